This is an optimization exercise on Yosys and OpenROAD, whose aim is small area, not a production implementation. RTL that was checked went through simulation tests only; none was proved equivalent to the original. Order is by start time. A run may have started before the one above it ended, and the first run may already hold edits. Some runs may be left out. An edit can pass the tests and still lose a function that they never use. For runs 1 to 4, only the layout was checked, not whether the RTL still works. Power is estimated from default activity; no workload was simulated.

[flow/flow/run.sh]
#!/bin/bash
# Own layout flow: the standard synthesis, then a netlist clean-up (ABC's buffers removed and
# combinational cells set to their smallest drive strength; registers untouched), then the
# standard layout from floorplan to finish on that netlist.
set -euo pipefail
R=orfs/results/${FLOW_PLATFORM}/prog_mem/base
bash standard.sh synth > synth.log 2>&1
cp $R/1_2_yosys.v $R/1_2_yosys.std.v
python3 flow/tune.py $R/1_2_yosys.std.v $R/1_2_yosys.v flow/cells.txt > tune.log 2>&1
touch $R/1_2_yosys.v
bash standard.sh > layout.log 2>&1
[flow/flow/cells.txt]
a2111o_1 a2111o_2 a2111o_4 a2111oi_0 a2111oi_1 a2111oi_2 a2111oi_4 a211o_1 a211o_2 a211o_4 a211oi_1 a211oi_2 a211oi_4 a21bo_1 a21bo_2 a21bo_4 a21boi_0 a21boi_1 a21boi_2 a21boi_4 a21o_1 a21o_2 a21o_4 a21oi_1 a21oi_2 a21oi_4 a221o_1 a221o_2 a221o_4 a221oi_1 a221oi_2 a221oi_4 a222oi_1 a22o_1 a22o_2 a22o_4 a22oi_1 a22oi_2 a22oi_4 a2bb2o_1 a2bb2o_2 a2bb2o_4 a2bb2oi_1 a2bb2oi_2 a2bb2oi_4 a311o_1 a311o_2 a311o_4 a311oi_1 a311oi_2 a311oi_4 a31o_1 a31o_2 a31o_4 a31oi_1 a31oi_2 a31oi_4 a32o_1 a32o_2 a32o_4 a32oi_1 a32oi_2 a32oi_4 a41o_1 a41o_2 a41o_4 a41oi_1 a41oi_2 a41oi_4 and2_0 and2_1 and2_2 and2_4 and2b_1 and2b_2 and2b_4 and3_1 and3_2 and3_4 and3b_1 and3b_2 and3b_4 and4_1 and4_2 and4_4 and4b_1 and4b_2 and4b_4 and4bb_1 and4bb_2 and4bb_4 buf_1 buf_12 buf_16 buf_2 buf_4 buf_6 buf_8 bufbuf_16 bufbuf_8 bufinv_16 bufinv_8 clkbuf_1 clkbuf_16 clkbuf_2 clkbuf_4 clkbuf_8 clkdlybuf4s15_1 clkdlybuf4s15_2 clkdlybuf4s18_1 clkdlybuf4s18_2 clkdlybuf4s25_1 clkdlybuf4s25_2 clkdlybuf4s50_1 clkdlybuf4s50_2 clkinv_1 clkinv_16 clkinv_2 clkinv_4 clkinv_8 clkinvlp_2 clkinvlp_4 conb_1 decap_12 decap_3 decap_4 decap_6 decap_8 dfbbn_1 dfbbn_2 dfbbp_1 dfrbp_1 dfrbp_2 dfrtn_1 dfrtp_1 dfrtp_2 dfrtp_4 dfsbp_1 dfsbp_2 dfstp_1 dfstp_2 dfstp_4 dfxbp_1 dfxbp_2 dfxtp_1 dfxtp_2 dfxtp_4 diode_2 dlclkp_1 dlclkp_2 dlclkp_4 dlrbn_1 dlrbn_2 dlrbp_1 dlrbp_2 dlrtn_1 dlrtn_2 dlrtn_4 dlrtp_1 dlrtp_2 dlrtp_4 dlxbn_1 dlxbn_2 dlxbp_1 dlxtn_1 dlxtn_2 dlxtn_4 dlxtp_1 dlygate4sd1_1 dlygate4sd2_1 dlygate4sd3_1 dlymetal6s2s_1 dlymetal6s4s_1 dlymetal6s6s_1 ebufn_1 ebufn_2 ebufn_4 ebufn_8 edfxbp_1 edfxtp_1 einvn_0 einvn_1 einvn_2 einvn_4 einvn_8 einvp_1 einvp_2 einvp_4 einvp_8 fa_1 fa_2 fa_4 fah_1 fahcin_1 fahcon_1 ha_1 ha_2 ha_4 inv_1 inv_12 inv_16 inv_2 inv_4 inv_6 inv_8 lpflow_bleeder_1 lpflow_clkbufkapwr_1 lpflow_clkbufkapwr_16 lpflow_clkbufkapwr_2 lpflow_clkbufkapwr_4 lpflow_clkbufkapwr_8 lpflow_clkinvkapwr_1 lpflow_clkinvkapwr_16 lpflow_clkinvkapwr_2 lpflow_clkinvkapwr_4 lpflow_clkinvkapwr_8 lpflow_decapkapwr_12 lpflow_decapkapwr_3 lpflow_decapkapwr_4 lpflow_decapkapwr_6 lpflow_decapkapwr_8 lpflow_inputiso0n_1 lpflow_inputiso0p_1 lpflow_inputiso1n_1 lpflow_inputiso1p_1 lpflow_inputisolatch_1 lpflow_isobufsrc_1 lpflow_isobufsrc_16 lpflow_isobufsrc_2 lpflow_isobufsrc_4 lpflow_isobufsrc_8 lpflow_isobufsrckapwr_16 lpflow_lsbuf_lh_hl_isowell_tap_1 lpflow_lsbuf_lh_hl_isowell_tap_2 lpflow_lsbuf_lh_hl_isowell_tap_4 lpflow_lsbuf_lh_isowell_4 lpflow_lsbuf_lh_isowell_tap_1 lpflow_lsbuf_lh_isowell_tap_2 lpflow_lsbuf_lh_isowell_tap_4 macro_sparecell maj3_1 maj3_2 maj3_4 mux2_1 mux2_2 mux2_4 mux2_8 mux2i_1 mux2i_2 mux2i_4 mux4_1 mux4_2 mux4_4 nand2_1 nand2_2 nand2_4 nand2_8 nand2b_1 nand2b_2 nand2b_4 nand3_1 nand3_2 nand3_4 nand3b_1 nand3b_2 nand3b_4 nand4_1 nand4_2 nand4_4 nand4b_1 nand4b_2 nand4b_4 nand4bb_1 nand4bb_2 nand4bb_4 nor2_1 nor2_2 nor2_4 nor2_8 nor2b_1 nor2b_2 nor2b_4 nor3_1 nor3_2 nor3_4 nor3b_1 nor3b_2 nor3b_4 nor4_1 nor4_2 nor4_4 nor4b_1 nor4b_2 nor4b_4 nor4bb_1 nor4bb_2 nor4bb_4 o2111a_1 o2111a_2 o2111a_4 o2111ai_1 o2111ai_2 o2111ai_4 o211a_1 o211a_2 o211a_4 o211ai_1 o211ai_2 o211ai_4 o21a_1 o21a_2 o21a_4 o21ai_0 o21ai_1 o21ai_2 o21ai_4 o21ba_1 o21ba_2 o21ba_4 o21bai_1 o21bai_2 o21bai_4 o221a_1 o221a_2 o221a_4 o221ai_1 o221ai_2 o221ai_4 o22a_1 o22a_2 o22a_4 o22ai_1 o22ai_2 o22ai_4 o2bb2a_1 o2bb2a_2 o2bb2a_4 o2bb2ai_1 o2bb2ai_2 o2bb2ai_4 o311a_1 o311a_2 o311a_4 o311ai_0 o311ai_1 o311ai_2 o311ai_4 o31a_1 o31a_2 o31a_4 o31ai_1 o31ai_2 o31ai_4 o32a_1 o32a_2 o32a_4 o32ai_1 o32ai_2 o32ai_4 o41a_1 o41a_2 o41a_4 o41ai_1 o41ai_2 o41ai_4 or2_0 or2_1 or2_2 or2_4 or2b_1 or2b_2 or2b_4 or3_1 or3_2 or3_4 or3b_1 or3b_2 or3b_4 or4_1 or4_2 or4_4 or4b_1 or4b_2 or4b_4 or4bb_1 or4bb_2 or4bb_4 probe_p_8 probec_p_8 sdfbbn_1 sdfbbn_2 sdfbbp_1 sdfrbp_1 sdfrbp_2 sdfrtn_1 sdfrtp_1 sdfrtp_2 sdfrtp_4 sdfsbp_1 sdfsbp_2 sdfstp_1 sdfstp_2 sdfstp_4 sdfxbp_1 sdfxbp_2 sdfxtp_1 sdfxtp_2 sdfxtp_4 sdlclkp_1 sdlclkp_2 sdlclkp_4 sedfxbp_1 sedfxbp_2 sedfxtp_1 sedfxtp_2 sedfxtp_4 xnor2_1 xnor2_2 xnor2_4 xnor3_1 xnor3_2 xnor3_4 xor2_1 xor2_2 xor2_4 xor3_1 xor3_2 xor3_4 
[flow/flow/tune.py]
#!/usr/bin/env python3
"""Post-process the standard synthesis netlist: remove the buffers ABC inserted between
internal nets and set every combinational cell to its smallest drive strength. Registers are
left exactly as synthesised. Later repair steps resize and buffer where timing needs it.
usage: tune.py IN.v OUT.v CELLS.txt"""
import re, sys

src, dst, cells_file = sys.argv[1:4]
cells = set(open(cells_file).read().split())
text = open(src).read()

m = re.search(r'\bmodule\s+(\S+)\s*\((.*?)\);', text, re.S)
hdr_end = m.end()
body_start = hdr_end
end = text.rfind('endmodule')
body = text[body_start:end]

ports = set()
for d in re.finditer(r'^\s*(input|output|inout)\s+(?:\[[^\]]*\]\s*)?(\S+)\s*;', body, re.M):
    ports.add(d.group(2))

inst_re = re.compile(r'^(\s*)sky130_fd_sc_hd__(\w+)\s+(\S+)\s*\((.*?)\);\n', re.S | re.M)
pin_re = re.compile(r'\.(\w+)\(\s*(.*?)\s*\)(?=\s*,|\s*$)', re.S)

def base_net(n):
    n = n.strip()
    mm = re.match(r'^(\\\S+|\w+)', n)
    return mm.group(1) if mm else n

assigns = set()
for a in re.finditer(r'^\s*assign\s+(.*?);', body, re.M | re.S):
    for tok in re.findall(r'\\\S+|[A-Za-z_]\w*', a.group(1)):
        assigns.add(tok)

insts = []
for im in inst_re.finditer(body):
    pins = [(p.group(1), p.group(2).strip()) for p in pin_re.finditer(im.group(4))]
    insts.append([im.start(), im.end(), im.group(1), im.group(2), im.group(3), pins])

# buffers to remove: output not a port and not used in an assign
subst = {}
removed = set()
for k, (s, e, ind, typ, name, pins) in enumerate(insts):
    if re.match(r'(clk)?buf_\d+$', typ):
        pd = dict(pins)
        a, x = pd.get('A'), pd.get('X')
        if a is None or x is None:
            continue
        if base_net(x) in ports or base_net(x) in assigns or x in assigns:
            continue
        if a.startswith("1'") or x.startswith("1'"):
            continue
        subst[x] = a
        removed.add(k)

def resolve(n):
    seen = 0
    while n in subst and seen < 10000:
        n = subst[n]; seen += 1
    return n

def small(typ):
    mm = re.match(r'(.+)_(\d+)$', typ)
    if not mm:
        return typ
    b, sz = mm.group(1), int(mm.group(2))
    if re.match(r'(df|edf|sdf|dl|sedf)', b) or b in ('conb', 'tapvpwrvgnd', 'decap', 'fill', 'diode'):
        return typ
    for cand in (1, 0, 2):
        if cand < sz and f'{b}_{cand}' in cells:
            return f'{b}_{cand}'
    return typ

out = []
pos = 0
nrem = nsize = 0
for k, (s, e, ind, typ, name, pins) in enumerate(insts):
    out.append(body[pos:s])
    pos = e
    if k in removed:
        nrem += 1
        continue
    t2 = small(typ)
    if t2 != typ:
        nsize += 1
    pl = ',\n'.join(f'{ind}  .{p}({resolve(n)})' for p, n in pins)
    out.append(f'{ind}sky130_fd_sc_hd__{t2} {name} (\n{pl}\n{ind});\n')
out.append(body[pos:])
newbody = ''.join(out)
# nets only declared as wires can stay declared; unused wires are harmless.
open(dst, 'w').write(text[:body_start] + newbody + text[end:])
print(f'removed {nrem} buffers, downsized {nsize} cells, kept {len(insts)-nrem} cells')
[flow/standard.sh]
#!/bin/bash
# synth_recipe.tcl (not shown) runs the flow's synth.tcl, then flattens the netlist and writes it again
# the make line also repeats each setting of config.mk as NAME=value (left out here)
make -C /OpenROAD-flow-scripts/flow DESIGN_CONFIG=/design/flow/config.mk WORK_HOME=/design/flow/orfs CLKGATE_MAP_FILE= SYNTH_SCRIPT=/design/flow/synth_recipe.tcl "${@:-finish}"
[flow/config.mk]
export PLATFORM = sky130hd
export DESIGN_NAME = prog_mem
export DESIGN_NICKNAME = prog_mem
export VERILOG_FILES = /design/flow/design.v
export SDC_FILE = /design/flow/constraint.sdc
export NUM_CORES = 4
export LEC_CHECK = 0
export CAP_MARGIN = 20
export CORE_MARGIN = 2
export CORE_UTILIZATION = 55
export SLEW_MARGIN = 20
export SYNTH_HIERARCHICAL = 1
[flow/constraint.sdc]
create_clock -name core_clock -period 8.0 [get_ports {clk}]
set_input_delay 1.6000 -clock core_clock [delete_from_list [all_inputs] [get_ports {clk}]]
set_output_delay 1.6000 -clock core_clock [all_outputs]
set_load 0.01 [all_outputs]
[flow/design.v]
module prog_mem #(
  parameter logic [7:0] NOP_OPCODE = 8'h00,
  parameter int         DEPTH      = 256
) (
  input  logic       clk,
  input  logic       CLB,
  input  logic [7:0] PC,
  output logic [7:0] INST,
  input  logic       load_start,
  input  logic [7:0] load_len,
  input  logic       ld_valid,
  input  logic [7:0] ld_data,
  output logic       ld_ready,
  output logic       busy,
  output logic       done,
  output logic       run
);
  logic       loadQ, doneQ, runQ;
  logic [7:0] wrAddr, lenQ;
  logic [7:0] wrInc;
  logic       ph;
  logic       start, accept, last;
  assign wrInc    = wrAddr + 8'h01;
  assign start    = load_start & ~loadQ & ~doneQ;
  assign accept   = ld_valid & loadQ;
  assign last     = (wrInc == lenQ);
  assign ld_ready = loadQ;
  assign busy     = loadQ;
  assign done     = doneQ;
  assign run      = runQ;
  always_ff @(posedge clk or negedge CLB) begin
    if (!CLB) begin
      loadQ <= 1'b0;
      doneQ <= 1'b0;
      runQ  <= 1'b0;
    end else begin
      loadQ <= start | (loadQ & ~(accept & last));
      doneQ <= accept & last;
      runQ  <= doneQ | (runQ & ~load_start);
    end
  end
  always_ff @(posedge clk) ph <= ~ph;
  always_ff @(posedge clk) begin
    if (start) begin
      wrAddr <= 8'h00;
      lenQ   <= load_len;
    end else if (accept) begin
      wrAddr <= wrInc;
    end
  end
  logic [15:0] wLo, wLoN, wHi, wHiN;
  pm_dec4 u_wlo (.a(wrAddr[3:0]), .en(accept), .y(wLo), .yn(wLoN));
  pm_dec4 u_whi (.a(wrAddr[7:4]), .en(1'b1),   .y(wHi), .yn(wHiN));
  logic [15:0] rLo, rLoN, rHi, rHiN;
  pm_dec4 u_rlo (.a(PC[3:0]), .en(1'b1), .y(rLo), .yn(rLoN));
  pm_dec4 u_rhi (.a(PC[7:4]), .en(1'b1), .y(rHi), .yn(rHiN));
  logic [7:0] wData;
  assign wData = ld_data ^ {8{ph}};
  logic [8*DEPTH-1:0] memN, memD;   
  logic [DEPTH-1:0]   selN;
  for (genvar i = 0; i < DEPTH; i++) begin : g_word
    logic we, web;
    pm_wdec u_wdec (.lo(wLo[i % 16]), .hi(wHi[i / 16]), .lon(wLoN[i % 16]), .hin(wHiN[i / 16]),
                    .we(we), .web(web));
    pm_hold8 u_hold (.q(memN[8*i +: 8]), .we(we), .web(web), .y(wData), .d(memD[8*i +: 8]));
    pm_nand2 u_sel (.a(rLo[i % 16]), .b(rHi[i / 16]), .y(selN[i]));
  end
  always_ff @(posedge clk) memN <= memD;
  logic [7:0] t1 [128];
  logic [7:0] t2 [32];
  logic [7:0] t3 [8];
  logic [7:0] t4 [2];
  for (genvar k = 0; k < 128; k++) begin : g_rd
    pm_rd2 u_rd (.sa(selN[2*k]), .qa(memN[16*k +: 8]), .sb(selN[2*k+1]), .qb(memN[16*k+8 +: 8]), .y(t1[k]));
  end
  for (genvar k = 0; k < 32; k++) begin : g_t2
    pm_nor4 u_n (.a(t1[4*k]), .b(t1[4*k+1]), .c(t1[4*k+2]), .d(t1[4*k+3]), .y(t2[k]));
  end
  for (genvar k = 0; k < 8; k++) begin : g_t3
    pm_nand4 u_n (.a(t2[4*k]), .b(t2[4*k+1]), .c(t2[4*k+2]), .d(t2[4*k+3]), .y(t3[k]));
  end
  for (genvar k = 0; k < 2; k++) begin : g_t4
    pm_nor4 u_n (.a(t3[4*k]), .b(t3[4*k+1]), .c(t3[4*k+2]), .d(t3[4*k+3]), .y(t4[k]));
  end
  assign INST = {8{runQ}} & ((t4[0] & t4[1]) ^ {8{ph}});
endmodule
module pm_dec4 (
  input  logic [3:0]  a,
  input  logic        en,
  output logic [15:0] y,
  output logic [15:0] yn
);
  for (genvar j = 0; j < 16; j++) begin : g
    assign y[j]  = en & (a == j);
    assign yn[j] = ~(en & (a == j));
  end
endmodule
module pm_wdec (
  input  logic lo,
  input  logic hi,
  input  logic lon,
  input  logic hin,
  output logic we,
  output logic web
);
  assign we  = ~(lon | hin);
  assign web = ~(lo & hi);
endmodule
module pm_hold8 (
  input  logic [7:0] q,
  input  logic       we,
  input  logic       web,
  input  logic [7:0] y,
  output logic [7:0] d
);
  assign d = ~((q | {8{we}}) & (y | {8{web}}));
endmodule
module pm_nand2 (
  input  logic a,
  input  logic b,
  output logic y
);
  assign y = ~(a & b);
endmodule
module pm_rd2 (
  input  logic       sa,
  input  logic [7:0] qa,
  input  logic       sb,
  input  logic [7:0] qb,
  output logic [7:0] y
);
  assign y = ~(({8{sa}} | qa) & ({8{sb}} | qb));
endmodule
module pm_nor4 (
  input  logic [7:0] a, b, c, d,
  output logic [7:0] y
);
  assign y = ~(a | b | c | d);
endmodule
module pm_nand4 (
  input  logic [7:0] a, b, c, d,
  output logic [7:0] y
);
  assign y = ~(a & b & c & d);
endmodule
==> flow_summary.toml, run 1 <==
[synthesis]
yosysWarnings = 11

[outcome]
failing_step = "netlist read-in after synthesis (1_synth)"
status = "did not finish"
firstError = "[ERROR STA-0171] /design/flow/orfs/results/sky130hd/prog_mem/base/1_2_yosys.v line 7294, syntax error"
==> inputs of run 2 (changes only) <==
--- a/flow/design.v
+++ b/flow/design.v
@@ -18,7 +18,6 @@
   logic       loadQ, doneQ, runQ;
   logic [7:0] wrAddr, lenQ;
   logic [7:0] wrInc;
-  logic       ph;
   logic       start, accept, last;
   assign wrInc    = wrAddr + 8'h01;
   assign start    = load_start & ~loadQ & ~doneQ;
@@ -39,7 +38,6 @@
       runQ  <= doneQ | (runQ & ~load_start);
     end
   end
-  always_ff @(posedge clk) ph <= ~ph;
   always_ff @(posedge clk) begin
     if (start) begin
       wrAddr <= 8'h00;
@@ -52,11 +50,11 @@
   pm_dec4 u_wlo (.a(wrAddr[3:0]), .en(accept), .y(wLo), .yn(wLoN));
   pm_dec4 u_whi (.a(wrAddr[7:4]), .en(1'b1),   .y(wHi), .yn(wHiN));
   logic [15:0] rLo, rLoN, rHi, rHiN;
-  pm_dec4 u_rlo (.a(PC[3:0]), .en(1'b1), .y(rLo), .yn(rLoN));
+  pm_dec4 u_rlo (.a(PC[3:0]), .en(runQ), .y(rLo), .yn(rLoN));
   pm_dec4 u_rhi (.a(PC[7:4]), .en(1'b1), .y(rHi), .yn(rHiN));
   logic [7:0] wData;
-  assign wData = ld_data ^ {8{ph}};
-  logic [8*DEPTH-1:0] memN, memD;   
+  assign wData = ~ld_data;
+  logic [8*DEPTH-1:0] memN, memD;
   logic [DEPTH-1:0]   selN;
   for (genvar i = 0; i < DEPTH; i++) begin : g_word
     logic we, web;
@@ -82,7 +80,7 @@
   for (genvar k = 0; k < 2; k++) begin : g_t4
     pm_nor4 u_n (.a(t3[4*k]), .b(t3[4*k+1]), .c(t3[4*k+2]), .d(t3[4*k+3]), .y(t4[k]));
   end
-  assign INST = {8{runQ}} & ((t4[0] & t4[1]) ^ {8{ph}});
+  assign INST = ~(t4[0] & t4[1]);
 endmodule
 module pm_dec4 (
   input  logic [3:0]  a,
@@ -113,7 +111,7 @@
   input  logic [7:0] y,
   output logic [7:0] d
 );
-  assign d = ~((q | {8{we}}) & (y | {8{web}}));
+  assign d = (q & {8{web}}) | (y & {8{we}});
 endmodule
 module pm_nand2 (
   input  logic a,
==> run 2 against run 1 <==
The flow again stops in netlist read-in after synthesis (1_synth).
==> flow_summary.toml, run 2 <==
[outcome]
failing_step = "netlist read-in after synthesis (1_synth)"
status = "did not finish"
firstError = "[ERROR STA-0171] /design/flow/orfs/results/sky130hd/prog_mem/base/1_2_yosys.v line 7277, syntax error"

[synthesis]
yosysWarnings = 11
==> inputs of run 3 (changes only) <==
--- a/flow/flow/tune.py
+++ b/flow/flow/tune.py
@@ -83,7 +83,7 @@
     t2 = small(typ)
     if t2 != typ:
         nsize += 1
-    pl = ',\n'.join(f'{ind}  .{p}({resolve(n)})' for p, n in pins)
+    pl = ',\n'.join(f'{ind}  .{p}({resolve(n)} )' for p, n in pins)
     out.append(f'{ind}sky130_fd_sc_hd__{t2} {name} (\n{pl}\n{ind});\n')
 out.append(body[pos:])
 newbody = ''.join(out)
==> run 3 against run 2 <==
Now fails the layout checks on negative setup slack.
==> flow_summary.toml, run 3 <==
[cells_and_area]
regArea_sq_mm = 0.0415
largest_reg_flops = 2048
syn2layout_area_growth_pct = 15.2
final_common_cell = "dfxtp_1"
reg_top3 = "memN: 2048 flops, lenQ: 8 flops, wrAddr: 8 flops"
multi_input_area_sq_mm = 0.0309
fillCellCount = 10381
final_cells = 8754
final_cell_mix = "dfxtp_1 (2056), a22o_1 (2049), o22ai_1 (1025)"
drive_gt1_share_pct = 7.23
nNetsFinal = 6878
registers.top_by_ff_count = "memN"

[power]
power.density_mw_per_mm2 = 265
design_power_total_mw = 22.0
p_sw_share_pct = 23.8
leakage_nw = 31.9
clkPwrFrac_pct = 44.6
ir_drop_mv = 0.243
internal-power_mw = 16.7
power_switching_mw = 5.23
seq_power_share_pct = 49.5
combPwrFrac_pct = 5.9

[timing]
setup_ws_ns = -0.161
min_period_ns = 8.16
fin_hold_ws_ns = 0.485
rsz0062_at_grt = "no"
hold_viol = 0
worst_pin_slew_ns = 1.23
slew_headroom_pct = 17.8
timing.final.crit_share_pct = 102
setup_viol = 3
fmax_ghz = 0.123
fin_skew_ns = 0.0235
tns_ns = -0.368
maxSlewViolCount = 0

[die]
die_area_sq_mm = 0.134
die_x_um = 366
rows = 132
core-area_sq_mm = 0.130
start_util_pct = 55.5
die_h_um = 366
ioPinCount = 40

[global_route]
grt_util_all_layers_pct = 40.1
grt_overflow = 0
grt_max_degree = 143
antenna_found_initial = 15
grt_pass1_vias = 59149
grt_pass1_wl_um = 407000

[clocking]
cts_buffers = 202
root_buffer = "clkbuf_16"
clock-sinks = 2067
htree_levels = 4
clkTransAtPathRegs_ns = 0.06
cts_tree = "done"
clk_latency_ns = 0.83
cts_buffer_depth = 3

[setup_path]
slowest_delay_ns = 0.72
r2r_cells = 6
start_kind = "input port"
end_kind = "primary output"
r2r_start = "loadQ"
ff2ff_setup_slack_ns = 4.13
path_class = "input port to primary output"
required_ns = 6.40
crit_fanout = 9
path_cells = "clkdlybuf4s50_1 -> nand2b_1 -> nor2_4 -> buf_4 -> nand2_1 -> o22ai_1 -> nor4_1 -> nand4_1 -> nor4_2 -> buf_4 -> nand2_1 -> clkdlybuf4s50_1"
crit_slowest_cell = "nor4_1"
reg2reg_to = "memN[641]"
arrival_ns = 6.56

[routing]
detail_route.wl_per_cell_um = 32.2
route.vias.total = 64399
drc_errors = 0
viasPerCell = 7.36
ant_nets = 0
dr.pass1.iters = 7
drt-initial-drc-count = 8980
totalWireLength_um = 282000

[place]
hpwlAfterDp_um = 176000
io_buffers = 39
place_inst = 8385
place_ws_ns = -0.196
place_congestion = 1.00

[min_path]
hold_path_depth = 1
holdCritStartpoint = "memN[1037]"
hold_class = "register to register"
min_to = "memN[1037]"

[job]
maxCapViolCount = 0

[synthesis]
yosysWarnings = 11
netlist_area_sq_mm = 0.0720
synth.avg_cell_area_sq_um = 11.1
synth_cells = 6472

[outcome]
violations = "negative setup slack"
status = "failed layout checks"
-- run 3: worst max path at each step --
stage                          start  endpoint  slack (ns)  cells past startpoint
after floorplan           ld_data[0]   memN[0]        2.29                      2
after global placement         PC[0]   INST[0]       -0.22                     12
after detailed placement       PC[0]   INST[0]       -0.20                     12
after CTS                      PC[0]   INST[0]        0.01                     12
after global routing           PC[1]   INST[0]        0.02                     12
final                          PC[1]   INST[0]       -0.16                     12
-- run 3: metrics by stage --
step | cell area, sq um | utilization, %
2_1_floorplan | 72000 | -
3_3_place_gp | 76000 | 58.6
3_5_place_dp | 76000 | 58.6
4_1_cts | 82800 | 63.9
5_1_grt | 82900 | 63.9
6_report | 82900 | 63.9
-- run 3: layout make-up --
class                   count  area share (%)
flip-flops and latches   2067            50.0
repair buffers            163            1.79
multi-input cells        4404            37.3
clock inverters            66            1.08
diodes                      4          0.0121
inverters                  11           0.122
well taps                1742            2.63
clock buffers             297            7.09
-- run 3: repair_timing --
item / CTS / global route
hold buffers: 0 / 0
setup endpoints to repair: 4 / 1
pin swaps: 0 / 1
resized for setup: 4 / 2
setup buffers: 0 / 0
-- run 3: power by group through the flow --
stage               Combinational, mW  Clock (mW)  Sequential, mW
global route                     1.30        10.2            10.9
global placement                 1.22           0            11.1
CTS                              1.24        9.83            10.9
detailed placement               1.24           0            11.1
finish                           1.30        9.79            10.9
floorplan                       0.611           0            11.0
-- run 3: layer usage --
layer	up-vias	share of wire (%)	global-route usage, %	routed length, um
met4	10	5.4	19.8	15300
li1	27603	-	-	-
met2	4412	41	56.4	115000
met5	-	0.031	0	86
met3	803	12	9.99	33700
met1	31571	42	57.0	117000
-- run 3: critical path, delay by kind of cell --
| kind | cells | cell delay (ns) |
|---|---|---|
| AND/OR/NAND/NOR | 7 | 3.07 |
| buffers and inverters | 4 | 1.68 |
| AO/OA/AOI/OAI | 1 | 0.14 |
==> inputs of run 4 (changes only) <==
--- a/flow/design.v
+++ b/flow/design.v
@@ -65,22 +65,22 @@
   end
   always_ff @(posedge clk) memN <= memD;
   logic [7:0] t1 [128];
-  logic [7:0] t2 [32];
-  logic [7:0] t3 [8];
-  logic [7:0] t4 [2];
+  logic [7:0] t2 [64];
+  logic [7:0] t3 [16];
+  logic [7:0] t4 [4];
   for (genvar k = 0; k < 128; k++) begin : g_rd
     pm_rd2 u_rd (.sa(selN[2*k]), .qa(memN[16*k +: 8]), .sb(selN[2*k+1]), .qb(memN[16*k+8 +: 8]), .y(t1[k]));
   end
-  for (genvar k = 0; k < 32; k++) begin : g_t2
-    pm_nor4 u_n (.a(t1[4*k]), .b(t1[4*k+1]), .c(t1[4*k+2]), .d(t1[4*k+3]), .y(t2[k]));
+  for (genvar k = 0; k < 64; k++) begin : g_t2
+    pm_nor2 u_n (.a(t1[2*k]), .b(t1[2*k+1]), .y(t2[k]));
   end
-  for (genvar k = 0; k < 8; k++) begin : g_t3
+  for (genvar k = 0; k < 16; k++) begin : g_t3
     pm_nand4 u_n (.a(t2[4*k]), .b(t2[4*k+1]), .c(t2[4*k+2]), .d(t2[4*k+3]), .y(t3[k]));
   end
-  for (genvar k = 0; k < 2; k++) begin : g_t4
+  for (genvar k = 0; k < 4; k++) begin : g_t4
     pm_nor4 u_n (.a(t3[4*k]), .b(t3[4*k+1]), .c(t3[4*k+2]), .d(t3[4*k+3]), .y(t4[k]));
   end
-  assign INST = ~(t4[0] & t4[1]);
+  assign INST = ~(t4[0] & t4[1] & t4[2] & t4[3]);
 endmodule
 module pm_dec4 (
   input  logic [3:0]  a,
@@ -129,6 +129,12 @@
 );
   assign y = ~(({8{sa}} | qa) & ({8{sb}} | qb));
 endmodule
+module pm_nor2 (
+  input  logic [7:0] a, b,
+  output logic [7:0] y
+);
+  assign y = ~(a | b);
+endmodule
 module pm_nor4 (
   input  logic [7:0] a, b, c, d,
   output logic [7:0] y
==> flow/flow/run.sh (replaced) <==
#!/bin/bash
# Own layout flow: the standard synthesis, then a netlist clean-up (ABC's buffers removed and
# combinational cells set to their smallest drive strength; registers untouched), then the
# standard layout from floorplan to finish on that netlist, with a clock tree built from
# smaller clock buffers and no dummy loads.
set -euo pipefail
R=orfs/results/${FLOW_PLATFORM}/prog_mem/base
bash standard.sh synth > synth.log 2>&1
cp $R/1_2_yosys.v $R/1_2_yosys.std.v
python3 flow/tune.py $R/1_2_yosys.std.v $R/1_2_yosys.v flow/cells.txt > tune.log 2>&1
touch $R/1_2_yosys.v
export CTS_ARGS="-sink_clustering_enable -repair_clock_nets -dont_use_dummy_load -buf_list {sky130_fd_sc_hd__clkbuf_8} -sink_clustering_size 16 -sink_clustering_max_diameter 50"
bash standard.sh > layout.log 2>&1
--- a/flow/config.mk
+++ b/flow/config.mk
@@ -7,6 +7,7 @@
 export LEC_CHECK = 0
 export CAP_MARGIN = 20
 export CORE_MARGIN = 2
-export CORE_UTILIZATION = 55
+export CORE_UTILIZATION = 60
+export SETUP_SLACK_MARGIN = 0.15
 export SLEW_MARGIN = 20
 export SYNTH_HIERARCHICAL = 1
==> run 4 against run 3 <==
The layout still fails its checks (negative setup slack). Die area shrank 7.2%. Via count grew 0.20%. Non-clock buffer count shrank 4. Global-route usage grew 1.9 points. Synthesized cell count grew 5.2%. Critical path depth shrank 1. Sequential power is essentially flat. First-iteration DRC count grew 3.3%. Critical path type unchanged.
==> flow_summary.toml, run 4 <==
[outcome]
status = "failed layout checks"
violations = "negative setup slack"

[timing]
fmax_ghz = 0.124
worst_pin_slew_ns = 1.31
tns_ns = -0.0829
maxSlewViolCount = 0
setup_viol = 1
slew_headroom_pct = 12.0
rsz0062_at_grt = "no"
min_period_ns = 8.08
timing.final.crit_share_pct = 101
hold_viol = 0
fin_skew_ns = 0.0795
setup_ws_ns = -0.0829

[setup_path]
critPathTopFamily = "simple AND/OR/NAND/NOR gates"
critPathBufInv = 3
start_kind = "input port"
slowest_delay_ns = 1.10
r2r_cells = 7
crit_slowest_cell = "nor4_1"
end_kind = "primary output"
ff2ff_setup_slack_ns = 4.15
arrival_ns = 6.48
crit_fanout = 11
required_ns = 6.40
path_class = "input port to primary output"
path_cells = "clkdlybuf4s50_1 -> nand2b_1 -> nor2_4 -> buf_4 -> nand2_1 -> o22ai_1 -> nor2_1 -> nand4_1 -> nor4_1 -> nand4_1 -> clkdlybuf4s50_1"
r2r_start = "loadQ"
reg2reg_to = "memN[528]"

[power]
power.density_mw_per_mm2 = 220
seq_power_share_pct = 62.3
p_sw_share_pct = 25.8
power_switching_mw = 4.48
design_power_total_mw = 17.4
ir_drop_mv = 0.196
clkPwrFrac_pct = 30.0
combPwrFrac_pct = 7.7
internal-power_mw = 12.9
leakage_nw = 30.2

[clocking]
cts_buffer_depth = 3
htree_levels = 4
cts_tree = "done"
clk_latency_ns = 0.96
root_buffer = "clkbuf_8"
clock-sinks = 2067
holdBufCountCts = 0
post_cts_buffers = 0
post_cts_resize_count = 0
clkTransAtPathRegs_ns = 0.06
cts_buffers = 173

[global_route]
grt_pass1_vias = 59888
grt_util_all_layers_pct = 42.0
grt_overflow = 0
antenna_found_initial = 10
grt_max_degree = 149
grt_pass1_wl_um = 396000

[routing]
route.vias.total = 64531
detail_route.wl_per_cell_um = 31.0
totalWireLength_um = 272000
drt-initial-drc-count = 9276
viasPerCell = 7.36
ant_nets = 0
dr.pass1.iters = 8
drc_errors = 0

[die]
start_util_pct = 60.6
die_x_um = 352
die_area_sq_mm = 0.124
rows = 127
die_h_um = 352
ioPinCount = 40
core-area_sq_mm = 0.120

[min_path]
holdCritStartpoint = "memN[731]"
min_to = "memN[731]"
hold_path_depth = 1
hold_class = "register to register"

[cells_and_area]
final_cell_mix = "dfxtp_1 (2056), a22o_1 (2049), o22ai_1 (1025)"
final_cells = 8771
final_common_cell = "dfxtp_1"
registers.top_by_ff_count = "memN"
reg_top3 = "memN: 2048 flops, lenQ: 8 flops, wrAddr: 8 flops"
design_area_sq_mm = 0.0793
drive_gt1_share_pct = 5.26
nNetsFinal = 7181
largest_reg_flops = 2048
fillCellCount = 9746
syn2layout_area_growth_pct = 8.85

[place]
place_ws_ns = 0.237
hpwlAfterDp_um = 169000
io_buffers = 39
postPlaceCellArea_sq_mm = 0.0768
place_inst = 8588
place_congestion = 0.981

[synthesis]
synth_cells = 6808
yosysWarnings = 11
netlist_area_sq_mm = 0.0728
synth.avg_cell_area_sq_um = 10.7

[job]
maxCapViolCount = 0
==> run 4: cell types whose count changed in the layout (fill, tap and decap cells not counted), sizes merged <==
cell | before | now
bufinv | 21 | 0
clkinvlp | 5 | 0
buf | 124 | 120
nor2 | 314 | 826
clkbuf | 297 | 173
clkinv | 40 | 0
nand2 | 556 | 548
diode | 4 | 9
nor4 | 272 | 32
nand4 | 66 | 138
==> run 4: power by group through the flow <==
stage	Combinational (mW)	Clock, mW	Sequential [mW]
6_report	1.34	5.22	10.8
5_1_grt	1.34	5.60	10.9
4_1_cts	1.27	5.22	10.8
3_5_place_dp	1.28	0	11.1
3_3_place_gp	1.25	0	11.1
2_1_floorplan	0.611	0	11.0
==> run 4: final cells by class <==
| cell class | count | area [sq um] | share of cell area, % |
|---|---|---|---|
| antenna | 9 | 22.5 | 0.0284 |
| sequential | 2067 | 41500 | 52.3 |
| clock buffer | 173 | 2380 | 3.00 |
| timing repair buffer | 159 | 1480 | 1.87 |
| inverter | 11 | 101 | 0.128 |
| tap | 1612 | 2020 | 2.54 |
| multi-input combinational | 4740 | 31800 | 40.1 |
==> run 4: stage by stage <==
stage / hold WS, ns / util (%)
after global routing: 0.501 / 66.0
after CTS: 0.486 / 65.9
after global placement: 0.466 / 63.9
after detailed placement: 0.471 / 63.9
after floorplan: 0.456 / -
final: 0.486 / 66.0
==> run 4: layer usage <==
layer / share of wire [%] / track usage (%) / vias up
li1: - / - / 28014
met1: 41 / 58.6 / 31303
met2: 40 / 58.7 / 4388
met3: 13 / 12.8 / 820
met4: 5.5 / 21.1 / 6
met5: 0.014 / 0 / -
==> run 4: worst max path at each step <==
stage               startpoint       to  slack, ns  depth (start not counted)
floorplan           ld_data[0]  memN[0]       2.29                          2
global placement         PC[1]  INST[3]      -0.01                         11
detailed placement       PC[1]  INST[2]       0.24                         11
CTS                      PC[1]  INST[2]       0.22                         11
global route             PC[1]  INST[4]       0.18                         11
finish                   PC[1]  INST[7]      -0.08                         11
==> run 4: worst register-to-register path, cell delays in order (launching register included) <==
cell and delay [ns]:
dfrtp_1 0.44, nand2_1 0.27, inv_1 0.44, nor3b_1 0.64, nand2_2 0.72, buf_4 0.52, nor2_1 0.55, a22o_1 0.24
==> inputs of run 5 (changes only) <==
--- a/flow/design.v
+++ b/flow/design.v
@@ -18,6 +18,7 @@
   logic       loadQ, doneQ, runQ;
   logic [7:0] wrAddr, lenQ;
   logic [7:0] wrInc;
+  logic       ph;
   logic       start, accept, last;
   assign wrInc    = wrAddr + 8'h01;
   assign start    = load_start & ~loadQ & ~doneQ;
@@ -38,6 +39,7 @@
       runQ  <= doneQ | (runQ & ~load_start);
     end
   end
+  always_ff @(posedge clk) ph <= ~ph;
   always_ff @(posedge clk) begin
     if (start) begin
       wrAddr <= 8'h00;
@@ -50,11 +52,11 @@
   pm_dec4 u_wlo (.a(wrAddr[3:0]), .en(accept), .y(wLo), .yn(wLoN));
   pm_dec4 u_whi (.a(wrAddr[7:4]), .en(1'b1),   .y(wHi), .yn(wHiN));
   logic [15:0] rLo, rLoN, rHi, rHiN;
-  pm_dec4 u_rlo (.a(PC[3:0]), .en(runQ), .y(rLo), .yn(rLoN));
+  pm_dec4 u_rlo (.a(PC[3:0]), .en(1'b1), .y(rLo), .yn(rLoN));
   pm_dec4 u_rhi (.a(PC[7:4]), .en(1'b1), .y(rHi), .yn(rHiN));
   logic [7:0] wData;
-  assign wData = ~ld_data;
-  logic [8*DEPTH-1:0] memN, memD;
+  assign wData = ld_data ^ {8{ph}};
+  logic [8*DEPTH-1:0] memN, memD;   
   logic [DEPTH-1:0]   selN;
   for (genvar i = 0; i < DEPTH; i++) begin : g_word
     logic we, web;
@@ -80,7 +82,7 @@
   for (genvar k = 0; k < 4; k++) begin : g_t4
     pm_nor4 u_n (.a(t3[4*k]), .b(t3[4*k+1]), .c(t3[4*k+2]), .d(t3[4*k+3]), .y(t4[k]));
   end
-  assign INST = ~(t4[0] & t4[1] & t4[2] & t4[3]);
+  assign INST = {8{runQ}} & ((t4[0] & t4[1] & t4[2] & t4[3]) ^ {8{ph}});
 endmodule
 module pm_dec4 (
   input  logic [3:0]  a,
@@ -111,7 +113,7 @@
   input  logic [7:0] y,
   output logic [7:0] d
 );
-  assign d = (q & {8{web}}) | (y & {8{we}});
+  assign d = ~((q | {8{we}}) & (y | {8{web}}));
 endmodule
 module pm_nand2 (
   input  logic a,
==> run 5 against run 4 <==
The run now finishes clean. Sequential power hardly changed. Critical endpoint is now INST[6]. Clock skew shrank 0.018 ns. Clock power fell by 2%. Flip-flop and latch count up 1. Synthesized cell count is 0.21% higher.
==> flow_summary.toml, run 5 <==
[cells_and_area]
regArea_sq_mm = 0.0415
syn2layout_area_growth_pct = 10.2
final_cell_mix = "o22ai_1 (3072), dfxtp_1 (2056), nor2_1 (795)"
multi_input_area_sq_mm = 0.0269
nNetsFinal = 7274
fillCellCount = 9218
largest_reg_flops = 2048
drive_gt1_share_pct = 6.10
reg_top3 = "memN: 2048 flops, lenQ: 8 flops, wrAddr: 8 flops"
design_area_sq_mm = 0.0748
registers.top_by_ff_count = "memN"
final_common_cell = "o22ai_1"

[power]
internal-power_mw = 12.8
combPwrFrac_pct = 7.7
power_switching_mw = 4.45
clkPwrFrac_pct = 29.6
power.density_mw_per_mm2 = 230
ir_drop_mv = 0.186
leakage_nw = 27.1
seq_power_share_pct = 62.7
p_sw_share_pct = 25.8

[setup_path]
slowest_delay_ns = 1.07
end_kind = "primary output"
path_class = "input port to primary output"
critPathBufInv = 4
r2r_cells = 7
start_kind = "input port"
crit_fanout = 15
crit_slowest_cell = "nor2_4"
critPathTopFamily = "simple AND/OR/NAND/NOR gates"
path_depth = 14
path_cells = "clkdlybuf4s50_1 -> nand2b_1 -> nor2_4 -> buf_4 -> nand2_1 -> o22ai_1 -> nor2_1 -> nand4_1 -> nor4_1 -> buf_4 -> nand4_1 -> xnor2_1 -> and2_0 -> clkdlybuf4s50_1"
required_ns = 6.40
arrival_ns = 6.21

[synthesis]
netlist_area_sq_mm = 0.0679
yosysWarnings = 11
synth.avg_cell_area_sq_um = 9.95
synth_cells = 6822

[min_path]
hold_class = "register to register"
hold_path_depth = 1

[routing]
totalWireLength_um = 268000
drt-initial-drc-count = 10245
wl_met2_um = 108000
wl_met3_um = 39900
ant_nets = 0
top_layer = "met5"
dr.pass1.iters = 9
drc_errors = 0
viasPerCell = 7.50
detail_route.wl_per_cell_um = 30.5
route.vias.total = 65800
wl_met1_um = 105000

[place]
place_congestion = 0.970
postPlaceCellArea_sq_mm = 0.0724
hpwlAfterDp_um = 164000
io_buffers = 39

[global_route]
antenna_found_initial = 24
grt_max_degree = 172
grt_pass1_wl_um = 387000
grt_pass1_vias = 59887
grt_overflow = 0
grt_util_all_layers_pct = 44.2

[die]
die_x_um = 340
die_area_sq_mm = 0.116
rows = 123
ioPinCount = 40
core-area_sq_mm = 0.112
die_h_um = 340
start_util_pct = 60.4

[outcome]
status = "finished clean"

[job]
maxCapViolCount = 0

[clocking]
clkTransAtPathRegs_ns = 0.07
holdBufCountCts = 0
clock-sinks = 2068
htree_levels = 4
root_buffer = "clkbuf_8"
clk_latency_ns = 0.92
cts_buffer_depth = 3
post_cts_resize_count = 0
cts_buffers = 166
post_cts_buffers = 0
cts_tree = "done"

[timing]
min_period_ns = 7.81
maxSlewViolCount = 0
timing.final.crit_share_pct = 97.6
fin_skew_ns = 0.0613
fin_hold_ws_ns = 0.445
setup_viol = 0
hold_viol = 0
rsz0062_at_grt = "no"
fmax_ghz = 0.128
slew_headroom_pct = 13.4
worst_pin_slew_ns = 1.30
run 5: through the flow:
stage          utilization [%]  setup slack, ns  total power, mW  setup TNS [ns]  instances
6_report                  66.6            0.192             17.2               0       8775
5_1_grt                   66.5            0.233             17.6               0       8747
4_1_cts                   66.5            0.312             17.1               0       8741
3_5_place_dp              64.4            0.340             12.2               0       8575
3_3_place_gp              64.4            0.220             12.2               0       8574
2_1_floorplan                -            -2.74             11.5         -702.52       6837
run 5: worst reg2reg max path, cell delays in order (launching register included):
cell and delay, ns:
dfrtp_1 0.41, nand2_1 0.24, inv_1 0.49, nor3b_1 0.75, nand2_2 0.73, buf_4 0.51
nor2_1 0.56, o22ai_1 0.19
run 5: routing by layer:
metal | up-vias | track usage, %
met5 | - | 0.940
met1 | 31337 | 60.9
li1 | 28356 | -
met3 | 1007 | 16.1
met2 | 5092 | 60.1
met4 | 8 | 23.5
run 5: layout make-up:
class                      instances  area share (%)
clock buffer                     166            3.05
timing repair buffer             241            2.84
tap                             1500            2.51
antenna                           32           0.107
inverter                           5          0.0251
sequential                      2068            55.5
multi-input combinational       4763            36.0
run 5: path summary, 6_finish.rpt:
check | endpoint | slack, ns | from
worst max register to register | memN[259] | 3.91 | loadQ
min in group asynchronous | runQ | 0.91 | CLB
max in group asynchronous | loadQ | 6.95 | CLB
worst min-delay path | memN[2018] | 0.44 | memN[2018]
worst max-delay path | INST[6] | 0.19 | PC[1]
worst min register to register | memN[2018] | 0.44 | memN[2018]
run 5: power by group through the flow:
| stage | Clock [mW] | Sequential, mW | Combinational, mW |
|---|---|---|---|
| after global routing | 5.44 | 10.8 | 1.31 |
| final | 5.10 | 10.8 | 1.32 |
| after detailed placement | 0 | 11.0 | 1.23 |
| after CTS | 5.08 | 10.8 | 1.23 |
| after global placement | 0 | 11.0 | 1.20 |
| after floorplan | 0 | 11.0 | 0.555 |
==> inputs of run 6 (changes only) <==
--- a/flow/design.v
+++ b/flow/design.v
@@ -18,7 +18,6 @@
   logic       loadQ, doneQ, runQ;
   logic [7:0] wrAddr, lenQ;
   logic [7:0] wrInc;
-  logic       ph;
   logic       start, accept, last;
   assign wrInc    = wrAddr + 8'h01;
   assign start    = load_start & ~loadQ & ~doneQ;
@@ -39,7 +38,6 @@
       runQ  <= doneQ | (runQ & ~load_start);
     end
   end
-  always_ff @(posedge clk) ph <= ~ph;
   always_ff @(posedge clk) begin
     if (start) begin
       wrAddr <= 8'h00;
@@ -52,11 +50,11 @@
   pm_dec4 u_wlo (.a(wrAddr[3:0]), .en(accept), .y(wLo), .yn(wLoN));
   pm_dec4 u_whi (.a(wrAddr[7:4]), .en(1'b1),   .y(wHi), .yn(wHiN));
   logic [15:0] rLo, rLoN, rHi, rHiN;
-  pm_dec4 u_rlo (.a(PC[3:0]), .en(1'b1), .y(rLo), .yn(rLoN));
+  pm_dec4 u_rlo (.a(PC[3:0]), .en(runQ), .y(rLo), .yn(rLoN));
   pm_dec4 u_rhi (.a(PC[7:4]), .en(1'b1), .y(rHi), .yn(rHiN));
   logic [7:0] wData;
-  assign wData = ld_data ^ {8{ph}};
-  logic [8*DEPTH-1:0] memN, memD;   
+  assign wData = ~ld_data;
+  logic [8*DEPTH-1:0] memN, memD;
   logic [DEPTH-1:0]   selN;
   for (genvar i = 0; i < DEPTH; i++) begin : g_word
     logic we, web;
@@ -69,7 +67,8 @@
   logic [7:0] t1 [128];
   logic [7:0] t2 [64];
   logic [7:0] t3 [16];
-  logic [7:0] t4 [4];
+  logic [7:0] t4 [8];
+  logic [7:0] t5 [2];
   for (genvar k = 0; k < 128; k++) begin : g_rd
     pm_rd2 u_rd (.sa(selN[2*k]), .qa(memN[16*k +: 8]), .sb(selN[2*k+1]), .qb(memN[16*k+8 +: 8]), .y(t1[k]));
   end
@@ -79,10 +78,13 @@
   for (genvar k = 0; k < 16; k++) begin : g_t3
     pm_nand4 u_n (.a(t2[4*k]), .b(t2[4*k+1]), .c(t2[4*k+2]), .d(t2[4*k+3]), .y(t3[k]));
   end
-  for (genvar k = 0; k < 4; k++) begin : g_t4
-    pm_nor4 u_n (.a(t3[4*k]), .b(t3[4*k+1]), .c(t3[4*k+2]), .d(t3[4*k+3]), .y(t4[k]));
+  for (genvar k = 0; k < 8; k++) begin : g_t4
+    pm_nor2 u_n (.a(t3[2*k]), .b(t3[2*k+1]), .y(t4[k]));
   end
-  assign INST = {8{runQ}} & ((t4[0] & t4[1] & t4[2] & t4[3]) ^ {8{ph}});
+  for (genvar k = 0; k < 2; k++) begin : g_t5
+    pm_nand4 u_n (.a(t4[4*k]), .b(t4[4*k+1]), .c(t4[4*k+2]), .d(t4[4*k+3]), .y(t5[k]));
+  end
+  assign INST = t5[0] | t5[1];
 endmodule
 module pm_dec4 (
   input  logic [3:0]  a,
@@ -113,7 +115,7 @@
   input  logic [7:0] y,
   output logic [7:0] d
 );
-  assign d = ~((q | {8{we}}) & (y | {8{web}}));
+  assign d = (q & {8{web}}) | (y & {8{we}});
 endmodule
 module pm_nand2 (
   input  logic a,
--- a/flow/flow/run.sh
+++ b/flow/flow/run.sh
@@ -10,4 +10,5 @@
 python3 flow/tune.py $R/1_2_yosys.std.v $R/1_2_yosys.v flow/cells.txt > tune.log 2>&1
 touch $R/1_2_yosys.v
 export CTS_ARGS="-sink_clustering_enable -repair_clock_nets -dont_use_dummy_load -buf_list {sky130_fd_sc_hd__clkbuf_8} -sink_clustering_size 16 -sink_clustering_max_diameter 50"
+export BUFFER_PORTS_ARGS="-buffer_cell sky130_fd_sc_hd__buf_2"
 bash standard.sh > layout.log 2>&1
--- a/flow/config.mk
+++ b/flow/config.mk
@@ -8,6 +8,6 @@
 export CAP_MARGIN = 20
 export CORE_MARGIN = 2
 export CORE_UTILIZATION = 60
-export SETUP_SLACK_MARGIN = 0.15
+export SETUP_SLACK_MARGIN = 0.4
 export SLEW_MARGIN = 20
 export SYNTH_HIERARCHICAL = 1
==> run 6 against run 5 <==
Non-clock buffer count is 101 lower. Synthesized cell count increased by 0.50%. Largest cell class unchanged. Fmax increased by 14%. Cell count grew 0.35%. Critical path type unchanged. Count of clock-buffer cells in the layout is 5 higher. Sequential power barely moved. Routed wire length increased by 3.1%. Total power grew 0.86%. Via count down 1.1%. Worst hold slack gained 0.0080 ns.
==> flow_summary.toml, run 6 <==
[outcome]
status = "finished clean"

[routing]
dr.pass1.iters = 6
drc_errors = 0
drt-initial-drc-count = 8675
ant_nets = 0
detail_route.wl_per_cell_um = 31.3
totalWireLength_um = 276000
route.vias.total = 65064
viasPerCell = 7.39

[clocking]
clkTransAtPathRegs_ns = 0.07
post_cts_buffers = 0
holdBufCountCts = 0
root_buffer = "clkbuf_8"
cts_buffer_depth = 3
post_cts_resize_count = 0
clk_latency_ns = 0.96
cts_tree = "done"
clock-sinks = 2067
htree_levels = 4
cts_buffers = 171

[cells_and_area]
drive_gt1_share_pct = 5.32
postLayoutCoreUtil_pct = 65.6
fillCellCount = 9852
final_cell_mix = "dfxtp_1 (2056), a22o_1 (2049), o22ai_1 (1025)"
final_common_cell = "dfxtp_1"
nNetsFinal = 7208
syn2layout_area_growth_pct = 8.15
largest_reg_flops = 2048
registers.top_by_ff_count = "memN"
reg_top3 = "memN: 2048 flops, lenQ: 8 flops, wrAddr: 8 flops"

[power]
ir_drop_mv = 0.271
seq_power_share_pct = 62.5
power_switching_mw = 4.47
power.density_mw_per_mm2 = 220
leakage_nw = 30.1
internal-power_mw = 12.9
clkPwrFrac_pct = 29.9
p_sw_share_pct = 25.8
combPwrFrac_pct = 7.6

[place]
io_buffers = 39
place_congestion = 0.996
hpwlAfterDp_um = 171000

[timing]
min_period_ns = 6.87
tns_ns = 0
slew_headroom_pct = 18.2
setup_viol = 0
rsz0062_at_grt = "no"
timing.final.crit_share_pct = 85.8
fin_skew_ns = 0.0670
maxSlewViolCount = 0
fmax_ghz = 0.146
worst_pin_slew_ns = 1.22
hold_viol = 0

[global_route]
grt_overflow = 0
grt_pass1_wl_um = 400000
grt_pass1_vias = 59985
grt_max_degree = 148
grt_util_all_layers_pct = 42.4
antenna_found_initial = 20

[die]
die_area_sq_mm = 0.124
start_util_pct = 60.6
rows = 127
ioPinCount = 40
core-area_sq_mm = 0.120
die_h_um = 353
die_x_um = 353

[setup_path]
path_class = "input port to primary output"
end_kind = "primary output"
crit_fanout = 9
required_ns = 6.40
arrival_ns = 5.27
start_kind = "input port"

[synthesis]
synth.avg_cell_area_sq_um = 10.6
synth_cells = 6856
yosysWarnings = 12
netlist_area_sq_mm = 0.0730

[min_path]
hold_class = "input port to async pin"

[job]
maxCapViolCount = 0
[run 6: area by class of cell]
cell class / instances / area (sq um) / area share (%)
sequential: 2067 / 41500 / 52.6
multi-input combinational: 4788 / 31800 / 40.3
clock buffer: 171 / 2350 / 2.98
tap: 1612 / 2020 / 2.56
timing repair buffer: 140 / 1080 / 1.36
inverter: 11 / 101 / 0.128
antenna: 17 / 42.5 / 0.0539
[run 6: stage by stage]
step / hold WS (ns) / setup WS (ns) / total power [mW] / instances / area [sq um]
2_1_floorplan: 0.456 / 2.29 / 11.6 / 6867 / 73000
3_3_place_gp: 0.466 / 1.07 / 12.3 / 8614 / 76400
3_5_place_dp: 0.470 / 1.48 / 12.3 / 8617 / 76500
4_1_cts: 0.399 / 1.46 / 17.3 / 8788 / 78800
5_1_grt: 0.431 / 1.27 / 17.8 / 8791 / 78900
6_report: 0.453 / 1.13 / 17.4 / 8806 / 78900
[run 6: metal layers]
metal | GRT usage (%) | vias up | part of all wire (%)
li1 | - | 28094 | -
met1 | 56.6 | 31513 | 39
met2 | 59.9 | 4430 | 41
met3 | 12.4 | 1009 | 13
met4 | 27.1 | 18 | 6.9
met5 | 0 | - | 0.049
[run 6: worst max-delay path: stages]
cell and delay [ns]:
buf_2 0.18, nand2b_1 0.40, nor2_4 0.25, buf_4 0.32, nand2_1 0.26, o22ai_1 0.14, nor2_1 0.14, nand4_1 0.24
nor2_1 0.49, nand4_1 0.57, or2_1 0.46, buf_2 0.16
[run 6: path summary, 6_finish.rpt]
check | startpoint | end | slack [ns] | cells past startpoint
max | PC[0] | INST[6] | 1.13 | 12
min | CLB | loadQ | 0.45 | 1
max reg2reg | loadQ | memN[2023] | 4.21 | 7
min reg2reg | memN[440] | memN[440] | 0.49 | 1
max in group asynchronous | CLB | runQ | 7.44 | 1
min in group core_clock | memN[440] | memN[440] | 0.49 | 1
[run 6: power by group through the flow]
stage	clock (mW)	combinational, mW	sequential, mW
after floorplan	0	0.611	11.0
after global placement	0	1.22	11.1
after detailed placement	0	1.24	11.1
after CTS	5.19	1.24	10.8
after global routing	5.58	1.31	10.9
final	5.19	1.31	10.9
==> inputs of run 7 (changes only) <==
--- a/flow/design.v
+++ b/flow/design.v
@@ -18,6 +18,7 @@
   logic       loadQ, doneQ, runQ;
   logic [7:0] wrAddr, lenQ;
   logic [7:0] wrInc;
+  logic       ph;
   logic       start, accept, last;
   assign wrInc    = wrAddr + 8'h01;
   assign start    = load_start & ~loadQ & ~doneQ;
@@ -39,6 +40,10 @@
     end
   end
   always_ff @(posedge clk) begin
+    if (ph) ph <= 1'b0;
+    else    ph <= 1'b1;
+  end
+  always_ff @(posedge clk) begin
     if (start) begin
       wrAddr <= 8'h00;
       lenQ   <= load_len;
@@ -48,13 +53,13 @@
   end
   logic [15:0] wLo, wLoN, wHi, wHiN;
   pm_dec4 u_wlo (.a(wrAddr[3:0]), .en(accept), .y(wLo), .yn(wLoN));
-  pm_dec4 u_whi (.a(wrAddr[7:4]), .en(1'b1),   .y(wHi), .yn(wHiN));
+  pm_dec4s u_whi (.a(wrAddr[7:4]), .y(wHi), .yn(wHiN));
   logic [15:0] rLo, rLoN, rHi, rHiN;
-  pm_dec4 u_rlo (.a(PC[3:0]), .en(runQ), .y(rLo), .yn(rLoN));
-  pm_dec4 u_rhi (.a(PC[7:4]), .en(1'b1), .y(rHi), .yn(rHiN));
+  pm_dec4s u_rlo (.a(PC[3:0]), .y(rLo), .yn(rLoN));
+  pm_dec4s u_rhi (.a(PC[7:4]), .y(rHi), .yn(rHiN));
   logic [7:0] wData;
-  assign wData = ~ld_data;
-  logic [8*DEPTH-1:0] memN, memD;
+  assign wData = ld_data ^ {8{ph}};
+  logic [8*DEPTH-1:0] memN, memD;   
   logic [DEPTH-1:0]   selN;
   for (genvar i = 0; i < DEPTH; i++) begin : g_word
     logic we, web;
@@ -84,7 +89,7 @@
   for (genvar k = 0; k < 2; k++) begin : g_t5
     pm_nand4 u_n (.a(t4[4*k]), .b(t4[4*k+1]), .c(t4[4*k+2]), .d(t4[4*k+3]), .y(t5[k]));
   end
-  assign INST = t5[0] | t5[1];
+  assign INST = {8{runQ}} & ~((t5[0] | t5[1]) ^ {8{ph}});
 endmodule
 module pm_dec4 (
   input  logic [3:0]  a,
@@ -95,6 +100,16 @@
   for (genvar j = 0; j < 16; j++) begin : g
     assign y[j]  = en & (a == j);
     assign yn[j] = ~(en & (a == j));
+  end
+endmodule
+module pm_dec4s (
+  input  logic [3:0]  a,
+  output logic [15:0] y,
+  output logic [15:0] yn
+);
+  for (genvar j = 0; j < 16; j++) begin : g
+    assign y[j]  = (a == j);
+    assign yn[j] = ~(a == j);
   end
 endmodule
 module pm_wdec (
@@ -115,7 +130,7 @@
   input  logic [7:0] y,
   output logic [7:0] d
 );
-  assign d = (q & {8{web}}) | (y & {8{we}});
+  assign d = ~((q | {8{we}}) & (y | {8{web}}));
 endmodule
 module pm_nand2 (
   input  logic a,
--- a/flow/config.mk
+++ b/flow/config.mk
@@ -9,5 +9,5 @@
 export CORE_MARGIN = 2
 export CORE_UTILIZATION = 60
 export SETUP_SLACK_MARGIN = 0.4
-export SLEW_MARGIN = 20
+export SLEW_MARGIN = 40
 export SYNTH_HIERARCHICAL = 1
==> run 7 against run 6 <==
Still clean. Non-clock buffer count grew 13. Design area shrank 6.0%. Register-to-register slack lost 0.36 ns. Largest power group unchanged.
==> flow_summary.toml, run 7 <==
[timing]
setup_viol = 0
tns_ns = 0
fin_skew_ns = 0.0627
worst_pin_slew_ns = 1.00
slew_headroom_pct = 33.1
rsz0062_at_grt = "no"
fmax_ghz = 0.130
fin_hold_ws_ns = 0.445
hold_viol = 0
timing.final.crit_share_pct = 95.9
min_period_ns = 7.68
maxSlewViolCount = 0

[cells_and_area]
syn2layout_area_growth_pct = 8.85
drive_gt1_share_pct = 5.70
fillCellCount = 9277
largest_reg_flops = 2048
nNetsFinal = 7187
regArea_sq_mm = 0.0415
reg_top3 = "memN: 2048 flops, lenQ: 8 flops, wrAddr: 8 flops"
multi_input_area_sq_mm = 0.0272
final_cell_mix = "o22ai_1 (3074), dfxtp_1 (2051), nor2_1 (842)"
design_area_sq_mm = 0.0742
final_common_cell = "o22ai_1"
registers.top_by_ff_count = "memN"

[power]
ir_drop_mv = 0.154
design_power_total_mw = 17.7
leakage_nw = 26.9
power.density_mw_per_mm2 = 239

[place]
place_congestion = 0.999
hpwlAfterDp_um = 167000
postPlaceCellArea_sq_mm = 0.0718
io_buffers = 39

[setup_path]
crit_fanout = 16
start_kind = "input port"
end_kind = "primary output"
required_ns = 6.40
arrival_ns = 6.08
path_class = "input port to primary output"

[global_route]
grt_max_degree = 132
grt_overflow = 0
grt_pass1_vias = 59731
grt_util_all_layers_pct = 43.6
antenna_found_initial = 14
grt_pass1_wl_um = 383000

[die]
die_area_sq_mm = 0.116
die_h_um = 341
start_util_pct = 60.6
die_x_um = 341
ioPinCount = 40
core-area_sq_mm = 0.112
rows = 123

[clocking]
holdBufCountCts = 0
htree_levels = 4
cts_buffer_depth = 3
cts_buffers = 166
clk_latency_ns = 0.94
root_buffer = "clkbuf_8"
cts_tree = "done"
post_cts_buffers = 0
post_cts_resize_count = 0
clkTransAtPathRegs_ns = 0.06
clock-sinks = 2068

[routing]
totalWireLength_um = 265000
drt-initial-drc-count = 8677
drc_errors = 0
ant_nets = 0
detail_route.wl_per_cell_um = 30.5
dr.pass1.iters = 6
route.vias.total = 65005
viasPerCell = 7.50

[synthesis]
synth.avg_cell_area_sq_um = 9.97
netlist_area_sq_mm = 0.0681
synth_cells = 6838
yosysWarnings = 12

[min_path]
hold_class = "register to register"

[outcome]
status = "finished clean"

[job]
maxCapViolCount = 0
==> run 7: critical path, cell delays in order <==
cell and delay, ns:
buf_2 0.41, and4b_1 0.54, nand2_1 0.37, o22ai_1 0.14, nor2_1 0.23, nand4_1 0.22
nor2_1 0.64, nand4_1 0.50, or3_1 0.49, a21boi_0 0.57, buf_4 0.22, buf_2 0.12
==> run 7: layout make-up <==
type	count	share of cell area (%)
diodes	12	0.0405
clock buffers	166	3.08
inverters	3	0.0152
multi-input cells	4766	36.7
flip-flops and latches	2068	56.0
well taps	1500	2.53
repair buffers	153	1.66
==> run 7: where the power goes <==
group          internal, mW  total, mW  switching (mW)
clock                  1.86       5.09            3.24
sequential             10.7       11.0           0.285
combinational         0.439       1.65            1.21
==> run 7: routing by layer <==
| metal | vias up | GRT usage, % | wire length, um |
|---|---|---|---|
| met2 | 4560 | 62.1 | 108000 |
| li1 | 28317 | - | - |
| met1 | 31138 | 58.6 | 103000 |
| met3 | 984 | 13.6 | 36300 |
| met4 | 6 | 25.1 | 17400 |
| met5 | - | 0 | 30 |
==> run 7: stage by stage <==
stage          worst slack [ns]  instances  util (%)
2_1_floorplan             -3.30       6838         -
3_3_place_gp              0.682       8476      63.6
3_5_place_dp              0.844       8489      63.8
4_1_cts                   0.825       8655      65.9
5_1_grt                   0.491       8657      65.9
6_report                  0.325       8668      65.9
==> run 7: path summary, 6_finish.rpt <==
check | to | startpoint | cells past startpoint | slack (ns)
min | memN[1944] | memN[1944] | 1 | 0.44
min reg2reg | memN[1944] | memN[1944] | 1 | 0.44
max in group asynchronous | runQ | CLB | 1 | 7.23
max | INST[4] | PC[6] | 12 | 0.32
max reg2reg | memN[1305] | loadQ | 7 | 3.85
min in group asynchronous | loadQ | CLB | 1 | 0.58
==> inputs of run 8 (changes only) <==
--- a/flow/design.v
+++ b/flow/design.v
@@ -70,26 +70,24 @@
   end
   always_ff @(posedge clk) memN <= memD;
   logic [7:0] t1 [128];
-  logic [7:0] t2 [64];
-  logic [7:0] t3 [16];
-  logic [7:0] t4 [8];
-  logic [7:0] t5 [2];
+  logic [7:0] t2 [32];
+  logic [7:0] t3 [8];
+  logic [7:0] t4 [4];
+  logic [7:0] t5;
   for (genvar k = 0; k < 128; k++) begin : g_rd
     pm_rd2 u_rd (.sa(selN[2*k]), .qa(memN[16*k +: 8]), .sb(selN[2*k+1]), .qb(memN[16*k+8 +: 8]), .y(t1[k]));
   end
-  for (genvar k = 0; k < 64; k++) begin : g_t2
-    pm_nor2 u_n (.a(t1[2*k]), .b(t1[2*k+1]), .y(t2[k]));
+  for (genvar k = 0; k < 32; k++) begin : g_t2
+    pm_nor4 u_n (.a(t1[4*k]), .b(t1[4*k+1]), .c(t1[4*k+2]), .d(t1[4*k+3]), .y(t2[k]));
   end
-  for (genvar k = 0; k < 16; k++) begin : g_t3
+  for (genvar k = 0; k < 8; k++) begin : g_t3
     pm_nand4 u_n (.a(t2[4*k]), .b(t2[4*k+1]), .c(t2[4*k+2]), .d(t2[4*k+3]), .y(t3[k]));
   end
-  for (genvar k = 0; k < 8; k++) begin : g_t4
+  for (genvar k = 0; k < 4; k++) begin : g_t4
     pm_nor2 u_n (.a(t3[2*k]), .b(t3[2*k+1]), .y(t4[k]));
   end
-  for (genvar k = 0; k < 2; k++) begin : g_t5
-    pm_nand4 u_n (.a(t4[4*k]), .b(t4[4*k+1]), .c(t4[4*k+2]), .d(t4[4*k+3]), .y(t5[k]));
-  end
-  assign INST = {8{runQ}} & ~((t5[0] | t5[1]) ^ {8{ph}});
+  pm_nand4 u_t5 (.a(t4[0]), .b(t4[1]), .c(t4[2]), .d(t4[3]), .y(t5));
+  assign INST = {8{runQ}} & ~(t5 ^ {8{ph}});
 endmodule
 module pm_dec4 (
   input  logic [3:0]  a,
==> run 8 against run 7 <==
Still clean on timing, DRC and antenna. Design area shrank 1.2%. Utilization is 0.13 points higher. Worst hold slack better by 0.00066 ns. Die area decreased by 1.3%. Area after synthesis fell by 1.4%. Count of clock-buffer cells in the layout did not move. Combinational power grew 2%. Sequential share of layout area grew 0.66 points. Sequential power hardly changed. Critical endpoint is now INST[0].
==> flow_summary.toml, run 8 <==
[global_route]
grt_pass1_wl_um = 383000
grt_overflow = 0
grt_util_all_layers_pct = 44.0
grt_max_degree = 145
antenna_found_initial = 19
grt_pass1_vias = 58067

[timing]
tns_ns = 0
setup_ws_ns = 0.489
setup_viol = 0
timing.final.crit_share_pct = 93.9
fmax_ghz = 0.133
fin_skew_ns = 0.0603
maxSlewViolCount = 0
rsz0062_at_grt = "no"
hold_viol = 0
worst_pin_slew_ns = 1.02
min_period_ns = 7.51
slew_headroom_pct = 31.7

[die]
rows = 122
start_util_pct = 60.6
die_h_um = 339
die_x_um = 339
ioPinCount = 40
core-area_sq_mm = 0.111
die_area_sq_mm = 0.115

[power]
p_sw_share_pct = 26.7
power_switching_mw = 4.73
seq_power_share_pct = 61.8
internal-power_mw = 13.0
leakage_nw = 26.5
clkPwrFrac_pct = 28.7
combPwrFrac_pct = 9.5
power.density_mw_per_mm2 = 242
ir_drop_mv = 0.206

[cells_and_area]
drive_gt1_share_pct = 6.00
postLayoutCoreUtil_pct = 66.1
final_cells = 8276
final_common_cell = "o22ai_1"
nNetsFinal = 6813
fillCellCount = 8938
registers.top_by_ff_count = "memN"
syn2layout_area_growth_pct = 9.05
final_cell_mix = "o22ai_1 (3074), dfxtp_1 (2051), nand2_1 (523)"
reg_top3 = "memN: 2048 flops, lenQ: 8 flops, wrAddr: 8 flops"
design_area_sq_mm = 0.0733
largest_reg_flops = 2048

[routing]
drc_errors = 0
drt-initial-drc-count = 9147
dr.pass1.iters = 11
viasPerCell = 7.72
route.vias.total = 63910
ant_nets = 0
totalWireLength_um = 264000
detail_route.wl_per_cell_um = 31.9

[clocking]
holdBufCountCts = 0
post_cts_buffers = 0
clk_latency_ns = 0.92
root_buffer = "clkbuf_8"
post_cts_resize_count = 0
clock-sinks = 2068
htree_levels = 4
clkTransAtPathRegs_ns = 0.08
cts_buffers = 166
cts_tree = "done"
cts_buffer_depth = 3

[place]
io_buffers = 39
place_inst = 8100
hpwlAfterDp_um = 163000
postPlaceCellArea_sq_mm = 0.0709
place_ws_ns = 0.827
place_congestion = 0.982

[min_path]
holdCritStartpoint = "memN[79]"
hold_class = "register to register"
hold_path_depth = 1

[setup_path]
cp-startpoint = "PC[2]"
r2r_cells = 7
end_kind = "primary output"
path_class = "input port to primary output"
crit_fanout = 16
r2r_start = "loadQ"
arrival_ns = 5.91
required_ns = 6.40
start_kind = "input port"

[synthesis]
synth_cells = 6470
yosysWarnings = 11
netlist_area_sq_mm = 0.0672
synth.avg_cell_area_sq_um = 10.4

[job]
maxCapViolCount = 0

[outcome]
status = "finished clean"
==> run 8: path summary, 6_finish.rpt <==
| path | endpoint | slack, ns |
|---|---|---|
| max in group asynchronous | doneQ | 7.39 |
| worst max register to register | memN[1307] | 4.33 |
| min in group asynchronous | runQ | 0.50 |
| worst min register to register | memN[79] | 0.45 |
| worst min-delay path | memN[79] | 0.45 |
| worst max-delay path | INST[0] | 0.49 |
==> run 8: routing by layer <==
layer	share of wire [%]	up-vias	GRT usage, %
li1	-	27506	-
met1	39	30604	60.6
met2	40	4741	60.3
met3	15	1041	14.6
met4	6.8	18	25.1
met5	0.060	-	0
==> run 8: worst max-delay path: stages <==
cell and delay (ns):
buf_2 0.25, and4b_2 0.61, nand2_1 0.41, o22ai_1 0.15, nor4_1 0.73, nand4_1 0.40, nor2_1 0.78, nand4_1 0.41
xnor2_1 0.22, and2_0 0.17, buf_2 0.14
==> run 8: power by group through the flow <==
stage / Sequential (mW) / Combinational (mW) / Clock [mW]
after floorplan: 11.1 / 0.758 / 0
after global placement: 11.2 / 1.53 / 0
after detailed placement: 11.2 / 1.58 / 0
after CTS: 10.9 / 1.58 / 5.08
after global routing: 11.0 / 1.68 / 5.46
final: 11.0 / 1.69 / 5.08
==> run 8: area by class of cell <==
cell class              count  area (sq um)  area share, %
clock buffers             166          2280           3.12
well taps                1488          1860           2.54
diodes                      6          15.0         0.0205
multi-input cells        4398         26300           35.9
flip-flops and latches   2068         41500           56.6
inverters                   3          11.3         0.0154
repair buffers            147          1320           1.80
==> run 8: per-stage QoR <==
step / hold WS, ns / power, mW
after CTS: 0.447 / 17.6
after global placement: 0.430 / 12.7
after floorplan: 0.422 / 11.9
final: 0.446 / 17.7
after global routing: 0.457 / 18.1
after detailed placement: 0.437 / 12.8
==> inputs of run 9 (changes only) <==
--- a/flow/design.v
+++ b/flow/design.v
@@ -70,24 +70,26 @@
   end
   always_ff @(posedge clk) memN <= memD;
   logic [7:0] t1 [128];
-  logic [7:0] t2 [32];
-  logic [7:0] t3 [8];
-  logic [7:0] t4 [4];
-  logic [7:0] t5;
+  logic [7:0] t2 [64];
+  logic [7:0] t3 [16];
+  logic [7:0] t4 [8];
+  logic [7:0] t5 [2];
   for (genvar k = 0; k < 128; k++) begin : g_rd
     pm_rd2 u_rd (.sa(selN[2*k]), .qa(memN[16*k +: 8]), .sb(selN[2*k+1]), .qb(memN[16*k+8 +: 8]), .y(t1[k]));
   end
-  for (genvar k = 0; k < 32; k++) begin : g_t2
-    pm_nor4 u_n (.a(t1[4*k]), .b(t1[4*k+1]), .c(t1[4*k+2]), .d(t1[4*k+3]), .y(t2[k]));
+  for (genvar k = 0; k < 64; k++) begin : g_t2
+    pm_nor2 u_n (.a(t1[2*k]), .b(t1[2*k+1]), .y(t2[k]));
   end
-  for (genvar k = 0; k < 8; k++) begin : g_t3
+  for (genvar k = 0; k < 16; k++) begin : g_t3
     pm_nand4 u_n (.a(t2[4*k]), .b(t2[4*k+1]), .c(t2[4*k+2]), .d(t2[4*k+3]), .y(t3[k]));
   end
-  for (genvar k = 0; k < 4; k++) begin : g_t4
+  for (genvar k = 0; k < 8; k++) begin : g_t4
     pm_nor2 u_n (.a(t3[2*k]), .b(t3[2*k+1]), .y(t4[k]));
   end
-  pm_nand4 u_t5 (.a(t4[0]), .b(t4[1]), .c(t4[2]), .d(t4[3]), .y(t5));
-  assign INST = {8{runQ}} & ~(t5 ^ {8{ph}});
+  for (genvar k = 0; k < 2; k++) begin : g_t5
+    pm_nand4 u_n (.a(t4[4*k]), .b(t4[4*k+1]), .c(t4[4*k+2]), .d(t4[4*k+3]), .y(t5[k]));
+  end
+  assign INST = {8{runQ}} & ~((t5[0] | t5[1]) ^ {8{ph}});
 endmodule
 module pm_dec4 (
   input  logic [3:0]  a,
--- a/flow/config.mk
+++ b/flow/config.mk
@@ -8,6 +8,7 @@
 export CAP_MARGIN = 20
 export CORE_MARGIN = 2
 export CORE_UTILIZATION = 60
+export GPL_TIMING_DRIVEN = 0
 export SETUP_SLACK_MARGIN = 0.4
 export SLEW_MARGIN = 40
 export SYNTH_HIERARCHICAL = 1
==> run 9 against run 8 <==
Still clean on timing, DRC and antenna. Cell count up 7.2%. First-iteration DRC count down 8.5%. Combinational power up 12%. Design area up 5.6%. Non-clock buffer count up 201. Fmax down 3.6%.
==> flow_summary.toml, run 9 <==
[clocking]
cts_tree = "done"
cts_buffer_depth = 3
clock-sinks = 2068
holdBufCountCts = 0
htree_levels = 4
clk_latency_ns = 0.90
clkTransAtPathRegs_ns = 0.05
cts_buffers = 163
root_buffer = "clkbuf_8"

[timing]
fin_skew_ns = 0.0524
min_period_ns = 7.80
timing.final.crit_share_pct = 97.4
setup_viol = 0
maxSlewViolCount = 0
slew_headroom_pct = 31.1
worst_pin_slew_ns = 1.03
fmax_ghz = 0.128
setup_ws_ns = 0.204
rsz0062_at_grt = "no"
hold_viol = 0

[routing]
totalWireLength_um = 259000
ant_nets = 0
dr.pass1.iters = 6
viasPerCell = 7.37
drt-initial-drc-count = 8368
drc_errors = 0
route.vias.total = 65373
detail_route.wl_per_cell_um = 29.1

[power]
power_switching_mw = 4.78
clkPwrFrac_pct = 28.1
leakage_nw = 28.6
combPwrFrac_pct = 10.6
ir_drop_mv = 0.170
seq_power_share_pct = 61.3
internal-power_mw = 13.2
p_sw_share_pct = 26.7
power.density_mw_per_mm2 = 232

[setup_path]
end_kind = "primary output"
slowest_delay_ns = 0.76
path_class = "input port to primary output"
arrival_ns = 6.20
required_ns = 6.40
crit_slowest_cell = "buf_2"
crit_fanout = 16
start_kind = "input port"
path_cells = "buf_2 -> and4bb_1 -> nand2_1 -> o22ai_1 -> nor2_1 -> nand4_1 -> nor2_1 -> nand4_1 -> or3_1 -> a21boi_0 -> buf_2"
critPathBufInv = 2
critPathTopFamily = "simple AND/OR/NAND/NOR gates"

[cells_and_area]
final_cells = 8873
nNetsFinal = 7379
syn2layout_area_growth_pct = 13.6
final_common_cell = "o22ai_1"
regArea_sq_mm = 0.0415
multi_input_area_sq_mm = 0.0273
final_cell_mix = "o22ai_1 (3074), dfxtp_1 (2050), nor2_1 (842)"
registers.top_by_ff_count = "memN"
fillCellCount = 8884
reg_top3 = "memN: 2048 flops, lenQ: 8 flops, wrAddr: 8 flops"
design_area_sq_mm = 0.0774
largest_reg_flops = 2048
drive_gt1_share_pct = 8.10

[synthesis]
yosysWarnings = 12
netlist_area_sq_mm = 0.0681
synth_cells = 6838
synth.avg_cell_area_sq_um = 9.97

[global_route]
antenna_found_initial = 14
grt_pass1_vias = 59510
grt_util_all_layers_pct = 42.8
grt_max_degree = 33
grt_pass1_wl_um = 378000
grt_overflow = 0

[die]
start_util_pct = 60.6
rows = 123
die_x_um = 341
die_h_um = 341
core-area_sq_mm = 0.112
ioPinCount = 40
die_area_sq_mm = 0.116

[min_path]
hold_class = "register to register"

[job]
maxCapViolCount = 0

[place]
io_buffers = 39
hpwlAfterDp_um = 185000
place_inst = 8685
place_ws_ns = 0.619
place_congestion = 0.940
postPlaceCellArea_sq_mm = 0.0751

[outcome]
status = "finished clean"
==> run 9: cell types whose count changed in the layout (fill, tap and decap cells not counted), sizes merged <==
cell / before / now
nor2: 310 / 854
nor4: 259 / 3
buf: 147 / 348
nand4: 75 / 147
diode: 6 / 25
a21boi: 0 / 8
and2: 8 / 0
o21ai: 8 / 16
or3: 0 / 8
xnor2: 16 / 8
clkbuf: 166 / 163
==> run 9: final cells by class <==
class / count / area share, %
tap: 1500 / 2.42
inverter: 3 / 0.0145
antenna: 25 / 0.0808
sequential: 2068 / 53.6
timing repair buffer: 347 / 5.71
clock buffer: 163 / 2.90
multi-input combinational: 4766 / 35.2
buffer: 1 / 0.00485
==> run 9: stage by stage <==
stage	power [mW]	hold WS, ns	TNS (ns)	util [%]
after global placement	12.6	0.430	-	62.4
final	17.9	0.444	0	68.8
after CTS	17.8	0.446	0	68.8
after detailed placement	13.0	0.437	0	66.8
after floorplan	11.9	0.422	-6618.23	-
after global routing	18.3	0.455	0	68.8
==> run 9: final timing paths <==
kind | from | to | slack (ns) | cells past startpoint
max | PC[4] | INST[4] | 0.20 | 11
min | memN[861] | memN[861] | 0.44 | 1
max reg2reg | loadQ | memN[541] | 4.38 | 7
min reg2reg | memN[861] | memN[861] | 0.44 | 1
max in group asynchronous | CLB | loadQ | 7.41 | 1
min in group asynchronous | CLB | runQ | 0.49 | 1
==> run 9: power groups by stage <==
stage / logic, mW / clock network [mW] / registers, mW
floorplan: 0.770 / 0 / 11.1
global placement: 1.42 / 0 / 11.2
detailed placement: 1.79 / 0 / 11.2
CTS: 1.79 / 5.04 / 11.0
global route: 1.89 / 5.41 / 11.0
finish: 1.90 / 5.04 / 11.0
==> run 9: metal layers <==
| layer | wire (um) | track usage [%] | vias to the layer above |
|---|---|---|---|
| li1 | - | - | 28731 |
| met1 | 101000 | 56.5 | 31271 |
| met2 | 105000 | 60.0 | 4375 |
| met3 | 35000 | 15.3 | 988 |
| met4 | 17800 | 25.6 | 8 |
| met5 | 50 | 0 | - |
==> run 9: timing repair <==
item / CTS / global route
endpoints found under the hold margin: 0 / 0
setup endpoints to repair: 0 / 2
resized for setup: 0 / 2
setup buffers: 0 / 0
==> run 9: worst reg2reg max path: cells and delay by family, from the launching register on <==
family | cells | cell delay, ns
flip-flops | 1 | 0.58
buffers and inverters | 2 | 0.71
AO/OA/AOI/OAI | 1 | 0.17
AND/OR/NAND/NOR | 4 | 2.00
==> inputs of run 10 (changes only) <==
--- a/flow/design.v
+++ b/flow/design.v
@@ -70,26 +70,24 @@
   end
   always_ff @(posedge clk) memN <= memD;
   logic [7:0] t1 [128];
-  logic [7:0] t2 [64];
-  logic [7:0] t3 [16];
-  logic [7:0] t4 [8];
-  logic [7:0] t5 [2];
+  logic [7:0] t2 [32];
+  logic [7:0] t3 [8];
+  logic [7:0] t4 [4];
+  logic [7:0] t5;
   for (genvar k = 0; k < 128; k++) begin : g_rd
     pm_rd2 u_rd (.sa(selN[2*k]), .qa(memN[16*k +: 8]), .sb(selN[2*k+1]), .qb(memN[16*k+8 +: 8]), .y(t1[k]));
   end
-  for (genvar k = 0; k < 64; k++) begin : g_t2
-    pm_nor2 u_n (.a(t1[2*k]), .b(t1[2*k+1]), .y(t2[k]));
+  for (genvar k = 0; k < 32; k++) begin : g_t2
+    pm_nor4 u_n (.a(t1[4*k]), .b(t1[4*k+1]), .c(t1[4*k+2]), .d(t1[4*k+3]), .y(t2[k]));
   end
-  for (genvar k = 0; k < 16; k++) begin : g_t3
+  for (genvar k = 0; k < 8; k++) begin : g_t3
     pm_nand4 u_n (.a(t2[4*k]), .b(t2[4*k+1]), .c(t2[4*k+2]), .d(t2[4*k+3]), .y(t3[k]));
   end
-  for (genvar k = 0; k < 8; k++) begin : g_t4
+  for (genvar k = 0; k < 4; k++) begin : g_t4
     pm_nor2 u_n (.a(t3[2*k]), .b(t3[2*k+1]), .y(t4[k]));
   end
-  for (genvar k = 0; k < 2; k++) begin : g_t5
-    pm_nand4 u_n (.a(t4[4*k]), .b(t4[4*k+1]), .c(t4[4*k+2]), .d(t4[4*k+3]), .y(t5[k]));
-  end
-  assign INST = {8{runQ}} & ~((t5[0] | t5[1]) ^ {8{ph}});
+  pm_nand4 u_t5 (.a(t4[0]), .b(t4[1]), .c(t4[2]), .d(t4[3]), .y(t5));
+  assign INST = {8{runQ}} & ~(t5 ^ {8{ph}});
 endmodule
 module pm_dec4 (
   input  logic [3:0]  a,
==> run 10 against run 9 <==
Still clean on timing, DRC and antenna. Register-to-register slack better by 0.13 ns. Synthesized cell count fell by 5.4%. Non-clock buffer count increased by 14. Clock skew up 0.016 ns. Sequential power about the same. Utilization increased by 0.36 points. Worst hold slack is essentially flat. Die area shrank 1.3%. Sequential share of layout area grew 0.45 points. Critical path depth unchanged. Clock power up 0.8%. Global-route usage rose by 0.14 points. Largest power group unchanged.
==> flow_summary.toml, run 10 <==
[outcome]
status = "finished clean"

[global_route]
grt_overflow = 0
grt_pass1_vias = 58383
grt_util_all_layers_pct = 42.9
grt_max_degree = 28
antenna_found_initial = 12
grt_pass1_wl_um = 377000

[synthesis]
synth.avg_cell_area_sq_um = 10.4
yosysWarnings = 11
synth_cells = 6470
netlist_area_sq_mm = 0.0672

[routing]
drt-initial-drc-count = 10044
drc_errors = 0
totalWireLength_um = 258000
ant_nets = 0
dr.pass1.iters = 6
detail_route.wl_per_cell_um = 30.3
viasPerCell = 7.55
route.vias.total = 64165

[cells_and_area]
largest_reg_flops = 2048
final_common_cell = "o22ai_1"
multi_input_area_sq_mm = 0.0264
registers.top_by_ff_count = "memN"
final_cell_mix = "o22ai_1 (3074), dfxtp_1 (2050), nand2_1 (523)"
nNetsFinal = 7031
drive_gt1_share_pct = 8.79
reg_top3 = "memN: 2048 flops, lenQ: 8 flops, wrAddr: 8 flops"
fillCellCount = 8675
syn2layout_area_growth_pct = 14.2
regArea_sq_mm = 0.0415
design_area_sq_mm = 0.0768

[place]
io_buffers = 39
place_congestion = 0.972
hpwlAfterDp_um = 184000
place_ws_ns = 0.758
postPlaceCellArea_sq_mm = 0.0744

[die]
core-area_sq_mm = 0.111
die_x_um = 339
start_util_pct = 60.6
ioPinCount = 40
rows = 122
die_h_um = 339
die_area_sq_mm = 0.115

[timing]
fmax_ghz = 0.131
min_period_ns = 7.65
setup_ws_ns = 0.349
maxSlewViolCount = 0
setup_viol = 0
slew_headroom_pct = 38.8
hold_viol = 0
fin_hold_ws_ns = 0.444
worst_pin_slew_ns = 0.917
rsz0062_at_grt = "no"
timing.final.crit_share_pct = 95.6
fin_skew_ns = 0.0685

[setup_path]
start_kind = "input port"
end_kind = "primary output"
ff2ff_setup_slack_ns = 4.51
path_class = "input port to primary output"
crit_fanout = 16
arrival_ns = 6.05
required_ns = 6.40

[clocking]
cts_tree = "done"
cts_buffers = 169
htree_levels = 4
clk_latency_ns = 0.91
clkTransAtPathRegs_ns = 0.07
post_cts_resize_count = 0
clock-sinks = 2068
cts_buffer_depth = 3
holdBufCountCts = 0
root_buffer = "clkbuf_8"
post_cts_buffers = 0

[power]
leakage_nw = 28.3
power.density_mw_per_mm2 = 235
design_power_total_mw = 18.0
ir_drop_mv = 0.174

[min_path]
hold_class = "register to register"

[job]
maxCapViolCount = 0
-- run 10: cell types whose count changed in the layout (fill, tap and decap cells not counted), moves of 7 or more --
| cell | delta |
|---|---|
| nor2_1 | -544 |
| nor4_1 | +256 |
| nand4_1 | -72 |
| diode_2 | -19 |
| buf_16 | +9 |
| and2_0 | +8 |
| buf_6 | -8 |
| o21ai_0 | -8 |
| or3_1 | -8 |
| xnor2_1 | +8 |
| buf_4 | +7 |
-- run 10: final cells by class --
type	instances	share of cell area (%)
well taps	1488	2.42
plain buffers	1	0.00489
clock buffers	169	3.03
diodes	6	0.0196
inverters	3	0.0147
multi-input cells	4398	34.3
repair buffers	361	6.09
flip-flops and latches	2068	54.1
-- run 10: path summary, 6_finish.rpt --
check	startpoint	endpoint	cells after the start
min in group asynchronous	CLB	runQ	1
hold / removal	memN[1323]	memN[1323]	1
setup reg to reg	loadQ	memN[1634]	9
setup / recovery	PC[6]	INST[6]	11
max in group asynchronous	CLB	doneQ	1
hold reg to reg	memN[1323]	memN[1323]	1
-- run 10: power breakdown --
| group | internal (mW) | switching (mW) |
|---|---|---|
| Combinational | 0.652 | 1.29 |
| Sequential | 10.7 | 0.293 |
| Clock | 1.89 | 3.19 |
| Total | 13.2 | 4.77 |
-- run 10: routing by layer --
layer / part of all wire [%] / GRT usage [%] / up-vias / wire, um
met1: 40 / 61.7 / 30591 / 103000
li1: - / - / 27958 / -
met5: 0.028 / 0.375 / - / 71
met2: 38 / 56.9 / 4700 / 99100
met3: 15 / 13.6 / 912 / 39100
met4: 6.3 / 23.0 / 4 / 16200
-- run 10: critical path, stage by stage --
cell and delay (ns):
buf_2 0.61, and4bb_1 0.60, nand2_1 0.40, o22ai_1 0.17, nor4_1 0.67, nand4_1 0.42, nor2_1 0.61, nand4_1 0.38
xnor2_1 0.23, and2_0 0.18, buf_2 0.15
-- run 10: through the flow --
stage               TNS (ns)  instances  util (%)
finish                     0       8494      69.2
global route               0       8489      69.2
CTS                        0       8488      69.2
detailed placement         0       8319      67.1
global placement           -       7997      62.5
floorplan            -702.52       6470         -
==> inputs of run 11 (changes only) <==
--- a/flow/config.mk
+++ b/flow/config.mk
@@ -8,7 +8,6 @@
 export CAP_MARGIN = 20
 export CORE_MARGIN = 2
 export CORE_UTILIZATION = 60
-export GPL_TIMING_DRIVEN = 0
-export SETUP_SLACK_MARGIN = 0.4
+export SETUP_SLACK_MARGIN = 0.2
 export SLEW_MARGIN = 40
 export SYNTH_HIERARCHICAL = 1
==> run 11 against run 10 <==
Cell count shrank 2.6%. Critical path type unchanged. Design area fell by 4.5%. Area after synthesis unchanged. Worst hold slack gained 0.0017 ns. Total power decreased by 1.5%. Synthesized cell count unchanged. Non-clock buffer count down 215. Count of clock-buffer cells in the layout decreased by 3. Clock power hardly changed. Fmax up 1.9%. Still clean on timing, DRC and antenna. Global-route usage is 1.1 points higher. Routed wire length up 2.5%.
==> flow_summary.toml, run 11 <==
[cells_and_area]
design_area_sq_mm = 0.0733
final_cell_mix = "o22ai_1 (3074), dfxtp_1 (2051), nand2_1 (523)"
fillCellCount = 8938
nNetsFinal = 6813
final_cells = 8276
reg_top3 = "memN: 2048 flops, lenQ: 8 flops, wrAddr: 8 flops"
largest_reg_flops = 2048
drive_gt1_share_pct = 6.00
postLayoutCoreUtil_pct = 66.1
syn2layout_area_growth_pct = 9.05
multi_input_area_sq_mm = 0.0263
regArea_sq_mm = 0.0415
final_common_cell = "o22ai_1"
registers.top_by_ff_count = "memN"

[timing]
fmax_ghz = 0.133
timing.final.crit_share_pct = 93.9
slew_headroom_pct = 31.7
min_period_ns = 7.51
maxSlewViolCount = 0
hold_viol = 0
rsz0062_at_grt = "no"
fin_hold_ws_ns = 0.446
setup_viol = 0
worst_pin_slew_ns = 1.02
fin_skew_ns = 0.0603

[routing]
detail_route.wl_per_cell_um = 31.9
viasPerCell = 7.72
route.vias.total = 63910
dr.pass1.iters = 11
totalWireLength_um = 264000
ant_nets = 0
drt-initial-drc-count = 9147
drc_errors = 0

[job]
maxCapViolCount = 0

[setup_path]
crit_slowest_cell = "nor2_1"
start_kind = "input port"
reg2reg_to = "memN[1307]"
critPathTopFamily = "simple AND/OR/NAND/NOR gates"
cp-startpoint = "PC[2]"
arrival_ns = 5.91
crit_fanout = 16
r2r_cells = 7
r2r_start = "loadQ"
end_kind = "primary output"
slowest_delay_ns = 0.78
path_cells = "buf_2 -> and4b_2 -> nand2_1 -> o22ai_1 -> nor4_1 -> nand4_1 -> nor2_1 -> nand4_1 -> xnor2_1 -> and2_0 -> buf_2"
path_class = "input port to primary output"
required_ns = 6.40
critPathBufInv = 2
ff2ff_setup_slack_ns = 4.33

[die]
die_x_um = 339
rows = 122
die_h_um = 339
die_area_sq_mm = 0.115
start_util_pct = 60.6
core-area_sq_mm = 0.111
ioPinCount = 40

[place]
place_inst = 8100
postPlaceCellArea_sq_mm = 0.0709
hpwlAfterDp_um = 163000
io_buffers = 39
place_congestion = 0.982

[global_route]
grt_pass1_wl_um = 383000
grt_max_degree = 145
grt_util_all_layers_pct = 44.0
antenna_found_initial = 19
grt_overflow = 0
grt_pass1_vias = 58067

[clocking]
cts_buffers = 166
clkTransAtPathRegs_ns = 0.08
htree_levels = 4
cts_buffer_depth = 3
cts_tree = "done"
clock-sinks = 2068
post_cts_resize_count = 0
clk_latency_ns = 0.92
root_buffer = "clkbuf_8"
holdBufCountCts = 0
post_cts_buffers = 0

[power]
internal-power_mw = 13.0
combPwrFrac_pct = 9.5
power.density_mw_per_mm2 = 242
design_power_total_mw = 17.7
clkPwrFrac_pct = 28.7
power_switching_mw = 4.73
seq_power_share_pct = 61.8
leakage_nw = 26.5
p_sw_share_pct = 26.7
ir_drop_mv = 0.206

[min_path]
hold_path_depth = 1
min_to = "memN[79]"
hold_class = "register to register"
holdCritStartpoint = "memN[79]"

[outcome]
status = "finished clean"

[synthesis]
synth_cells = 6470
netlist_area_sq_mm = 0.0672
yosysWarnings = 11
synth.avg_cell_area_sq_um = 10.4
[run 11: metal layers]
metal | global-route usage, % | routed length, um | up-vias
li1 | - | - | 27506
met1 | 60.6 | 102000 | 30604
met2 | 60.3 | 105000 | 4741
met3 | 14.6 | 39000 | 1041
met4 | 25.1 | 18000 | 18
met5 | 0 | 159 | -
[run 11: worst max-delay path by stage]
stage / endpoint / slack [ns] / cells past startpoint
floorplan: memN[1006] / -2.74 / 2
global placement: INST[2] / 0.71 / 11
detailed placement: INST[0] / 0.83 / 11
CTS: INST[0] / 0.82 / 11
global route: INST[5] / 0.65 / 11
finish: INST[0] / 0.49 / 11
[run 11: power groups by stage]
stage / Clock, mW / Combinational, mW / Sequential [mW]
2_1_floorplan: 0 / 0.758 / 11.1
3_3_place_gp: 0 / 1.53 / 11.2
3_5_place_dp: 0 / 1.58 / 11.2
4_1_cts: 5.08 / 1.58 / 10.9
5_1_grt: 5.46 / 1.68 / 11.0
6_report: 5.08 / 1.69 / 11.0
[run 11: cell type report]
cell class,count,area share (%)
Tap cell,1488,2.54
Clock buffer,166,3.12
Sequential cell,2068,56.6
Antenna cell,6,0.0205
Multi-Input combinational cell,4398,35.9
Inverter,3,0.0154
Timing Repair Buffer,147,1.80
[run 11: through the flow]
stage | TNS [ns] | setup slack [ns]
after CTS | 0 | 0.819
after detailed placement | 0 | 0.827
final | 0 | 0.489
after global placement | 0 | 0.712
after floorplan | -702.52 | -2.74
after global routing | 0 | 0.650
[run 11: worst reg2reg max path: stages (launching register included)]
cell and delay, ns:
dfrtp_1 0.45, nand2_1 0.32, clkinv_1 0.33, nor3b_2 0.56, nand3_2 0.59, buf_4 0.51
nor2_1 0.59, o22ai_1 0.19

-- static timing again, ports no longer ideal --
No port has a modelled driver above. Below, the same layouts with a new extraction and two added sets of constraints. Step 1 assumes that a clkbuf_16 drives the clock port and a buf_2 every other input. Step 2, shift: input delay + t, output delay - t, t = (earliest + latest rising clock arrival at the registers) / 2. This alone moves slack from input paths to output paths. Slacks: no drivers / after step 1 / after step 2; pairs: no drivers / after step 1.
run	t, ns	setup WS [ns]	worst setup path at the end	worst data-port slew with drivers (ns)	pins driven straight from the clock port
run 3	0.902	-0.161 / -0.188 / -0.188	input to output	0.11	1
run 4	1.006	-0.083 / -0.111 / -0.111	input to output	0.04	1
run 5	0.953	0.192 / 0.143 / 0.143	input to output	0.06	1
run 6	0.998	1.133 / 1.075 / 1.075	input to output	0.09	1
run 7	0.975	0.325 / 0.285 / 0.285	input to output	0.05	1
run 8	0.954	0.489 / 0.434 / 0.434	input to output	0.11	1
run 9	0.960	0.204 / 0.168 / 0.168	input to output	0.14	1
run 10	0.942	0.349 / 0.311 / 0.311	input to output	0.04	1
run 11	0.954	0.489 / 0.434 / 0.434	input to output	0.11	1
The setup slack of run 6, which loses most, moves by -0.058 ns with the drivers and by -0.058 ns with both steps.
